Context: an optimization exercise on an open-source flow, tuned for small area, a short achievable clock period and few clock cycles per item. The choices shown serve that exercise and are no tape-out recipe.
Where RTL was checked, it was by simulation tests only, not by an equivalence proof against the original.
Runs are listed by start time; runs that overlapped did not see each other's results, and the first one shown may already differ from the original design.
The series may have gaps, and a smaller design here may also do less where the tests do not look.
For run 3, only the layout was checked, not whether the RTL still works.

### flow/config.mk
export PLATFORM = sky130hd
export DESIGN_NAME = sorted_table_binary_search_top
export DESIGN_NICKNAME = sorted_table_binary_search_top
export VERILOG_FILES = /design/flow/design.v
export SDC_FILE = /design/flow/constraint.sdc
export NUM_CORES = 4
export LEC_CHECK = 0
export CAP_MARGIN = 20
export CORE_MARGIN = 2
export CORE_UTILIZATION = 45
export PLACE_DENSITY = 0.6
export SLEW_MARGIN = 20
export SYNTH_MEMORY_MAX_BITS = 16384
### flow/constraint.sdc
create_clock -name core_clock -period 8.0 [get_ports {i_clk}]
set_input_delay 1.6000 -clock core_clock [delete_from_list [all_inputs] [get_ports {i_clk}]]
set_output_delay 1.6000 -clock core_clock [all_outputs]
set_load 0.01 [all_outputs]
### flow/design.v
package stbs_pkg;
    localparam int unsigned TABLE_DEPTH_DEF = 64;
    localparam int unsigned VALUE_W         = 32;
    localparam int unsigned INDEX_W         = 8;
    localparam int unsigned COUNT_W         = 9;
    localparam int unsigned BOUND_W         = 10;
    typedef logic signed [BOUND_W-1:0] t_bound;
    localparam logic OP_WRITE  = 1'b0;
    localparam logic OP_SEARCH = 1'b1;
    typedef struct packed {
        logic                      op;
        logic [INDEX_W-1:0]        entry_index;
        logic signed [VALUE_W-1:0] item_value;
    } t_in_item;
    typedef struct packed {
        logic               found;
        logic [INDEX_W-1:0] match_index;
    } t_out_item;
    typedef logic [1:0] t_state;
    localparam t_state S_IDLE  = 2'd0;
    localparam t_state S_START = 2'd1;
    localparam t_state S_PROBE = 2'd2;
    localparam t_state S_DONE  = 2'd3;
    typedef struct packed {
        logic wr;         
        logic load;       
        logic rd_first;   
        logic rd_next;    
        logic set_hit;    
        logic set_miss;   
        logic out_load;   
    } t_cmd;
    typedef struct packed {
        logic range_empty;   
        logic hit;           
        logic next_empty;    
    } t_status;
endpackage
module stbs_ram #(
    parameter int unsigned WIDTH = 32,
    parameter int unsigned DEPTH = 256
) (
    input  logic                                   i_clk,
    input  logic                                   i_we,
    input  logic [((DEPTH > 1) ? $clog2(DEPTH) : 1)-1:0] i_waddr,
    input  logic [WIDTH-1:0]                       i_wdata,
    input  logic                                   i_re,
    input  logic [((DEPTH > 1) ? $clog2(DEPTH) : 1)-1:0] i_raddr,
    output logic [WIDTH-1:0]                       o_rdata
);
    logic [WIDTH-1:0] r_mem [DEPTH];
    logic [WIDTH-1:0] r_rdata;
    always_ff @(posedge i_clk) begin
        if (i_we) begin
            r_mem[i_waddr] <= i_wdata;
        end
        if (i_re) begin
            r_rdata <= r_mem[i_raddr];
        end
    end
    assign o_rdata = r_rdata;
endmodule
module stbs_ctrl (
    input  logic              i_clk,
    input  logic              i_rst_n,
    input  logic              i_in_valid,
    input  logic              i_in_op,
    output logic              o_in_stall,
    output logic              o_out_valid,
    input  logic              i_out_stall,
    input  stbs_pkg::t_status i_status,
    output stbs_pkg::t_cmd    o_cmd
);
    stbs_pkg::t_state r_state, n_state;
    logic   r_out_valid, n_out_valid;
    always_ff @(posedge i_clk) begin
        if (!i_rst_n) begin
            r_state     <= stbs_pkg::S_IDLE;
            r_out_valid <= 1'b0;
        end else begin
            r_state     <= n_state;
            r_out_valid <= n_out_valid;
        end
    end
    always_comb begin
        n_state    = r_state;
        o_cmd      = '0;
        o_in_stall = 1'b1;
        case (r_state)
            stbs_pkg::S_IDLE: begin
                o_in_stall = 1'b0;
                if (i_in_valid) begin
                    if (i_in_op == stbs_pkg::OP_SEARCH) begin
                        o_cmd.load = 1'b1;
                        n_state    = stbs_pkg::S_START;
                    end else begin
                        o_cmd.wr = 1'b1;
                    end
                end
            end
            stbs_pkg::S_START: begin
                if (i_status.range_empty) begin
                    o_cmd.set_miss = 1'b1;
                    n_state        = stbs_pkg::S_DONE;
                end else begin
                    o_cmd.rd_first = 1'b1;
                    n_state        = stbs_pkg::S_PROBE;
                end
            end
            stbs_pkg::S_PROBE: begin
                if (i_status.hit) begin
                    o_cmd.set_hit = 1'b1;
                    n_state       = stbs_pkg::S_DONE;
                end else if (i_status.next_empty) begin
                    o_cmd.set_miss = 1'b1;
                    n_state        = stbs_pkg::S_DONE;
                end else begin
                    o_cmd.rd_next = 1'b1;
                end
            end
            stbs_pkg::S_DONE: begin
                if (!r_out_valid || !i_out_stall) begin
                    o_cmd.out_load = 1'b1;
                    n_state        = stbs_pkg::S_IDLE;
                end
            end
            default: begin
                n_state = stbs_pkg::S_IDLE;
            end
        endcase
        n_out_valid = o_cmd.out_load | (r_out_valid & i_out_stall);
    end
    assign o_out_valid = r_out_valid;
endmodule
module stbs_dpath #(
    parameter int unsigned TABLE_DEPTH = stbs_pkg::TABLE_DEPTH_DEF
) (
    input  logic                          i_clk,
    input  logic                          i_rst_n,
    input  logic                          i_cfg_we,
    input  logic [stbs_pkg::COUNT_W-1:0]  i_cfg_data,
    input  stbs_pkg::t_in_item            i_in_data,
    input  stbs_pkg::t_cmd                i_cmd,
    output stbs_pkg::t_status             o_status,
    output stbs_pkg::t_out_item           o_out_data
);
    localparam int unsigned ADDR_W = (TABLE_DEPTH > 1) ? $clog2(TABLE_DEPTH) : 1;
    logic [stbs_pkg::COUNT_W-1:0]        r_count;
    logic signed [stbs_pkg::VALUE_W-1:0] r_value;
    stbs_pkg::t_bound                    r_lo, r_hi, r_mid;
    logic                      r_found;
    logic [stbs_pkg::INDEX_W-1:0]        r_match;
    stbs_pkg::t_out_item                 r_out;
    logic [stbs_pkg::COUNT_W-1:0]        w_count_clip;
    stbs_pkg::t_bound                    w_start_hi;
    stbs_pkg::t_bound                    w_mid_cur;
    stbs_pkg::t_bound                    w_lo_l, w_mid_l, w_hi_g, w_mid_g;
    logic                      w_empty_l, w_empty_g;
    stbs_pkg::t_bound                    w_next_lo, w_next_hi, w_next_mid, w_rd_mid;
    logic signed [stbs_pkg::VALUE_W-1:0] w_q;
    logic [stbs_pkg::VALUE_W-1:0]        w_rdata;
    logic                      w_hit, w_less;
    logic                      w_ram_we;
    assign w_count_clip = (32'(r_count) > TABLE_DEPTH) ? stbs_pkg::COUNT_W'(TABLE_DEPTH) : r_count;
    assign w_start_hi   = stbs_pkg::t_bound'(w_count_clip) - stbs_pkg::t_bound'(1);
    assign w_mid_cur = r_lo + ((r_hi - r_lo) >>> 1);
    assign w_lo_l    = r_mid + stbs_pkg::t_bound'(1);
    assign w_mid_l   = w_lo_l + ((r_hi - w_lo_l) >>> 1);
    assign w_empty_l = w_lo_l > r_hi;
    assign w_hi_g    = r_mid - stbs_pkg::t_bound'(1);
    assign w_mid_g   = r_lo + ((w_hi_g - r_lo) >>> 1);
    assign w_empty_g = r_lo > w_hi_g;
    assign w_q    = $signed(w_rdata);
    assign w_hit  = (w_q == r_value);
    assign w_less = (w_q < r_value);
    assign w_next_lo  = w_less ? w_lo_l  : r_lo;
    assign w_next_hi  = w_less ? r_hi    : w_hi_g;
    assign w_next_mid = w_less ? w_mid_l : w_mid_g;
    assign w_rd_mid   = i_cmd.rd_first ? w_mid_cur : w_next_mid;
    assign o_status.range_empty = r_lo > r_hi;
    assign o_status.hit         = w_hit;
    assign o_status.next_empty  = w_less ? w_empty_l : w_empty_g;
    assign w_ram_we = i_cmd.wr && (32'(i_in_data.entry_index) < TABLE_DEPTH);
    stbs_ram #(
        .WIDTH (stbs_pkg::VALUE_W),
        .DEPTH (TABLE_DEPTH)
    ) u_table (
        .i_clk   (i_clk),
        .i_we    (w_ram_we),
        .i_waddr (ADDR_W'(i_in_data.entry_index)),
        .i_wdata (i_in_data.item_value),
        .i_re    (i_cmd.rd_first | i_cmd.rd_next),
        .i_raddr (ADDR_W'($unsigned(w_rd_mid))),
        .o_rdata (w_rdata)
    );
    always_ff @(posedge i_clk) begin
        if (!i_rst_n) begin
            r_count <= '0;
        end else if (i_cfg_we) begin
            r_count <= i_cfg_data;
        end
    end
    always_ff @(posedge i_clk) begin
        if (i_cmd.load) begin
            r_value <= i_in_data.item_value;
            r_lo    <= '0;
            r_hi    <= w_start_hi;
        end
        if (i_cmd.rd_first) begin
            r_mid <= w_mid_cur;
        end
        if (i_cmd.rd_next) begin
            r_lo  <= w_next_lo;
            r_hi  <= w_next_hi;
            r_mid <= w_next_mid;
        end
        if (i_cmd.set_hit) begin
            r_found <= 1'b1;
            r_match <= stbs_pkg::INDEX_W'($unsigned(r_mid));
        end
        if (i_cmd.set_miss) begin
            r_found <= 1'b0;
            r_match <= '0;
        end
        if (i_cmd.out_load) begin
            r_out.found       <= r_found;
            r_out.match_index <= r_match;
        end
    end
    assign o_out_data = r_out;
endmodule
module sorted_table_binary_search_top #(
    parameter int unsigned TABLE_DEPTH = stbs_pkg::TABLE_DEPTH_DEF
) (
    input  logic                         i_clk,
    input  logic                         i_rst_n,
    input  logic                         i_cfg_valid,
    output logic                         o_cfg_ready,
    input  logic [stbs_pkg::COUNT_W-1:0] i_cfg_data,
    input  logic                         i_in_valid,
    output logic                         o_in_stall,
    input  logic [40:0]                  i_in_data,
    output logic                         o_out_valid,
    input  logic                         i_out_stall,
    output logic [8:0]                   o_out_data
);
    stbs_pkg::t_cmd      w_cmd;
    stbs_pkg::t_status   w_status;
    stbs_pkg::t_in_item  w_in_data;
    stbs_pkg::t_out_item w_out_data;
    assign w_in_data  = i_in_data;
    assign o_out_data = w_out_data;
    assign o_cfg_ready = 1'b1;
    stbs_ctrl u_ctrl (
        .i_clk       (i_clk),
        .i_rst_n     (i_rst_n),
        .i_in_valid  (i_in_valid),
        .i_in_op     (w_in_data.op),
        .o_in_stall  (o_in_stall),
        .o_out_valid (o_out_valid),
        .i_out_stall (i_out_stall),
        .i_status    (w_status),
        .o_cmd       (w_cmd)
    );
    stbs_dpath #(
        .TABLE_DEPTH (TABLE_DEPTH)
    ) u_dpath (
        .i_clk      (i_clk),
        .i_rst_n    (i_rst_n),
        .i_cfg_we   (i_cfg_valid & o_cfg_ready),
        .i_cfg_data (i_cfg_data),
        .i_in_data  (w_in_data),
        .i_cmd      (w_cmd),
        .o_status   (w_status),
        .o_out_data (w_out_data)
    );
endmodule
### flow/run.sh
#!/bin/bash
# synth_recipe.tcl (not shown) runs the flow's synth.tcl, then flattens the netlist and writes it again
# the make line also repeats each setting of config.mk as NAME=value (left out here)
make -C /OpenROAD-flow-scripts/flow DESIGN_CONFIG=/design/flow/config.mk WORK_HOME=/design/flow/orfs CLKGATE_MAP_FILE= SYNTH_SCRIPT=/design/flow/synth_recipe.tcl finish
==> qor.yml, run 1 <==
status: "finished clean"
post_cts_buffers: 0
synth_mux_area_frac: 0.0946
min_path_type: "flop to flop"
synthXorXnorAreaFrac: 0.00615
core-area_mm2: 0.194
yosysSeqAreaShare: 0.741
cts_resized: 0
setup_tns_ns: 0
grt_pass1_wl_um: 374000
ios: 67
synth_warnings: 3
dieArea_mm2: 0.198
endpoint_kind: "flop"
path_cells: "inv_1 -> ha_1 -> inv_1 -> ha_1 -> o21a_1 -> o21ai_0 -> a21boi_0 -> o21ai_0 -> a21boi_0 -> nor2_1 -> ha_1 -> o21ai_0 -> inv_1 -> a211oi_1 -> nand4_1 -> a21oi_1 -> a21oi_2 -> buf_4 -> nor2_4 -> buf_4 -> nand3_1 -> a21oi_1 -> or3_1"
synthAdderAreaFrac: 0.0151
relSlewSlack: 0.177
grt_max_degree: 118
max_cap_viol_count: 0
clk_path_buf_depth: 3
rsz0062_at_grt: "false"
finalClockSkew_ns: 0.0671
crit_buf_inv: 5
synth_edf_count: 2151
critical-path-max-stage-delay_ns: 0.80
required_ns: 8.73
path_delay_family: "compound AO/OA/AOI/OAI gates"
start_util: 0.452
fp-row-count: 162
n_fill_cell: 15600
cts.htree.levels: 4
synth-main-ff-cell: "edfxtp_1"
hpwl_um: 158000
grt_overflow: 0
period_needed_ns: 7.18
cts_buffers: 217
final-max-slew-violation-count: 0
postCtsHoldBufs: 0
clock_latency_ns: 0.88
cp_max_fo: 27
cp.arrival_ns: 7.91
clock.fmax_mhz: 139
synthCells: 5220
synth_comb_area_leader: "multiplexers"
start_kind: "flop"
cts_root_buf: "clkbuf_16"
worst_pin_slew_ns: 1.23
cts.sinks: 2172
yosysUniqueCellTypes: 91
path_clk_slew_ns: 0.06
synth_compound_area_frac: 0.0393
grt_antenna_before_repair: 16
place_congestion: 0.875
async_reset_ff_frac: 0
routed_wl_um: 267000
portBuffers: 65
firstDrtPassIters: 6
crit_type: "flop to flop"
drtIter0Drc: 7382
hold_violations: 0
drc: 0
drive_gt1_frac: 0.169
syn_area_per_cell_um2: 16.8
wl_per_cell_um: 32.8
die_w_um: 445
grt_pass1_vias: 48800
reg2reg_from: "u_dpath.r_mid[0]"
worstHoldStart: "u_dpath.r_match[7]"
fin_nets: 5568
synthToLayoutAreaGrowth_pct: 13.2
cts_tree: "built"
vias_per_cell: 6.28
synth_seq_cells: 2172
startpoint: "u_dpath.r_mid[0]"
ant_nets: 0
num_vias: 51100
post-route-period-util: 0.898
yosys.area_share.simple: 0.0828
setup_viol: 0
grtUsageTotal: 0.267
syn-cell-area_mm2: 0.0877
die_y_um: 445
slowest_stage: "a211oi_1"
==> per-layer routing <==
| layer | routed length, um | GRT usage | vias to the layer above |
|---|---|---|---|
| met5 | 57 | 0 | - |
| met4 | 10900 | 0.0993 | 8 |
| met3 | 26600 | 0.0521 | 510 |
| met2 | 125000 | 0.420 | 3016 |
| met1 | 105000 | 0.373 | 26500 |
| li1 | - | - | 21100 |
==> Yosys cell counts (23+ instances only) <==
cell | n | area [um2]
edfxtp_1 | 2151 | 64600
nand2_1 | 756 | 2840
nand3_1 | 410 | 2050
mux4_2 | 302 | 6800
nor2_1 | 169 | 634
mux2i_1 | 127 | 1270
nand4_1 | 127 | 795
clkbuf_1 | 100 | 375
ha_1 | 96 | 1200
buf_2 | 94 | 470
inv_1 | 90 | 338
a21oi_1 | 82 | 410
a32oi_1 | 50 | 438
xnor2_1 | 38 | 333
o21ai_0 | 36 | 180
buf_1 | 34 | 128
a311oi_1 | 30 | 263
buf_4 | 30 | 225
a22oi_1 | 26 | 195
and3_1 | 26 | 163
or4_1 | 23 | 173
==> worst paths after layout <==
path | slack (ns) | end | cells after the start
worst max register to register | 0.82 | u_dpath.u_table.r_rdata[5] | 23
worst min-delay path | 0.43 | u_dpath.r_out[7] | 0
worst max-delay path | 0.82 | u_dpath.u_table.r_rdata[5] | 23
worst min register to register | 0.43 | u_dpath.r_out[7] | 0
==> state kept, by name, indices dropped and copies added (netlist names), 9 cells and up <==
name / count
u_dpath.u_table.r_mem: 2048
u_dpath.r_value: 32
u_dpath.u_table.r_rdata: 32
u_dpath.r_hi: 10
u_dpath.r_lo: 10
u_dpath.r_mid: 10
u_dpath.r_count: 9
u_dpath.r_out: 9
==> worst register-to-register path, cell delays in order, from the launching register on <==
cell      delay [ns]
edfxtp_1        0.55
inv_1           0.21
ha_1            0.47
inv_1           0.12
ha_1            0.29
o21a_1          0.10
o21ai_0         0.09
a21boi_0        0.24
o21ai_0         0.15
a21boi_0        0.29
nor2_1          0.09
ha_1            0.36
o21ai_0         0.22
inv_1           0.09
a211oi_1        0.80
nand4_1         0.18
a21oi_1         0.24
a21oi_2         0.05
buf_4           0.25
nor2_4          0.73
buf_4           0.42
nand3_1         0.13
a21oi_1         0.78
or3_1           0.22
==> placed cells by master, fill, tap and decap left out, types with 38 or more instances in the layout <==
| cell | n |
|---|---|
| edfxtp_1 | 2151 |
| nand2_1 | 755 |
| nand3_1 | 410 |
| mux4_2 | 302 |
| clkbuf_16 | 220 |
| buf_4 | 174 |
| nand4_1 | 127 |
| mux2i_1 | 127 |
| nor2_1 | 101 |
| ha_1 | 96 |
| inv_1 | 90 |
| a21oi_1 | 77 |
| nor2_4 | 71 |
| clkinv_1 | 60 |
| a32oi_1 | 50 |
| clkinv_2 | 43 |
| clkbuf_1 | 43 |
| xnor2_1 | 38 |
==> layout make-up <==
class / instances / area, um2 / share of cell area
Sequential cell: 2172 / 65000 / 0.655
Inverter: 90 / 338 / 0.00340
Clock buffer: 263 / 5670 / 0.0571
Timing Repair Buffer: 251 / 2220 / 0.0224
Tap cell: 2542 / 3180 / 0.0320
Multi-Input combinational cell: 2679 / 21500 / 0.217
Antenna cell: 5 / 12.5 / 0.000126
Clock inverter: 138 / 1290 / 0.0130
==> cell families (layout without fill, tap and decap cells) <==
| group | Yosys count | after routing |
|---|---|---|
| AND/OR/NAND/NOR | 1600 | 1600 |
| AO/OA/AOI/OAI | 469 | 469 |
| other | 1 | 6 |
| XOR/XNOR | 60 | 60 |
| flip-flops | 2172 | 2172 |
| multiplexers | 447 | 447 |
| adder cells (fa/ha/maj) | 102 | 102 |
| buffers and inverters | 369 | 742 |
==> per-stage QoR <==
stage / worst slack [ns] / hold slack [ns] / utilization / std cells / area (um2)
after floorplan: 2.84 / 0.408 / - / 5220 / 87700
after global placement: 1.04 / 0.416 / 0.474 / 7725 / 92100
after detailed placement: 1.00 / 0.419 / 0.475 / 7734 / 92300
after CTS: 0.970 / 0.433 / 0.511 / 8135 / 99200
after global routing: 0.518 / 0.448 / 0.511 / 8136 / 99300
final: 0.816 / 0.432 / 0.511 / 8140 / 99300
Testbench counts, summed over its fixed seeds: cycles 25,516, items 3,051.
Power of run 1 is not shown: default switching activity piles up to over one toggle a cycle in this logic, so the estimate is an artifact.
==> inputs of run 2 (changes only) <==
==> flow/design.v (replaced) <==
package stbs_pkg;
    localparam int unsigned TABLE_DEPTH_DEF = 64;
    localparam int unsigned VALUE_W         = 32;
    localparam int unsigned INDEX_W         = 8;
    localparam int unsigned COUNT_W         = 9;
    typedef logic signed [7:0] t_bound;
endpackage
module stbs_ram #(
    parameter int unsigned WIDTH = 32,
    parameter int unsigned DEPTH = 64
) (
    input  logic                     i_clk,
    input  logic                     i_we,
    input  logic [$clog2(DEPTH)-1:0] i_waddr,
    input  logic [WIDTH-1:0]         i_wdata,
    input  logic [WIDTH-1:0]         i_value,
    output logic [DEPTH-1:0]         o_lt,
    output logic [DEPTH-1:0]         o_gt
);
    logic [WIDTH-1:0] r_mem [DEPTH];
    always_ff @(posedge i_clk) begin
        if (i_we) begin
            r_mem[i_waddr] <= i_wdata;
        end
    end
    for (genvar i = 0; i < DEPTH; i++) begin : g_cmp
        assign o_lt[i] = $signed(r_mem[i]) < $signed(i_value);
        assign o_gt[i] = $signed(r_mem[i]) > $signed(i_value);
    end
endmodule
module stbs_ctrl #(
    parameter int unsigned FIFO_DEPTH = 6
) (
    input  logic       i_clk,
    input  logic       i_rst_n,
    input  logic       i_acc,         
    input  logic       i_res_valid,   
    input  logic [8:0] i_res_data,
    output logic       o_in_stall,
    output logic       o_out_valid,
    input  logic       i_out_stall,
    output logic [8:0] o_out_data
);
    localparam int unsigned CAP = FIFO_DEPTH + 1;
    localparam int unsigned PW  = $clog2(FIFO_DEPTH);
    localparam int unsigned CW  = $clog2(CAP + 2);
    logic [8:0]    r_mem [FIFO_DEPTH];
    logic [PW-1:0] r_rptr, r_wptr;
    logic [PW:0]   r_fcnt;
    logic          r_ov;
    logic [8:0]    r_od;
    logic [CW-1:0] r_oc;
    logic          r_stall;
    logic take, free_out, fifo_ne, pop, push;
    logic [8:0] next_od;
    assign take     = r_ov & ~i_out_stall;
    assign free_out = ~r_ov | take;
    assign fifo_ne  = r_fcnt != '0;
    assign pop      = free_out & fifo_ne;
    assign push     = i_res_valid & ~(free_out & ~fifo_ne);
    assign next_od  = fifo_ne ? r_mem[r_rptr] : i_res_data;
    function automatic logic [PW-1:0] inc(logic [PW-1:0] p);
        if (p == PW'(FIFO_DEPTH - 1)) inc = '0;
        else inc = p + PW'(1);
    endfunction
    logic s_same, s_up, s_down;
    assign s_same = r_oc >= CW'(CAP);
    assign s_up   = r_oc >= CW'(CAP - 1);
    assign s_down = r_oc >= CW'(CAP + 1);
    always_ff @(posedge i_clk) begin
        if (!i_rst_n) begin
            r_rptr  <= '0;
            r_wptr  <= '0;
            r_fcnt  <= '0;
            r_ov    <= 1'b0;
            r_oc    <= '0;
            r_stall <= 1'b0;
        end else begin
            if (push) r_wptr <= inc(r_wptr);
            if (pop)  r_rptr <= inc(r_rptr);
            r_fcnt <= r_fcnt + (PW+1)'(push) - (PW+1)'(pop);
            if (free_out) r_ov <= fifo_ne | i_res_valid;
            r_oc <= r_oc + CW'(i_acc) - CW'(take);
            case ({i_acc, take})
                2'b10:   r_stall <= s_up;
                2'b01:   r_stall <= s_down;
                default: r_stall <= s_same;
            endcase
        end
    end
    always_ff @(posedge i_clk) begin
        if (push) r_mem[r_wptr] <= i_res_data;
        if (free_out) r_od <= next_od;
    end
    assign o_in_stall  = r_stall;
    assign o_out_valid = r_ov;
    assign o_out_data  = r_od;
endmodule
module stbs_dpath #(
    parameter int unsigned DEPTH = 64
) (
    input  logic                   i_act,      
    input  logic                   i_found,
    input  logic [5:0]             i_idx,
    input  stbs_pkg::t_bound       i_lo,
    input  stbs_pkg::t_bound       i_hi,
    input  stbs_pkg::t_bound       i_mid,
    input  stbs_pkg::t_bound       i_mid_l,
    input  stbs_pkg::t_bound       i_mid_r,
    input  logic [DEPTH-1:0]       i_lt,
    input  logic [DEPTH-1:0]       i_gt,
    output logic                   o_act,
    output logic                   o_found,
    output logic [5:0]             o_idx,
    output stbs_pkg::t_bound       o_lo,
    output stbs_pkg::t_bound       o_hi,
    output stbs_pkg::t_bound       o_mid,
    output stbs_pkg::t_bound       o_mid_l,
    output stbs_pkg::t_bound       o_mid_r
);
    typedef stbs_pkg::t_bound t_b;
    function automatic t_b half(t_b a, t_b b);
        t_b s;
        s = a + b;
        half = s >>> 1;
    endfunction
    logic l0, g0, ll, gl, lr, gr;
    logic e0, el, er;
    assign l0 = i_lt[i_mid[5:0]];
    assign g0 = i_gt[i_mid[5:0]];
    assign ll = i_lt[i_mid_l[5:0]];
    assign gl = i_gt[i_mid_l[5:0]];
    assign lr = i_lt[i_mid_r[5:0]];
    assign gr = i_gt[i_mid_r[5:0]];
    assign e0 = i_lo > i_hi;
    assign el = i_lo == i_mid;        
    assign er = i_mid == i_hi;        
    t_b q_lo [4], q_hi [4], q_mid [4], q_ml [4], q_mr [4];
    always_comb begin
        q_lo[0] = i_lo;                q_hi[0] = i_mid_l - t_b'(1);
        q_lo[1] = i_mid_l + t_b'(1);   q_hi[1] = i_mid - t_b'(1);
        q_lo[2] = i_mid + t_b'(1);     q_hi[2] = i_mid_r - t_b'(1);
        q_lo[3] = i_mid_r + t_b'(1);   q_hi[3] = i_hi;
        for (int k = 0; k < 4; k++) begin
            q_mid[k] = half(q_lo[k], q_hi[k]);
            q_ml[k]  = half(q_lo[k], q_mid[k] - t_b'(1));
            q_mr[k]  = half(q_mid[k] + t_b'(1), q_hi[k]);
        end
    end
    logic       c_e, c_l, c_g;
    t_b         c_mid;
    logic [1:0] q;
    always_comb begin
        c_e   = l0 ? er : el;
        c_l   = l0 ? lr : ll;
        c_g   = l0 ? gr : gl;
        c_mid = l0 ? i_mid_r : i_mid_l;
        q     = {l0, c_l};
        o_act   = 1'b0;
        o_found = i_found;
        o_idx   = i_idx;
        if (i_act) begin
            o_found = 1'b0;
            o_idx   = '0;
            if (e0) begin
            end else if (!l0 && !g0) begin
                o_found = 1'b1;
                o_idx   = i_mid[5:0];
            end else if (c_e) begin
            end else if (!c_l && !c_g) begin
                o_found = 1'b1;
                o_idx   = c_mid[5:0];
            end else begin
                o_act = 1'b1;
            end
        end
        o_lo    = q_lo[q];
        o_hi    = q_hi[q];
        o_mid   = q_mid[q];
        o_mid_l = q_ml[q];
        o_mid_r = q_mr[q];
    end
endmodule
module sorted_table_binary_search_top #(
    parameter int unsigned TABLE_DEPTH = stbs_pkg::TABLE_DEPTH_DEF
) (
    input  logic                         i_clk,
    input  logic                         i_rst_n,
    input  logic                         i_cfg_valid,
    output logic                         o_cfg_ready,
    input  logic [stbs_pkg::COUNT_W-1:0] i_cfg_data,
    input  logic                         i_in_valid,
    output logic                         o_in_stall,
    input  logic [40:0]                  i_in_data,
    output logic                         o_out_valid,
    input  logic                         i_out_stall,
    output logic [8:0]                   o_out_data
);
    typedef stbs_pkg::t_bound t_b;
    localparam int unsigned D = TABLE_DEPTH;
    function automatic t_b half(t_b a, t_b b);
        t_b s;
        s = a + b;
        half = s >>> 1;
    endfunction
    assign o_cfg_ready = 1'b1;
    logic [stbs_pkg::COUNT_W-1:0] r_count;
    always_ff @(posedge i_clk) begin
        if (!i_rst_n)         r_count <= '0;
        else if (i_cfg_valid) r_count <= i_cfg_data;
    end
    t_b w_hi0, w_mid0;
    t_b r_hi0, r_mid0, r_ml0, r_mr0;
    assign w_hi0  = ((r_count > stbs_pkg::COUNT_W'(D)) ? t_b'(D) : t_b'(r_count)) - t_b'(1);
    assign w_mid0 = half(t_b'(0), w_hi0);
    always_ff @(posedge i_clk) begin
        r_hi0  <= w_hi0;
        r_mid0 <= w_mid0;
        r_ml0  <= half(t_b'(0), w_mid0 - t_b'(1));
        r_mr0  <= half(w_mid0 + t_b'(1), w_hi0);
    end
    logic        r_iv, r_iop;
    logic [7:0]  r_iidx;
    logic [31:0] r_ival;
    logic        w_acc;
    assign w_acc = i_in_valid & ~o_in_stall;
    always_ff @(posedge i_clk) begin
        r_iv   <= i_rst_n & w_acc;
        r_iop  <= i_in_data[40];
        r_iidx <= i_in_data[39:32];
        r_ival <= i_in_data[31:0];
    end
    logic [D-1:0] w_lt, w_gt;
    stbs_ram #(
        .WIDTH (32),
        .DEPTH (D)
    ) u_table (
        .i_clk   (i_clk),
        .i_we    (r_iv & ~r_iop & (32'(r_iidx) < D)),
        .i_waddr (r_iidx[$clog2(D)-1:0]),
        .i_wdata (r_ival),
        .i_value (r_ival),
        .o_lt    (w_lt),
        .o_gt    (w_gt)
    );
    logic         r1_v;
    logic [D-1:0] r1_lt, r1_gt;
    always_ff @(posedge i_clk) begin
        r1_v  <= i_rst_n & r_iv & r_iop;
        r1_lt <= w_lt;
        r1_gt <= w_gt;
    end
    logic         w2_act, w2_found;
    logic [5:0]   w2_idx;
    t_b           w2_lo, w2_hi, w2_mid, w2_ml, w2_mr;
    stbs_dpath #(.DEPTH(D)) u_s2 (
        .i_act (r1_v), .i_found (1'b0), .i_idx ('0),
        .i_lo (t_b'(0)), .i_hi (r_hi0), .i_mid (r_mid0), .i_mid_l (r_ml0), .i_mid_r (r_mr0),
        .i_lt (r1_lt), .i_gt (r1_gt),
        .o_act (w2_act), .o_found (w2_found), .o_idx (w2_idx),
        .o_lo (w2_lo), .o_hi (w2_hi), .o_mid (w2_mid), .o_mid_l (w2_ml), .o_mid_r (w2_mr)
    );
    logic         r2_v, r2_act, r2_found;
    logic [5:0]   r2_idx;
    t_b           r2_lo, r2_hi, r2_mid, r2_ml, r2_mr;
    logic [D-1:0] r2_lt, r2_gt;
    always_ff @(posedge i_clk) begin
        r2_v     <= i_rst_n & r1_v;
        r2_act   <= w2_act;
        r2_found <= w2_found;
        r2_idx   <= w2_idx;
        r2_lo    <= w2_lo;
        r2_hi    <= w2_hi;
        r2_mid   <= w2_mid;
        r2_ml    <= w2_ml;
        r2_mr    <= w2_mr;
        r2_lt    <= r1_lt;
        r2_gt    <= r1_gt;
    end
    logic         w3_act, w3_found;
    logic [5:0]   w3_idx;
    t_b           w3_lo, w3_hi, w3_mid, w3_ml, w3_mr;
    stbs_dpath #(.DEPTH(D)) u_s3 (
        .i_act (r2_act), .i_found (r2_found), .i_idx (r2_idx),
        .i_lo (r2_lo), .i_hi (r2_hi), .i_mid (r2_mid), .i_mid_l (r2_ml), .i_mid_r (r2_mr),
        .i_lt (r2_lt), .i_gt (r2_gt),
        .o_act (w3_act), .o_found (w3_found), .o_idx (w3_idx),
        .o_lo (w3_lo), .o_hi (w3_hi), .o_mid (w3_mid), .o_mid_l (w3_ml), .o_mid_r (w3_mr)
    );
    logic         r3_v, r3_act, r3_found;
    logic [5:0]   r3_idx;
    t_b           r3_lo, r3_hi, r3_mid, r3_ml, r3_mr;
    logic [D-1:0] r3_lt, r3_gt;
    always_ff @(posedge i_clk) begin
        r3_v     <= i_rst_n & r2_v;
        r3_act   <= w3_act;
        r3_found <= w3_found;
        r3_idx   <= w3_idx;
        r3_lo    <= w3_lo;
        r3_hi    <= w3_hi;
        r3_mid   <= w3_mid;
        r3_ml    <= w3_ml;
        r3_mr    <= w3_mr;
        r3_lt    <= r2_lt;
        r3_gt    <= r2_gt;
    end
    logic         w4_act, w4_found;
    logic [5:0]   w4_idx;
    t_b           w4_lo, w4_hi, w4_mid, w4_ml, w4_mr;
    stbs_dpath #(.DEPTH(D)) u_s4 (
        .i_act (r3_act), .i_found (r3_found), .i_idx (r3_idx),
        .i_lo (r3_lo), .i_hi (r3_hi), .i_mid (r3_mid), .i_mid_l (r3_ml), .i_mid_r (r3_mr),
        .i_lt (r3_lt), .i_gt (r3_gt),
        .o_act (w4_act), .o_found (w4_found), .o_idx (w4_idx),
        .o_lo (w4_lo), .o_hi (w4_hi), .o_mid (w4_mid), .o_mid_l (w4_ml), .o_mid_r (w4_mr)
    );
    logic       w_res_found;
    logic [5:0] w_res_idx;
    always_comb begin
        w_res_found = w4_found;
        w_res_idx   = w4_idx;
        if (w4_act) begin
            w_res_found = (w4_lo <= w4_hi) & ~r3_lt[D-1] & ~r3_gt[D-1];
            w_res_idx   = w_res_found ? 6'(D - 1) : '0;
        end
    end
    logic       r4_v;
    logic [8:0] r4_res;
    always_ff @(posedge i_clk) begin
        r4_v   <= i_rst_n & r3_v;
        r4_res <= {w_res_found, 2'b00, w_res_idx};
    end
    stbs_ctrl #(.FIFO_DEPTH(6)) u_ctrl (
        .i_clk       (i_clk),
        .i_rst_n     (i_rst_n),
        .i_acc       (w_acc & i_in_data[40]),
        .i_res_valid (r4_v),
        .i_res_data  (r4_res),
        .o_in_stall  (o_in_stall),
        .o_out_valid (o_out_valid),
        .i_out_stall (i_out_stall),
        .o_out_data  (o_out_data)
    );
endmodule
==> qor.yml, run 2 <==
status: "finished clean"  # unchanged
period_needed_ns: 7.48  # was 7.18 ns
finalClockSkew_ns: 0.0619  # was 0.0671 ns
place_congestion: 0.972  # was 0.875
top_register: "u_table.r_mem"  # was u_dpath.u_table.r_mem
synth_seq_cells: 2674  # was 2172
async_reset_ff_frac: 0  # unchanged
synthToLayoutAreaGrowth_pct: 12.7  # was 13.2%
yosysTopAreaCell: "edfxtp_1"  # unchanged
required_ns: 8.82  # was 8.73 ns
cts_tree: "built"  # unchanged
die_y_um: 565  # was 445 um
setup_tns_ns: 0  # unchanged
relSlewSlack: 0.137  # was 0.177
cts.sinks: 2674  # was 2172
grtUsageTotal: 0.304  # was 0.267
path_delay_family: "simple AND/OR/NAND/NOR gates"  # was compound AO/OA/AOI/OAI gates
vias_per_cell: 6.17  # was 6.28
grt_util_met3: 0.0450  # was 0.0521
drtIter0Drc: 11200  # was 7382
cp_max_fo: 9  # was 27
clk_path_buf_depth: 4  # was 3
post-route-period-util: 0.936  # was 0.898
synth_most_common_cell: "ha_1"  # was edfxtp_1
synthTopCellsByArea: "edfxtp_1, ha_1, dfxtp_1, mux2i_1, a21oi_1"  # was edfxtp_1, mux4_2, nand2_1, nand3_1, mux2i_1
drive_gt1_frac: 0.0892  # was 0.169
finalNonFillerCells: 15800  # was 8140
wl_per_cell_um: 31.2  # was 32.8 um
syn-cell-area_mm2: 0.142  # was 0.0877 mm2
die_w_um: 565  # was 445 um
ant_nets: 0  # unchanged
synth-main-ff-cell: "edfxtp_1"  # unchanged
endpoint_kind: "flop"  # unchanged
portBuffers: 63  # was 65
grt_pass1_wl_um: 694000  # was 374000 um
synth_edf_count: 2097  # was 2151
crit_type: "flop to flop"  # unchanged
ios: 67  # unchanged
hold_violations: 0  # unchanged
start_kind: "flop"  # unchanged
largest_reg_flops: 2048  # unchanged
cts_buffers: 300  # was 217
yosysUniqueCellTypes: 88  # was 91
worst_pin_slew_ns: 1.29  # was 1.23 ns
routed_wl_um: 493000  # was 267000 um
yosysSeqAreaShare: 0.526  # was 0.741
fin_nets: 13800  # was 5568
max_cap_viol_count: 0  # unchanged
core-area_mm2: 0.312  # was 0.194 mm2
grtUsageMet1: 0.400  # was 0.373
min_path_type: "flop to flop"  # unchanged
setup_viol: 0  # unchanged
slowest_stage: "or4_1"  # was a211oi_1
synth_top_area_frac: 0.445  # was 0.737
final_cell_mix: "ha_1, edfxtp_1, a21oi_1"  # was edfxtp_1, nand2_1, nand3_1
grt_most_used_layer: "met2"  # unchanged
synth_top_cells_by_count: "ha_1, edfxtp_1, a21oi_1, dfxtp_1, nand4_1"  # was edfxtp_1, nand2_1, nand3_1, mux4_2, nor2_1
firstDrtPassIters: 6  # unchanged
critical-path-max-stage-delay_ns: 0.56  # was 0.80 ns
clock_latency_ns: 0.92  # was 0.88 ns
grt_max_degree: 67  # was 118
num_vias: 97400  # was 51100
grt_overflow: 0  # unchanged
cts_root_buf: "clkbuf_16"  # unchanged
final-max-slew-violation-count: 0  # unchanged
clock.fmax_mhz: 134  # was 139 MHz
fp-row-count: 205  # was 162
crit_buf_inv: 3  # was 5
grt_pass1_vias: 96200  # was 48800
synthCells: 10900  # was 5220
grt_antenna_before_repair: 54  # was 16
mostFrequentLayoutCell: "ha_1"  # was edfxtp_1
syn_area_per_cell_um2: 12.9  # was 16.8 um2
met2_usage: 0.490  # was 0.420
path_clk_slew_ns: 0.06  # about the same
synth_warnings: 9  # was 3
start_util: 0.453  # was 0.452
cts.htree.levels: 5  # was 4
drc: 0  # unchanged
cp_common_cell: "o21ai_0"
cp.arrival_ns: 8.30  # was 7.91 ns
hpwl_um: 322000  # was 158000 um
dieArea_mm2: 0.319  # was 0.198 mm2
rsz0062_at_grt: "false"  # unchanged
dp_cells: 15200  # was 7734
==> run 2: cell count changes in the layout (fill, tap and decap cells not counted), moves of 382 or more <==
cell,delta
nand4_1,+382
dfxtp_1,+517
a21oi_1,+629
nand2b_1,+402
o21ai_0,+467
nor2b_1,+436
nand2_1,-410
ha_1,+2216
==> run 2: cell type report <==
cell class                      instances  area (um2)
Clock inverter                        135        1460
Timing Repair Buffer                  312        2690
Inverter                              383        1590
Clock buffer                          416        8620
Fill cell                           26700      153000
Antenna cell                           23        57.6
Tap cell                             4140        5180
Multi-Input combinational cell       7710       65400
Sequential cell                      2674       74700
==> run 2: routing by layer <==
layer	wire (um)	up-vias	part of all wire
met5	85	-	0.00017
met4	28100	14	0.057
met3	40400	1174	0.082
met2	225000	4630	0.46
met1	200000	48600	0.41
li1	-	43000	-
==> run 2: metrics by stage <==
step | worst slack [ns] | hold WS, ns | instance area, um2 | util
6_report | 0.516 | 0.362 | 160000 | 0.511
5_1_grt | 0.0357 | 0.376 | 160000 | 0.511
3_5_place_dp | 0.332 | 0.359 | 149000 | 0.478
2_1_floorplan | 1.39 | 0.339 | 142000 | -
4_1_cts | 0.273 | 0.366 | 159000 | 0.510
3_3_place_gp | 0.0929 | 0.363 | 149000 | 0.478
==> run 2: worst paths after layout <==
check | start | endpoint | slack (ns) | cells after the start
hold / removal | r1_lt[45] | r2_lt[45] | 0.36 | 0
hold reg to reg | r1_lt[45] | r2_lt[45] | 0.36 | 0
setup reg to reg | r3_mid[2] | r4_res[4] | 0.52 | 34
setup / recovery | r3_mid[2] | r4_res[4] | 0.52 | 34
==> run 2: cells by family after synthesis <==
kind of cell | Yosys count | synth area share
and+or+nand+nor | 2473 | 0.0955
muxes | 571 | 0.0505
buffers and inverters | 554 | 0.0156
DFF | 2674 | 0.526
xor gates and xnor gates | 238 | 0.0147
AOI/OAI and AO/OA | 2089 | 0.0898
other | 2 | 0.0000530
adders and majority gates | 2336 | 0.208
==> run 2: what timing repair did <==
action                     CTS  global route
resized for setup            0             7
setup buffers                0             4
setup endpoints to repair    0             7
hold buffers                 0             0
==> run 2: worst reg2reg max path: cells and delay by family (launching register included) <==
family                   cells  cell delay (ns)
adder cells (fa/ha/maj)      3             0.97
AO/OA/AOI/OAI               13             2.13
AND/OR/NAND/NOR             13             2.58
buffers and inverters        3             0.57
flip-flops                   1             0.40
multiplexers                 2             0.76
Testbench counts for the RTL of run 2, summed over its fixed seeds: cycles 3,247, items 3,051.
Power of run 2 is not shown: the default activity estimate is doubtful for this run.
==> inputs of run 3 (changes only) <==
--- a/flow/design.v
+++ b/flow/design.v
@@ -24,7 +24,23 @@
         end
     end
+    function automatic logic [1:0] cmp_gl(logic [WIDTH-1:0] a, logic [WIDTH-1:0] b);
+        logic [WIDTH-1:0] g, l;
+        g = a & ~b;
+        l = ~a & b;
+        for (int w = 1; w < WIDTH; w = w * 2) begin
+            for (int k = 0; k + w < WIDTH; k = k + 2 * w) begin
+                g[k] = g[k + w] | (~l[k + w] & g[k]);
+                l[k] = l[k + w] | (~g[k + w] & l[k]);
+            end
+        end
+        cmp_gl = {g[0], l[0]};
+    endfunction
+    logic [WIDTH-1:0] w_v;
+    assign w_v = {~i_value[WIDTH-1], i_value[WIDTH-2:0]};
     for (genvar i = 0; i < DEPTH; i++) begin : g_cmp
-        assign o_lt[i] = $signed(r_mem[i]) < $signed(i_value);
-        assign o_gt[i] = $signed(r_mem[i]) > $signed(i_value);
+        logic [1:0] w_gl;
+        assign w_gl    = cmp_gl({~r_mem[i][WIDTH-1], r_mem[i][WIDTH-2:0]}, w_v);
+        assign o_gt[i] = w_gl[1];
+        assign o_lt[i] = w_gl[0];
     end
 endmodule
@@ -117,5 +133,6 @@
     output stbs_pkg::t_bound       o_mid,
     output stbs_pkg::t_bound       o_mid_l,
-    output stbs_pkg::t_bound       o_mid_r
+    output stbs_pkg::t_bound       o_mid_r,
+    output logic                   o_ne        
 );
     typedef stbs_pkg::t_bound t_b;
@@ -137,4 +154,5 @@
     assign er = i_mid == i_hi;        
     t_b q_lo [4], q_hi [4], q_mid [4], q_ml [4], q_mr [4];
+    logic [3:0] q_ne;
     always_comb begin
         q_lo[0] = i_lo;                q_hi[0] = i_mid_l - t_b'(1);
@@ -146,4 +164,5 @@
             q_ml[k]  = half(q_lo[k], q_mid[k] - t_b'(1));
             q_mr[k]  = half(q_mid[k] + t_b'(1), q_hi[k]);
+            q_ne[k]  = q_lo[k] <= q_hi[k];
         end
     end
@@ -180,4 +199,5 @@
         o_mid_l = q_ml[q];
         o_mid_r = q_mr[q];
+        o_ne    = q_ne[q];
     end
 endmodule
@@ -251,5 +271,5 @@
         r1_gt <= w_gt;
     end
-    logic         w2_act, w2_found;
+    logic         w2_act, w2_found, w2_ne;
     logic [5:0]   w2_idx;
     t_b           w2_lo, w2_hi, w2_mid, w2_ml, w2_mr;
@@ -259,5 +279,5 @@
         .i_lt (r1_lt), .i_gt (r1_gt),
         .o_act (w2_act), .o_found (w2_found), .o_idx (w2_idx),
-        .o_lo (w2_lo), .o_hi (w2_hi), .o_mid (w2_mid), .o_mid_l (w2_ml), .o_mid_r (w2_mr)
+        .o_lo (w2_lo), .o_hi (w2_hi), .o_mid (w2_mid), .o_mid_l (w2_ml), .o_mid_r (w2_mr), .o_ne (w2_ne)
     );
     logic         r2_v, r2_act, r2_found;
@@ -278,5 +298,5 @@
         r2_gt    <= r1_gt;
     end
-    logic         w3_act, w3_found;
+    logic         w3_act, w3_found, w3_ne;
     logic [5:0]   w3_idx;
     t_b           w3_lo, w3_hi, w3_mid, w3_ml, w3_mr;
@@ -286,5 +306,5 @@
         .i_lt (r2_lt), .i_gt (r2_gt),
         .o_act (w3_act), .o_found (w3_found), .o_idx (w3_idx),
-        .o_lo (w3_lo), .o_hi (w3_hi), .o_mid (w3_mid), .o_mid_l (w3_ml), .o_mid_r (w3_mr)
+        .o_lo (w3_lo), .o_hi (w3_hi), .o_mid (w3_mid), .o_mid_l (w3_ml), .o_mid_r (w3_mr), .o_ne (w3_ne)
     );
     logic         r3_v, r3_act, r3_found;
@@ -305,5 +325,5 @@
         r3_gt    <= r2_gt;
     end
-    logic         w4_act, w4_found;
+    logic         w4_act, w4_found, w4_ne;
     logic [5:0]   w4_idx;
     t_b           w4_lo, w4_hi, w4_mid, w4_ml, w4_mr;
@@ -313,5 +333,5 @@
         .i_lt (r3_lt), .i_gt (r3_gt),
         .o_act (w4_act), .o_found (w4_found), .o_idx (w4_idx),
-        .o_lo (w4_lo), .o_hi (w4_hi), .o_mid (w4_mid), .o_mid_l (w4_ml), .o_mid_r (w4_mr)
+        .o_lo (w4_lo), .o_hi (w4_hi), .o_mid (w4_mid), .o_mid_l (w4_ml), .o_mid_r (w4_mr), .o_ne (w4_ne)
     );
     logic       w_res_found;
@@ -321,5 +341,5 @@
         w_res_idx   = w4_idx;
         if (w4_act) begin
-            w_res_found = (w4_lo <= w4_hi) & ~r3_lt[D-1] & ~r3_gt[D-1];
+            w_res_found = w4_ne & ~r3_lt[D-1] & ~r3_gt[D-1];
             w_res_idx   = w_res_found ? 6'(D - 1) : '0;
         end
--- a/flow/config.mk
+++ b/flow/config.mk
@@ -10,4 +10,5 @@
 export CORE_UTILIZATION = 45
 export PLACE_DENSITY = 0.6
+export SETUP_SLACK_MARGIN = 5
 export SLEW_MARGIN = 20
 export SYNTH_MEMORY_MAX_BITS = 16384
==> qor.yml, run 3 <==
status: "finished clean"  # unchanged
yosysSeqAreaShare: 0.517  # was 0.526
yosysUniqueCellTypes: 108  # was 88
grtUsageTotal: 0.303  # was 0.304
clock_latency_ns: 0.91  # was 0.92 ns
place_congestion: 0.927  # was 0.972
clk_path_buf_depth: 4  # unchanged
synth_top_cells_by_count: "edfxtp_1, maj3_1, nor2b_1, a21oi_1, o21ai_0"  # was ha_1, edfxtp_1, a21oi_1, dfxtp_1, nand4_1
synth_edf_count: 2097  # unchanged
endpoint_kind: "flop"  # unchanged
fin_nets: 13300  # was 13800
cts_tree: "built"  # unchanged
setup_viol: 0  # unchanged
hold_violations: 0  # unchanged
final_cell_mix: "edfxtp_1, maj3_1, nor2b_1"  # was ha_1, edfxtp_1, a21oi_1
placed_cell_area_mm2: 0.150  # was 0.149 mm2
finalClockSkew_ns: 0.0362  # was 0.0619 ns
grt_pass1_wl_um: 712000  # was 694000 um
hpwl_um: 309000  # was 322000 um
relSlewSlack: 0.0618  # was 0.137
firstDrtPassIters: 6  # unchanged
cts_buffers: 308  # was 300
synth_most_common_cell: "edfxtp_1"  # was ha_1
stdcell_area_mm2: 0.169  # was 0.160 mm2
setup_tns_ns: 0  # unchanged
synth-main-ff-cell: "edfxtp_1"  # unchanged
hold_slack_ns: 0.375  # was 0.362 ns
drc: 0  # unchanged
synth_top_area_frac: 0.437  # was 0.445
num_vias: 105000  # was 97400
routed_wl_um: 513000  # was 493000 um
synthCells: 12500  # was 10900
largest_reg_flops: 2048  # unchanged
synthTopCellsByArea: "edfxtp_1, maj3_1, dfxtp_1, nor2b_1, nand2b_1"  # was edfxtp_1, ha_1, dfxtp_1, mux2i_1, a21oi_1
die_w_um: 570  # was 565 um
drive_gt1_frac: 0.143  # was 0.0892
dp_cells: 16300  # was 15200
vias_per_cell: 6.03  # was 6.17
yosysTopAreaCell: "edfxtp_1"  # unchanged
top_register: "u_table.r_mem"  # unchanged
final-max-slew-violation-count: 0  # unchanged
cts.sinks: 2674  # unchanged
clock.fmax_mhz: 223  # was 134 MHz
cp_max_fo: 6  # was 9
grt_max_degree: 147  # was 67
synthToLayoutAreaGrowth_pct: 16.9  # was 12.7%
crit_type: "flop to flop"  # unchanged
dieArea_mm2: 0.325  # was 0.319 mm2
required_ns: 8.76  # was 8.82 ns
syn-cell-area_mm2: 0.144  # was 0.142 mm2
fp-row-count: 207  # was 205
syn_area_per_cell_um2: 11.5  # was 12.9 um2
grt_pass1_vias: 102000  # was 96200
synth_seq_cells: 2674  # unchanged
max_cap_viol_count: 0  # unchanged
start_util: 0.453  # about the same
portBuffers: 63  # unchanged
async_reset_ff_frac: 0  # unchanged
cts.htree.levels: 5  # unchanged
cp.arrival_ns: 5.24  # was 8.30 ns
start_kind: "flop"  # unchanged
ios: 67  # unchanged
finalNonFillerCells: 17300  # was 15800
period_needed_ns: 4.48  # was 7.48 ns
grt_antenna_before_repair: 52  # was 54
core-area_mm2: 0.319  # was 0.312 mm2
grt_overflow: 0  # unchanged
ant_nets: 0  # unchanged
path_clk_slew_ns: 0.06  # about the same
die_y_um: 570  # was 565 um
rsz0062_at_grt: "true"  # was false
mostFrequentLayoutCell: "edfxtp_1"  # was ha_1
wl_per_cell_um: 29.6  # was 31.2 um
worst_pin_slew_ns: 1.41  # was 1.29 ns
cts_root_buf: "clkbuf_16"  # unchanged
synth_warnings: 9  # unchanged
drtIter0Drc: 10000  # was 11200
min_path_type: "flop to flop"  # unchanged
post-route-period-util: 0.560  # was 0.936
[run 3: changes by cell type in the layout (fill, tap and decap cells not counted), sizes merged, moves of 50 or more]
cell    change
maj3     +2048
ha       -2018
nand2b    +652
nor2b     +639
o21ai     +574
nand4     -479
a21oi     +380
buf       +351
o21a      -164
mux2i     -152
nor2      -137
a21o      -132
nor3       -63
inv        +50
[run 3: kinds of logic after synthesis]
group | Yosys count | synth area share
simple gates | 3055 | 0.123
compound gates | 2691 | 0.104
flops | 2674 | 0.517
fa+ha+maj | 2367 | 0.171
buf+inv | 1087 | 0.0305
mux | 404 | 0.0391
xor+xnor | 260 | 0.0158
other cells | 2 | 0.0000521
[run 3: area by class of cell]
cell class	count	area [um2]
Fill cell	27100	150000
Sequential cell	2674	74700
Multi-Input combinational cell	8795	69000
Clock buffer	413	8440
Timing Repair Buffer	676	7980
Tap cell	4180	5230
Inverter	436	1860
Clock inverter	141	1270
Antenna cell	23	57.6
Timing Repair inverter	3	31.3
[run 3: worst max-delay path, cell delays in order (launching register included)]
cell,delay [ns]
dfxtp_4,0.45
buf_12,0.15
mux4_2,0.48
mux2_4,0.29
a221oi_4,0.44
or2_4,0.27
and2_4,0.20
mux2i_4,0.26
buf_12,0.16
buf_8,0.11
mux2i_1,0.06
mux4_2,0.57
nor3_4,0.22
nor4b_4,0.08
o21a_2,0.24
a221o_1,0.32
[run 3: per-layer routing]
layer / share of wire / GRT usage / routed length (um)
met1: 0.42 / 0.408 / 218000
met2: 0.46 / 0.488 / 235000
met3: 0.072 / 0.0432 / 36900
met4: 0.046 / 0.126 / 23800
met5: 0.00019 / 0 / 100
[run 3: final timing paths]
path,startpoint,end,slack [ns],depth (start not counted)
hold reg to reg,r1_gt[41],r2_gt[41],0.38,0
setup reg to reg,r2_mid[0],r3_idx[3],3.52,15
hold / removal,r1_gt[41],r2_gt[41],0.38,0
setup / recovery,r2_mid[0],r3_idx[3],3.52,15
[run 3: repair_timing]
action                     4_1_cts  5_1_grt
setup buffers                  319       48
cloned                          43       17
pin swaps                      119      130
gates resized for setup        689      291
setup endpoints to repair      713      305
hold buffers                     0        0
[run 3: through the flow]
stage | setup WS (ns) | utilization
final | 3.52 | 0.529
after global routing | 3.45 | 0.529
after CTS | 3.58 | 0.523
after detailed placement | 1.96 | 0.471
after global placement | 1.98 | 0.471
after floorplan | 3.70 | -
Power of run 3 is not shown: the default activity estimate is doubtful for this run.
==> inputs of run 4 (changes only) <==
--- a/flow/design.v
+++ b/flow/design.v
@@ -4,5 +4,4 @@
     localparam int unsigned INDEX_W         = 8;
     localparam int unsigned COUNT_W         = 9;
-    typedef logic signed [7:0] t_bound;
 endpackage
 module stbs_ram #(
@@ -114,14 +113,15 @@
 endmodule
 module stbs_dpath #(
-    parameter int unsigned DEPTH = 64
+    parameter int unsigned DEPTH = 64,
+    parameter int unsigned SW    = 7       
 ) (
     input  logic                   i_act,      
     input  logic                   i_found,
     input  logic [5:0]             i_idx,
-    input  stbs_pkg::t_bound       i_lo,
-    input  stbs_pkg::t_bound       i_hi,
-    input  stbs_pkg::t_bound       i_mid,
-    input  stbs_pkg::t_bound       i_mid_l,
-    input  stbs_pkg::t_bound       i_mid_r,
+    input  logic [5:0]             i_lo,
+    input  logic [SW-1:0]          i_s,
+    input  logic [5:0]             i_mid,
+    input  logic [5:0]             i_mid_l,
+    input  logic [5:0]             i_mid_r,
     input  logic [DEPTH-1:0]       i_lt,
     input  logic [DEPTH-1:0]       i_gt,
@@ -129,51 +129,77 @@
     output logic                   o_found,
     output logic [5:0]             o_idx,
-    output stbs_pkg::t_bound       o_lo,
-    output stbs_pkg::t_bound       o_hi,
-    output stbs_pkg::t_bound       o_mid,
-    output stbs_pkg::t_bound       o_mid_l,
-    output stbs_pkg::t_bound       o_mid_r,
+    output logic [5:0]             o_lo,
+    output logic [SW-1:0]          o_s,
+    output logic [5:0]             o_mid,
+    output logic [5:0]             o_mid_l,
+    output logic [5:0]             o_mid_r,
     output logic                   o_ne        
 );
-    typedef stbs_pkg::t_bound t_b;
-    function automatic t_b half(t_b a, t_b b);
-        t_b s;
-        s = a + b;
-        half = s >>> 1;
-    endfunction
+    typedef logic [SW-1:0] t_s;
     logic l0, g0, ll, gl, lr, gr;
+    assign l0 = i_lt[i_mid];
+    assign g0 = i_gt[i_mid];
+    assign ll = i_lt[i_mid_l];
+    assign gl = i_gt[i_mid_l];
+    assign lr = i_lt[i_mid_r];
+    assign gr = i_gt[i_mid_r];
+    function automatic int unsigned off_mid(int unsigned z);
+        off_mid = (z >= 1) ? (z - 1) / 2 : 0;
+    endfunction
+    function automatic int unsigned off_ml(int unsigned z);
+        int unsigned hl;
+        hl = off_mid(z);
+        off_ml = off_mid(hl);
+    endfunction
+    function automatic int unsigned off_mr(int unsigned z);
+        int unsigned hl;
+        hl = off_mid(z);
+        off_mr = hl + 1 + off_mid(z / 2);
+    endfunction
+    function automatic logic [30:0] quarter(int unsigned z, int unsigned k);
+        int unsigned hl, hr, qo, qz;
+        hl = off_mid(z);                        
+        hr = z / 2;                             
+        case (k)
+            0:       begin qo = 0;                      qz = off_mid(hl);  end
+            1:       begin qo = off_mid(hl) + 1;        qz = hl / 2;       end
+            2:       begin qo = hl + 1;                 qz = off_mid(hr);  end
+            default: begin qo = hl + 1 + off_mid(hr) + 1; qz = hr / 2;     end
+        endcase
+        quarter = {7'(qz), 6'(qo), 6'(qo + off_mid(qz)), 6'(qo + off_ml(qz)), 6'(qo + off_mr(qz))};
+    endfunction
     logic e0, el, er;
-    assign l0 = i_lt[i_mid[5:0]];
-    assign g0 = i_gt[i_mid[5:0]];
-    assign ll = i_lt[i_mid_l[5:0]];
-    assign gl = i_gt[i_mid_l[5:0]];
-    assign lr = i_lt[i_mid_r[5:0]];
-    assign gr = i_gt[i_mid_r[5:0]];
-    assign e0 = i_lo > i_hi;
-    assign el = i_lo == i_mid;        
-    assign er = i_mid == i_hi;        
-    t_b q_lo [4], q_hi [4], q_mid [4], q_ml [4], q_mr [4];
-    logic [3:0] q_ne;
+    assign e0 = i_s == '0;
+    assign el = i_s <= t_s'(2);        
+    assign er = i_s <= t_s'(1);        
+    logic [30:0] w_q [4];
     always_comb begin
-        q_lo[0] = i_lo;                q_hi[0] = i_mid_l - t_b'(1);
-        q_lo[1] = i_mid_l + t_b'(1);   q_hi[1] = i_mid - t_b'(1);
-        q_lo[2] = i_mid + t_b'(1);     q_hi[2] = i_mid_r - t_b'(1);
-        q_lo[3] = i_mid_r + t_b'(1);   q_hi[3] = i_hi;
         for (int k = 0; k < 4; k++) begin
-            q_mid[k] = half(q_lo[k], q_hi[k]);
-            q_ml[k]  = half(q_lo[k], q_mid[k] - t_b'(1));
-            q_mr[k]  = half(q_mid[k] + t_b'(1), q_hi[k]);
-            q_ne[k]  = q_lo[k] <= q_hi[k];
+            w_q[k] = '0;
+            for (int v = 0; v < (1 << SW); v++) begin
+                if (i_s == t_s'(v)) w_q[k] = quarter(v, k);
+            end
+        end
+    end
+    logic [5:0] q_lo [4], q_mid [4], q_ml [4], q_mr [4];
+    t_s         q_s [4];
+    always_comb begin
+        for (int k = 0; k < 4; k++) begin
+            q_s[k]   = t_s'(w_q[k][30:24]);
+            q_lo[k]  = i_lo + w_q[k][23:18];
+            q_mid[k] = i_lo + w_q[k][17:12];
+            q_ml[k]  = i_lo + w_q[k][11:6];
+            q_mr[k]  = i_lo + w_q[k][5:0];
         end
     end
     logic       c_e, c_l, c_g;
-    t_b         c_mid;
-    logic [1:0] q;
+    logic [5:0] c_mid;
+    logic [3:0] qh;    
     always_comb begin
-        c_e   = l0 ? er : el;
-        c_l   = l0 ? lr : ll;
-        c_g   = l0 ? gr : gl;
-        c_mid = l0 ? i_mid_r : i_mid_l;
-        q     = {l0, c_l};
+        c_e   = (l0 & er) | (~l0 & el);
+        c_l   = (l0 & lr) | (~l0 & ll);
+        c_g   = (l0 & gr) | (~l0 & gl);
+        c_mid = ({6{l0}} & i_mid_r) | ({6{~l0}} & i_mid_l);
+        qh    = {l0 & c_l, l0 & ~c_l, ~l0 & c_l, ~l0 & ~c_l};
         o_act   = 1'b0;
         o_found = i_found;
@@ -185,19 +211,26 @@
             end else if (!l0 && !g0) begin
                 o_found = 1'b1;
-                o_idx   = i_mid[5:0];
+                o_idx   = i_mid;
             end else if (c_e) begin
             end else if (!c_l && !c_g) begin
                 o_found = 1'b1;
-                o_idx   = c_mid[5:0];
+                o_idx   = c_mid;
             end else begin
                 o_act = 1'b1;
             end
         end
-        o_lo    = q_lo[q];
-        o_hi    = q_hi[q];
-        o_mid   = q_mid[q];
-        o_mid_l = q_ml[q];
-        o_mid_r = q_mr[q];
-        o_ne    = q_ne[q];
+        o_lo    = '0;
+        o_s     = '0;
+        o_mid   = '0;
+        o_mid_l = '0;
+        o_mid_r = '0;
+        for (int k = 0; k < 4; k++) begin
+            o_lo    = o_lo    | ({6{qh[k]}} & q_lo[k]);
+            o_s     = o_s     | ({SW{qh[k]}} & q_s[k]);
+            o_mid   = o_mid   | ({6{qh[k]}} & q_mid[k]);
+            o_mid_l = o_mid_l | ({6{qh[k]}} & q_ml[k]);
+            o_mid_r = o_mid_r | ({6{qh[k]}} & q_mr[k]);
+        end
+        o_ne = o_s != '0;
     end
 endmodule
@@ -217,11 +250,5 @@
     output logic [8:0]                   o_out_data
 );
-    typedef stbs_pkg::t_bound t_b;
     localparam int unsigned D = TABLE_DEPTH;
-    function automatic t_b half(t_b a, t_b b);
-        t_b s;
-        s = a + b;
-        half = s >>> 1;
-    endfunction
     assign o_cfg_ready = 1'b1;
     logic [stbs_pkg::COUNT_W-1:0] r_count;
@@ -230,13 +257,23 @@
         else if (i_cfg_valid) r_count <= i_cfg_data;
     end
-    t_b w_hi0, w_mid0;
-    t_b r_hi0, r_mid0, r_ml0, r_mr0;
-    assign w_hi0  = ((r_count > stbs_pkg::COUNT_W'(D)) ? t_b'(D) : t_b'(r_count)) - t_b'(1);
-    assign w_mid0 = half(t_b'(0), w_hi0);
+    function automatic int unsigned off_mid(int unsigned z);
+        off_mid = (z >= 1) ? (z - 1) / 2 : 0;
+    endfunction
+    logic [6:0] r_n;
+    logic [5:0] r_mid0, r_ml0, r_mr0;
     always_ff @(posedge i_clk) begin
-        r_hi0  <= w_hi0;
-        r_mid0 <= w_mid0;
-        r_ml0  <= half(t_b'(0), w_mid0 - t_b'(1));
-        r_mr0  <= half(w_mid0 + t_b'(1), w_hi0);
+        r_n <= (r_count > stbs_pkg::COUNT_W'(D)) ? 7'(D) : 7'(r_count);
+    end
+    always_ff @(posedge i_clk) begin
+        r_mid0 <= '0;
+        r_ml0  <= '0;
+        r_mr0  <= '0;
+        for (int v = 1; v <= D; v++) begin
+            if (r_n == 7'(v)) begin
+                r_mid0 <= 6'(off_mid(v));
+                r_ml0  <= 6'(off_mid(off_mid(v)));
+                r_mr0  <= 6'(off_mid(v) + 1 + off_mid(v / 2));
+            end
+        end
     end
     logic        r_iv, r_iop;
@@ -273,15 +310,17 @@
     logic         w2_act, w2_found, w2_ne;
     logic [5:0]   w2_idx;
-    t_b           w2_lo, w2_hi, w2_mid, w2_ml, w2_mr;
-    stbs_dpath #(.DEPTH(D)) u_s2 (
+    logic [5:0]   w2_lo, w2_mid, w2_ml, w2_mr;
+    logic [6:0]   w2_s;
+    stbs_dpath #(.DEPTH(D), .SW(7)) u_s2 (
         .i_act (r1_v), .i_found (1'b0), .i_idx ('0),
-        .i_lo (t_b'(0)), .i_hi (r_hi0), .i_mid (r_mid0), .i_mid_l (r_ml0), .i_mid_r (r_mr0),
+        .i_lo (6'd0), .i_s (r_n), .i_mid (r_mid0), .i_mid_l (r_ml0), .i_mid_r (r_mr0),
         .i_lt (r1_lt), .i_gt (r1_gt),
         .o_act (w2_act), .o_found (w2_found), .o_idx (w2_idx),
-        .o_lo (w2_lo), .o_hi (w2_hi), .o_mid (w2_mid), .o_mid_l (w2_ml), .o_mid_r (w2_mr), .o_ne (w2_ne)
+        .o_lo (w2_lo), .o_s (w2_s), .o_mid (w2_mid), .o_mid_l (w2_ml), .o_mid_r (w2_mr), .o_ne (w2_ne)
     );
     logic         r2_v, r2_act, r2_found;
     logic [5:0]   r2_idx;
-    t_b           r2_lo, r2_hi, r2_mid, r2_ml, r2_mr;
+    logic [5:0]   r2_lo, r2_mid, r2_ml, r2_mr;
+    logic [4:0]   r2_s;
     logic [D-1:0] r2_lt, r2_gt;
     always_ff @(posedge i_clk) begin
@@ -291,5 +330,5 @@
         r2_idx   <= w2_idx;
         r2_lo    <= w2_lo;
-        r2_hi    <= w2_hi;
+        r2_s     <= w2_s[4:0];    
         r2_mid   <= w2_mid;
         r2_ml    <= w2_ml;
@@ -300,15 +339,17 @@
     logic         w3_act, w3_found, w3_ne;
     logic [5:0]   w3_idx;
-    t_b           w3_lo, w3_hi, w3_mid, w3_ml, w3_mr;
-    stbs_dpath #(.DEPTH(D)) u_s3 (
+    logic [5:0]   w3_lo, w3_mid, w3_ml, w3_mr;
+    logic [4:0]   w3_s;
+    stbs_dpath #(.DEPTH(D), .SW(5)) u_s3 (
         .i_act (r2_act), .i_found (r2_found), .i_idx (r2_idx),
-        .i_lo (r2_lo), .i_hi (r2_hi), .i_mid (r2_mid), .i_mid_l (r2_ml), .i_mid_r (r2_mr),
+        .i_lo (r2_lo), .i_s (r2_s), .i_mid (r2_mid), .i_mid_l (r2_ml), .i_mid_r (r2_mr),
         .i_lt (r2_lt), .i_gt (r2_gt),
         .o_act (w3_act), .o_found (w3_found), .o_idx (w3_idx),
-        .o_lo (w3_lo), .o_hi (w3_hi), .o_mid (w3_mid), .o_mid_l (w3_ml), .o_mid_r (w3_mr), .o_ne (w3_ne)
+        .o_lo (w3_lo), .o_s (w3_s), .o_mid (w3_mid), .o_mid_l (w3_ml), .o_mid_r (w3_mr), .o_ne (w3_ne)
     );
     logic         r3_v, r3_act, r3_found;
     logic [5:0]   r3_idx;
-    t_b           r3_lo, r3_hi, r3_mid, r3_ml, r3_mr;
+    logic [5:0]   r3_lo, r3_mid, r3_ml, r3_mr;
+    logic [2:0]   r3_s;
     logic [D-1:0] r3_lt, r3_gt;
     always_ff @(posedge i_clk) begin
@@ -318,5 +359,5 @@
         r3_idx   <= w3_idx;
         r3_lo    <= w3_lo;
-        r3_hi    <= w3_hi;
+        r3_s     <= w3_s[2:0];    
         r3_mid   <= w3_mid;
         r3_ml    <= w3_ml;
@@ -327,11 +368,12 @@
     logic         w4_act, w4_found, w4_ne;
     logic [5:0]   w4_idx;
-    t_b           w4_lo, w4_hi, w4_mid, w4_ml, w4_mr;
-    stbs_dpath #(.DEPTH(D)) u_s4 (
+    logic [5:0]   w4_lo, w4_mid, w4_ml, w4_mr;
+    logic [2:0]   w4_s;
+    stbs_dpath #(.DEPTH(D), .SW(3)) u_s4 (
         .i_act (r3_act), .i_found (r3_found), .i_idx (r3_idx),
-        .i_lo (r3_lo), .i_hi (r3_hi), .i_mid (r3_mid), .i_mid_l (r3_ml), .i_mid_r (r3_mr),
+        .i_lo (r3_lo), .i_s (r3_s), .i_mid (r3_mid), .i_mid_l (r3_ml), .i_mid_r (r3_mr),
         .i_lt (r3_lt), .i_gt (r3_gt),
         .o_act (w4_act), .o_found (w4_found), .o_idx (w4_idx),
-        .o_lo (w4_lo), .o_hi (w4_hi), .o_mid (w4_mid), .o_mid_l (w4_ml), .o_mid_r (w4_mr), .o_ne (w4_ne)
+        .o_lo (w4_lo), .o_s (w4_s), .o_mid (w4_mid), .o_mid_l (w4_ml), .o_mid_r (w4_mr), .o_ne (w4_ne)
     );
     logic       w_res_found;
==> qor.yml, run 4 <==
status: "finished clean"  # unchanged
num_vias: 106000  # was 105000
cts.sinks: 2650  # was 2674
dp_cells: 16000  # was 16300
yosysTopAreaCell: "edfxtp_1"  # unchanged
drive_gt1_frac: 0.140  # was 0.143
core-area_mm2: 0.312  # was 0.319 mm2
grt_antenna_before_repair: 48  # was 52
min_path_type: "flop to flop"  # unchanged
rrSetupSlack_ns: 4.82  # was 3.52 ns
cts.htree.levels: 5  # unchanged
yosysSeqAreaShare: 0.525  # was 0.517
fin_nets: 12600  # was 13300
synth-main-ff-cell: "edfxtp_1"  # unchanged
endpoint_kind: "flop"  # unchanged
die_y_um: 564  # was 570 um
startpoint: "r_n[3]"  # was r2_mid[0]
synth_seq_cells: 2650  # was 2674
required_ns: 8.76  # about the same
max_cap_viol_count: 0  # unchanged
grtUsageTotal: 0.314  # was 0.303
vias_per_cell: 6.31  # was 6.03
drc: 0  # unchanged
synthCells: 12200  # was 12500
cts_buffers: 299  # was 308
hpwl_um: 314000  # was 309000 um
syn-cell-area_mm2: 0.141  # was 0.144 mm2
synth_warnings: 24  # was 9
relSlewSlack: 0.100  # was 0.0618
grt_max_degree: 132  # was 147
dieArea_mm2: 0.318  # was 0.325 mm2
portBuffers: 63  # unchanged
fp-row-count: 205  # was 207
synth_most_common_cell: "edfxtp_1"  # unchanged
cts_root_buf: "clkbuf_16"  # unchanged
n_fill_cell: 26800  # was 27100
synth_edf_count: 2097  # unchanged
setup_viol: 0  # unchanged
final-max-slew-violation-count: 0  # unchanged
final_cell_mix: "edfxtp_1, maj3_1, o21ai_0"  # was edfxtp_1, maj3_1, nor2b_1
die_w_um: 564  # was 570 um
post-route-period-util: 0.397  # was 0.560
setup_tns_ns: 0  # unchanged
start_kind: "flop"  # unchanged
mostFrequentLayoutCell: "edfxtp_1"  # unchanged
worst_pin_slew_ns: 1.34  # was 1.41 ns
reg2reg_from: "r_n[3]"  # was r2_mid[0]
synth_top_area_frac: 0.446  # was 0.437
cp_max_fo: 32  # was 6
largest_reg_flops: 2048  # unchanged
ant_nets: 0  # unchanged
top_register: "u_table.r_mem"  # unchanged
period_needed_ns: 3.18  # was 4.48 ns
finalClockSkew_ns: 0.0584  # was 0.0362 ns
postCtsHoldBufs: 0  # unchanged
clock.fmax_mhz: 314  # was 223 MHz
async_reset_ff_frac: 0  # unchanged
cts_tree: "built"  # unchanged
clk_path_buf_depth: 4  # unchanged
grt_overflow: 0  # unchanged
place_congestion: 1.02  # was 0.927
hold_violations: 0  # unchanged
wl_per_cell_um: 31.1  # was 29.6 um
ios: 67  # unchanged
worstHoldStart: "r1_gt[61]"  # was r1_gt[41]
routed_wl_um: 523000  # was 513000 um
synthTopCellsByArea: "edfxtp_1, maj3_1, dfxtp_1, nor2b_1, nand2b_1"  # unchanged
yosysUniqueCellTypes: 102  # was 108
synth_top_cells_by_count: "edfxtp_1, maj3_1, o21ai_0, a21oi_1, nor2b_1"  # was edfxtp_1, maj3_1, nor2b_1, a21oi_1, o21ai_0
firstDrtPassIters: 10  # was 6
crit_type: "flop to flop"  # unchanged
path_clk_slew_ns: 0.06  # about the same
synthToLayoutAreaGrowth_pct: 15.5  # was 16.9%
rsz0062_at_grt: "true"  # unchanged
syn_area_per_cell_um2: 11.5  # about the same
start_util: 0.452  # was 0.453
cp.arrival_ns: 3.94  # was 5.24 ns
finalNonFillerCells: 16800  # was 17300
clock_latency_ns: 0.94  # was 0.91 ns
grt_pass1_wl_um: 722000  # was 712000 um
drtIter0Drc: 12300  # was 10000
grt_pass1_vias: 103000  # was 102000
run 4: cell count changes after synthesis, moves of 83 or more:
cell,delta
a22oi_1,+83
clkbuf_1,+94
ha_1,-232
inv_1,-222
mux2i_1,-127
mux4_2,+110
nor2_1,+90
o21ai_0,+157
xnor2_1,-145
run 4: cell type report:
| type | instances | area (um2) | share of cell area |
|---|---|---|---|
| antenna | 13 | 32.5 | 0.000200 |
| sequential | 2650 | 74300 | 0.455 |
| multi-input combinational | 8613 | 65200 | 0.400 |
| clock buffer | 411 | 8310 | 0.0510 |
| inverter | 209 | 968 | 0.00594 |
| timing repair buffer | 647 | 7840 | 0.0481 |
| clock inverter | 134 | 1200 | 0.00734 |
| timing repair inverter | 2 | 13.8 | 0.0000844 |
| tap | 4140 | 5180 | 0.0318 |
run 4: layer usage:
metal / GRT usage / vias to the layer above / share of wire
met5: 0 / - / 0.00026
met4: 0.141 / 20 / 0.052
met3: 0.0619 / 1374 / 0.087
met2: 0.504 / 4864 / 0.46
met1: 0.412 / 53900 / 0.41
li1: - / 46000 / -
run 4: worst paths after layout:
kind,to,cells past startpoint
setup / recovery,r2_ml[0],9
hold / removal,r2_gt[61],0
setup reg to reg,r2_ml[0],9
hold reg to reg,r2_gt[61],0
run 4: critical path, cell delays in order, from the launching register on:
cell      delay, ns
dfxtp_4        0.54
buf_6          0.29
buf_6          0.36
nor2_1         0.29
o21ai_0        0.24
o21ai_0        0.23
a21oi_1        0.29
o21ai_0        0.19
mux2i_1        0.32
o221ai_2       0.21
run 4: cell families after synthesis:
family,Yosys count,synth area share
AND/OR/NAND/NOR,3044,0.124
AO/OA/AOI/OAI,2990,0.118
flip-flops,2650,0.525
adder cells (fa/ha/maj),2126,0.153
buffers and inverters,990,0.0281
multiplexers,389,0.0499
XOR/XNOR,43,0.00267
other,2,0.0000532
run 4: per-stage QoR:
stage               setup WS, ns  utilization  area [um2]  hold WS, ns
floorplan                   4.64            -      141000        0.326
global placement            3.76        0.471      147000        0.331
detailed placement          3.62        0.471      147000        0.338
CTS                         4.77        0.515      161000        0.351
global route                4.80        0.523      163000        0.361
finish                      4.82        0.523      163000        0.352
run 4: what timing repair did:
action                                   CTS  global route
endpoints found under the setup margin  2054           320
gates resized for setup                  529           299
setup buffers                            128           109
cloned                                    49            22
pin swaps                                 60            78
Testbench counts for the RTL of run 4, summed over its fixed seeds: cycles 3,247, items 3,051.
Power of run 4 is not shown: the default activity estimate is doubtful for this run.
==> inputs of run 5 (changes only) <==
--- a/flow/design.v
+++ b/flow/design.v
@@ -51,5 +51,5 @@
     input  logic       i_acc,         
     input  logic       i_res_valid,   
-    input  logic [8:0] i_res_data,
+    input  logic [6:0] i_res_data,    
     output logic       o_in_stall,
     output logic       o_out_valid,
@@ -60,13 +60,13 @@
     localparam int unsigned PW  = $clog2(FIFO_DEPTH);
     localparam int unsigned CW  = $clog2(CAP + 2);
-    logic [8:0]    r_mem [FIFO_DEPTH];
+    logic [6:0]    r_mem [FIFO_DEPTH];
     logic [PW-1:0] r_rptr, r_wptr;
     logic [PW:0]   r_fcnt;
     logic          r_ov;
-    logic [8:0]    r_od;
+    logic [6:0]    r_od;
     logic [CW-1:0] r_oc;
     logic          r_stall;
     logic take, free_out, fifo_ne, pop, push;
-    logic [8:0] next_od;
+    logic [6:0] next_od;
     assign take     = r_ov & ~i_out_stall;
     assign free_out = ~r_ov | take;
@@ -110,5 +110,5 @@
     assign o_in_stall  = r_stall;
     assign o_out_valid = r_ov;
-    assign o_out_data  = r_od;
+    assign o_out_data  = {r_od[6], 2'b00, r_od[5:0]};
 endmodule
 module stbs_dpath #(
@@ -388,8 +388,8 @@
     end
     logic       r4_v;
-    logic [8:0] r4_res;
+    logic [6:0] r4_res;
     always_ff @(posedge i_clk) begin
         r4_v   <= i_rst_n & r3_v;
-        r4_res <= {w_res_found, 2'b00, w_res_idx};
+        r4_res <= {w_res_found, w_res_idx};
     end
     stbs_ctrl #(.FIFO_DEPTH(6)) u_ctrl (
--- a/flow/config.mk
+++ b/flow/config.mk
@@ -10,5 +10,5 @@
 export CORE_UTILIZATION = 45
 export PLACE_DENSITY = 0.6
-export SETUP_SLACK_MARGIN = 5
+export SETUP_SLACK_MARGIN = 4.9
 export SLEW_MARGIN = 20
 export SYNTH_MEMORY_MAX_BITS = 16384
==> qor.yml, run 5 <==
status: "finished clean"  # unchanged
grt_overflow: 0  # unchanged
dieArea_mm2: 0.317  # was 0.318 mm2
yosys.area_share.simple: 0.124  # about the same
utilization: 0.517  # was 0.523
drive_gt1_frac: 0.131  # was 0.140
synth_top_area_frac: 0.448  # was 0.446
portBuffers: 63  # unchanged
synth_mux_area_frac: 0.0517  # was 0.0499
multi_input_area_mm2: 0.0645  # was 0.0652 mm2
synthXorXnorAreaFrac: 0.00293  # was 0.00267
async_reset_ff_frac: 0  # unchanged
wl_per_cell_um: 30.3  # was 31.1 um
finalNonFillerCells: 16600  # was 16800
syn-cell-area_mm2: 0.141  # about the same
yosysSeqAreaShare: 0.527  # was 0.525
seq_area_mm2: 0.0742  # was 0.0743 mm2
synthTopCellsByArea: "edfxtp_1, maj3_1, dfxtp_1, nor2b_1, nand2b_1"  # unchanged
vias_per_cell: 6.25  # was 6.31
core-area_mm2: 0.311  # was 0.312 mm2
relSlewSlack: 0.0984  # was 0.100
endpoint_kind: "flop"  # unchanged
fin_nets: 12300  # was 12600
cts.sinks: 2650  # unchanged
largest_reg_flops: 2048  # unchanged
routed_wl_um: 504000  # was 523000 um
ios: 67  # unchanged
ant_nets: 0  # unchanged
grt_pass1_vias: 101000  # was 103000
finalClockSkew_ns: 0.0489  # was 0.0584 ns
cts_tree: "built"  # unchanged
stdcell_area_mm2: 0.161  # was 0.163 mm2
worst_pin_slew_ns: 1.34  # about the same
n_fill_cell: 26700  # was 26800
fp-row-count: 205  # unchanged
synthToLayoutAreaGrowth_pct: 14.5  # was 15.5%
final_cell_mix: "edfxtp_1, maj3_1, o21ai_0"  # unchanged
cts_buffers: 301  # was 299
clock.fmax_mhz: 284  # was 314 MHz
post-route-period-util: 0.440  # was 0.397
setup_viol: 0  # unchanged
slowest_stage: "mux4_2"  # was dfxtp_4
placed_cell_area_mm2: 0.146  # was 0.147 mm2
synth_warnings: 24  # unchanged
cp_max_fo: 8  # was 32
grt_pass1_wl_um: 710000  # was 722000 um
grtUsageTotal: 0.309  # was 0.314
start_util: 0.451  # was 0.452
required_ns: 8.77  # was 8.76 ns
yosysUniqueCellTypes: 84  # was 102
die_y_um: 563  # was 564 um
path_clk_slew_ns: 0.06  # about the same
path_cells: "buf_6 -> buf_16 -> mux4_2 -> mux4_2 -> mux4_2 -> nor2b_4 -> inv_2 -> o32a_1 -> or2_4 -> nor2_2 -> a221o_1"  # was buf_6 -> buf_6 -> nor2_1 -> o21ai_0 -> o21ai_0 -> a21oi_1 -> o21ai_0 -> mux2i_1 -> o221ai_2
start_kind: "flop"  # unchanged
num_vias: 104000  # was 106000
critical-path-max-stage-delay_ns: 0.66  # was 0.54 ns
period_needed_ns: 3.52  # was 3.18 ns
cts.htree.levels: 5  # unchanged
place_congestion: 1.00  # was 1.02
cp_common_cell: "mux4_2"  # was o21ai_0
synthCells: 12100  # was 12200
mostFrequentLayoutCell: "edfxtp_1"  # unchanged
drtIter0Drc: 11700  # was 12300
synth_edf_count: 2097  # unchanged
top_register: "u_table.r_mem"  # unchanged
setup_tns_ns: 0  # unchanged
clk_path_buf_depth: 4  # unchanged
syn_area_per_cell_um2: 11.6  # was 11.5 um2
rsz0062_at_grt: "true"  # unchanged
crit_type: "flop to flop"  # unchanged
min_path_type: "flop to flop"  # unchanged
hold_violations: 0  # unchanged
yosysTopAreaCell: "edfxtp_1"  # unchanged
cp.arrival_ns: 4.28  # was 3.94 ns
dp_cells: 15800  # was 16000
synthAdderAreaFrac: 0.153  # about the same
final-max-slew-violation-count: 0  # unchanged
synth_compound_area_frac: 0.115  # was 0.118
synth_most_common_cell: "edfxtp_1"  # unchanged
synth-main-ff-cell: "edfxtp_1"  # unchanged
synth_top_cells_by_count: "edfxtp_1, maj3_1, o21ai_0, a21oi_1, nor2b_1"  # unchanged
grt_max_degree: 127  # was 132
synth_seq_cells: 2650  # unchanged
cts_root_buf: "clkbuf_16"  # unchanged
clock_latency_ns: 0.92  # was 0.94 ns
grt_antenna_before_repair: 46  # was 48
drc: 0  # unchanged
max_cap_viol_count: 0  # unchanged
die_w_um: 563  # was 564 um
synth_comb_area_leader: "adder cells"  # unchanged
hpwl_um: 305000  # was 314000 um
firstDrtPassIters: 8  # was 10
-- run 5: layout make-up --
class | count | area share
multi-input cells | 8511 | 0.401
repair inverters | 1 | 0.0000467
well taps | 4140 | 0.0322
repair buffers | 525 | 0.0376
flip-flops and latches | 2650 | 0.461
diodes | 19 | 0.000296
clock buffers | 424 | 0.0528
inverters | 211 | 0.00576
clock inverters | 131 | 0.00902
-- run 5: cells by family after synthesis --
family | Yosys count
compound gates | 2903
xor+xnor | 47
fa+ha+maj | 2124
buf+inv | 974
flops | 2650
mux | 379
other cells | 2
simple gates | 3046
-- run 5: metrics by stage --
stage                     setup WS (ns)  hold slack (ns)
after global routing               4.47            0.344
after global placement             3.41            0.337
final                              4.48            0.342
after CTS                          4.58            0.340
after floorplan                    4.63            0.326
after detailed placement           3.36            0.337
-- run 5: repair_timing --
action                                  4_1_cts  5_1_grt
endpoints found under the hold margin         0        0
setup buffers                               109       56
hold buffers                                  0        0
resized for setup                           412      212
endpoints found under the setup margin      361      344
gates cloned                                 27        9
pin swaps                                    33       44
-- run 5: path summary, 6_finish.rpt --
check	startpoint	endpoint	cells past startpoint	slack, ns
worst max-delay path	r2_mid[0]	r3_idx[0]	11	4.48
worst min-delay path	r1_lt[45]	r2_lt[45]	0	0.34
worst max register to register	r2_mid[0]	r3_idx[0]	11	4.48
worst min register to register	r1_lt[45]	r2_lt[45]	0	0.34
-- run 5: layer usage --
metal  GRT usage  part of all wire  up-vias  wire [um]
met4       0.133             0.048       28      24300
met1       0.408              0.41    52500     207000
li1            -                 -    45400          -
met2       0.494              0.45     4674     229000
met5           0           0.00038        -        193
met3      0.0617             0.086     1222      43400
-- run 5: critical path, delay by kind of cell (launching register included) --
family | cells | cell delay (ns)
compound gates | 2 | 0.49
flops | 1 | 0.43
simple gates | 3 | 0.44
mux | 3 | 1.65
buf+inv | 3 | 0.35
Testbench counts for the RTL of run 5, summed over its fixed seeds: cycles 3,247, items 3,051.
Power of run 5 is not shown: the default activity estimate is doubtful for this run.
==> inputs of run 6 (changes only) <==
--- a/flow/design.v
+++ b/flow/design.v
@@ -114,5 +114,6 @@
 module stbs_dpath #(
     parameter int unsigned DEPTH = 64,
-    parameter int unsigned SW    = 7       
+    parameter int unsigned SW    = 7,      
+    parameter bit          QIN   = 1'b0    
 ) (
     input  logic                   i_act,      
@@ -126,4 +127,5 @@
     input  logic [DEPTH-1:0]       i_lt,
     input  logic [DEPTH-1:0]       i_gt,
+    input  logic [3:0][30:0]       i_q,        
     output logic                   o_act,
     output logic                   o_found,
@@ -173,10 +175,31 @@
     assign el = i_s <= t_s'(2);        
     assign er = i_s <= t_s'(1);        
+    function automatic logic [5:0] add6(logic [5:0] a, logic [5:0] b);
+        logic [5:0] g, p, gn, pn;
+        g = a & b;
+        p = a ^ b;
+        add6 = p;
+        for (int d = 1; d < 6; d = d * 2) begin
+            gn = g;
+            pn = p;
+            for (int k = d; k < 6; k++) begin
+                gn[k] = g[k] | (p[k] & g[k-d]);
+                pn[k] = p[k] & p[k-d];
+            end
+            g = gn;
+            p = pn;
+        end
+        add6 = add6 ^ {g[4:0], 1'b0};
+    endfunction
     logic [30:0] w_q [4];
     always_comb begin
         for (int k = 0; k < 4; k++) begin
             w_q[k] = '0;
-            for (int v = 0; v < (1 << SW); v++) begin
-                if (i_s == t_s'(v)) w_q[k] = quarter(v, k);
+            if (QIN) begin
+                w_q[k] = i_q[k];
+            end else begin
+                for (int v = 0; v < (1 << SW); v++) begin
+                    if (i_s == t_s'(v)) w_q[k] = quarter(v, k);
+                end
             end
         end
@@ -187,8 +210,15 @@
         for (int k = 0; k < 4; k++) begin
             q_s[k]   = t_s'(w_q[k][30:24]);
-            q_lo[k]  = i_lo + w_q[k][23:18];
-            q_mid[k] = i_lo + w_q[k][17:12];
-            q_ml[k]  = i_lo + w_q[k][11:6];
-            q_mr[k]  = i_lo + w_q[k][5:0];
+            if (QIN) begin
+                q_lo[k]  = w_q[k][23:18];
+                q_mid[k] = w_q[k][17:12];
+                q_ml[k]  = w_q[k][11:6];
+                q_mr[k]  = w_q[k][5:0];
+            end else begin
+                q_lo[k]  = add6(i_lo, w_q[k][23:18]);
+                q_mid[k] = add6(i_lo, w_q[k][17:12]);
+                q_ml[k]  = add6(i_lo, w_q[k][11:6]);
+                q_mr[k]  = add6(i_lo, w_q[k][5:0]);
+            end
         end
     end
@@ -260,6 +290,25 @@
         off_mid = (z >= 1) ? (z - 1) / 2 : 0;
     endfunction
-    logic [6:0] r_n;
-    logic [5:0] r_mid0, r_ml0, r_mr0;
+    function automatic int unsigned off_ml(int unsigned z);
+        off_ml = off_mid(off_mid(z));
+    endfunction
+    function automatic int unsigned off_mr(int unsigned z);
+        off_mr = off_mid(z) + 1 + off_mid(z / 2);
+    endfunction
+    function automatic logic [30:0] quarter(int unsigned z, int unsigned k);
+        int unsigned hl, hr, qo, qz;
+        hl = off_mid(z);
+        hr = z / 2;
+        case (k)
+            0:       begin qo = 0;                        qz = off_mid(hl);  end
+            1:       begin qo = off_mid(hl) + 1;          qz = hl / 2;       end
+            2:       begin qo = hl + 1;                   qz = off_mid(hr);  end
+            default: begin qo = hl + 1 + off_mid(hr) + 1; qz = hr / 2;       end
+        endcase
+        quarter = {7'(qz), 6'(qo), 6'(qo + off_mid(qz)), 6'(qo + off_ml(qz)), 6'(qo + off_mr(qz))};
+    endfunction
+    logic [6:0]  r_n;
+    logic [5:0]  r_mid0, r_ml0, r_mr0;
+    logic [3:0][30:0] r_q0;
     always_ff @(posedge i_clk) begin
         r_n <= (r_count > stbs_pkg::COUNT_W'(D)) ? 7'(D) : 7'(r_count);
@@ -269,9 +318,11 @@
         r_ml0  <= '0;
         r_mr0  <= '0;
+        for (int k = 0; k < 4; k++) r_q0[k] <= '0;
         for (int v = 1; v <= D; v++) begin
             if (r_n == 7'(v)) begin
                 r_mid0 <= 6'(off_mid(v));
-                r_ml0  <= 6'(off_mid(off_mid(v)));
-                r_mr0  <= 6'(off_mid(v) + 1 + off_mid(v / 2));
+                r_ml0  <= 6'(off_ml(v));
+                r_mr0  <= 6'(off_mr(v));
+                for (int k = 0; k < 4; k++) r_q0[k] <= quarter(v, k);
             end
         end
@@ -312,8 +363,8 @@
     logic [5:0]   w2_lo, w2_mid, w2_ml, w2_mr;
     logic [6:0]   w2_s;
-    stbs_dpath #(.DEPTH(D), .SW(7)) u_s2 (
+    stbs_dpath #(.DEPTH(D), .SW(7), .QIN(1'b1)) u_s2 (
         .i_act (r1_v), .i_found (1'b0), .i_idx ('0),
         .i_lo (6'd0), .i_s (r_n), .i_mid (r_mid0), .i_mid_l (r_ml0), .i_mid_r (r_mr0),
-        .i_lt (r1_lt), .i_gt (r1_gt),
+        .i_lt (r1_lt), .i_gt (r1_gt), .i_q (r_q0),
         .o_act (w2_act), .o_found (w2_found), .o_idx (w2_idx),
         .o_lo (w2_lo), .o_s (w2_s), .o_mid (w2_mid), .o_mid_l (w2_ml), .o_mid_r (w2_mr), .o_ne (w2_ne)
@@ -344,5 +395,5 @@
         .i_act (r2_act), .i_found (r2_found), .i_idx (r2_idx),
         .i_lo (r2_lo), .i_s (r2_s), .i_mid (r2_mid), .i_mid_l (r2_ml), .i_mid_r (r2_mr),
-        .i_lt (r2_lt), .i_gt (r2_gt),
+        .i_lt (r2_lt), .i_gt (r2_gt), .i_q ('0),
         .o_act (w3_act), .o_found (w3_found), .o_idx (w3_idx),
         .o_lo (w3_lo), .o_s (w3_s), .o_mid (w3_mid), .o_mid_l (w3_ml), .o_mid_r (w3_mr), .o_ne (w3_ne)
@@ -373,5 +424,5 @@
         .i_act (r3_act), .i_found (r3_found), .i_idx (r3_idx),
         .i_lo (r3_lo), .i_s (r3_s), .i_mid (r3_mid), .i_mid_l (r3_ml), .i_mid_r (r3_mr),
-        .i_lt (r3_lt), .i_gt (r3_gt),
+        .i_lt (r3_lt), .i_gt (r3_gt), .i_q ('0),
         .o_act (w4_act), .o_found (w4_found), .o_idx (w4_idx),
         .o_lo (w4_lo), .o_s (w4_s), .o_mid (w4_mid), .o_mid_l (w4_ml), .o_mid_r (w4_mr), .o_ne (w4_ne)
--- a/flow/config.mk
+++ b/flow/config.mk
@@ -9,4 +9,6 @@
 export CORE_MARGIN = 2
 export CORE_UTILIZATION = 45
+export CTS_CLUSTER_DIAMETER = 100
+export CTS_CLUSTER_SIZE = 24
 export PLACE_DENSITY = 0.6
 export SETUP_SLACK_MARGIN = 4.9
==> qor.yml, run 6 <==
status: "finished clean"  # unchanged
drtIter0Drc: 10300  # was 11700
path_cells: "inv_2 -> nand2_1 -> nor2_1 -> o21ai_0 -> nand4_1"  # was buf_6 -> buf_16 -> mux4_2 -> mux4_2 -> mux4_2 -> nor2b_4 -> inv_2 -> o32a_1 -> or2_4 -> nor2_2 -> a221o_1
grt_pass1_wl_um: 632000  # was 710000 um
ios: 67  # unchanged
rrSetupSlack_ns: 4.84  # was 4.48 ns
start_kind: "flop"  # unchanged
slowest_stage: "nor2_1"  # was mux4_2
grt_antenna_before_repair: 37  # was 46
yosysSeqAreaShare: 0.542  # was 0.527
synth_seq_cells: 2728  # was 2650
grt_overflow: 0  # unchanged
yosysTopAreaCell: "edfxtp_1"  # unchanged
path_clk_slew_ns: 0.10  # was 0.06 ns
clock_latency_ns: 0.89  # was 0.92 ns
hpwl_um: 270000  # was 305000 um
vias_per_cell: 6.09  # was 6.25
syn-cell-area_mm2: 0.139  # was 0.141 mm2
synthTopCellsByArea: "edfxtp_1, maj3_1, dfxtp_1, nor2b_1, nand2b_1"  # unchanged
period_needed_ns: 3.16  # was 3.52 ns
synth-main-ff-cell: "edfxtp_1"  # unchanged
n_fill_cell: 26700  # about the same
yosysUniqueCellTypes: 93  # was 84
cts_buffers: 143  # was 301
syn_area_per_cell_um2: 11.9  # was 11.6 um2
core-area_mm2: 0.309  # was 0.311 mm2
synth_edf_count: 2097  # unchanged
grt_pass1_vias: 93900  # was 101000
die_w_um: 561  # was 563 um
synth_top_area_frac: 0.452  # was 0.448
place_congestion: 0.935  # was 1.00
critical-path-max-stage-delay_ns: 0.80  # was 0.66 ns
async_reset_ff_frac: 0  # unchanged
dieArea_mm2: 0.314  # was 0.317 mm2
firstDrtPassIters: 6  # was 8
drive_gt1_frac: 0.0963  # was 0.131
required_ns: 8.79  # was 8.77 ns
wl_per_cell_um: 28.0  # was 30.3 um
die_y_um: 561  # was 563 um
mostFrequentLayoutCell: "edfxtp_1"  # unchanged
final_cell_mix: "edfxtp_1, maj3_1, o21ai_0"  # unchanged
portBuffers: 63  # unchanged
synth_most_common_cell: "edfxtp_1"  # unchanged
grt_max_degree: 110  # was 127
top_register: "u_table.r_mem"  # unchanged
fp-row-count: 204  # was 205
fin_nets: 11700  # was 12300
synth_warnings: 24  # unchanged
setup_viol: 0  # unchanged
post-route-period-util: 0.396  # was 0.440
cts_tree: "built"  # unchanged
cp_max_fo: 26  # was 8
min_path_type: "flop to flop"  # unchanged
grtUsageTotal: 0.272  # was 0.309
endpoint_kind: "flop"  # unchanged
setup_tns_ns: 0  # unchanged
num_vias: 96400  # was 104000
cts.htree.levels: 4  # was 5
max_cap_viol_count: 0  # unchanged
worst_pin_slew_ns: 1.17  # was 1.34 ns
final-max-slew-violation-count: 0  # unchanged
clk_path_buf_depth: 4  # unchanged
drc: 0  # unchanged
finalClockSkew_ns: 0.0605  # was 0.0489 ns
synthCells: 11700  # was 12100
routed_wl_um: 444000  # was 504000 um
reg.largest.list: "u_table.r_mem: 2048 flops, r_q0: 69 flops"
ant_nets: 0  # unchanged
synth_top_cells_by_count: "edfxtp_1, maj3_1, o21ai_0, a21oi_1, nor2b_1"  # unchanged
clock.fmax_mhz: 316  # was 284 MHz
start_util: 0.452  # was 0.451
hold_violations: 0  # unchanged
crit_type: "flop to flop"  # unchanged
finalNonFillerCells: 15800  # was 16600
cts.sinks: 2728  # was 2650
rsz0062_at_grt: "true"  # unchanged
largest_reg_flops: 2048  # unchanged
relSlewSlack: 0.220  # was 0.0984
cts_root_buf: "clkbuf_16"  # unchanged
synthToLayoutAreaGrowth_pct: 9.27  # was 14.5%
cp.arrival_ns: 3.95  # was 4.28 ns
dp_cells: 15400  # was 15800
## run 6: layout make-up
class                           instances  area [um2]  share of cell area
Multi-Input combinational cell       8052       61100               0.401
Tap cell                             4120        5150              0.0338
Sequential cell                      2728       75800               0.497
Clock buffer                          230        4010              0.0263
Clock inverter                         22         318             0.00209
Inverter                              219         967             0.00635
Antenna cell                            6        15.0           0.0000986
Timing Repair Buffer                  447        4980              0.0327
## run 6: path summary, 6_finish.rpt
kind         startpoint        end  cells past startpoint
min           r1_gt[57]  r2_gt[57]                      0
min reg2reg   r1_gt[57]  r2_gt[57]                      0
max              r_n[3]   r_q0[70]                      5
max reg2reg      r_n[3]   r_q0[70]                      5
## run 6: through the flow
| step | hold WS, ns | util | instance area (um2) | worst slack, ns |
|---|---|---|---|---|
| 6_report | 0.361 | 0.494 | 152000 | 4.84 |
| 5_1_grt | 0.365 | 0.494 | 152000 | 4.78 |
| 3_3_place_gp | 0.354 | 0.470 | 145000 | 3.90 |
| 3_5_place_dp | 0.356 | 0.470 | 145000 | 3.88 |
| 4_1_cts | 0.365 | 0.490 | 151000 | 4.87 |
| 2_1_floorplan | 0.326 | - | 140000 | 4.56 |
## run 6: per-layer routing
metal | GRT usage | routed length (um)
met5 | 0 | 13
met1 | 0.368 | 188000
met3 | 0.0323 | 29200
met4 | 0.0924 | 16700
met2 | 0.453 | 209000
## run 6: logic make-up after synthesis
family          share of synthesized area
fa+ha+maj                           0.154
buf+inv                            0.0252
simple gates                        0.119
xor+xnor                          0.00276
mux                                0.0538
other cells                     0.0000539
compound gates                      0.103
flops                               0.542
## run 6: timing repair
action                     CTS  global route
hold endpoints to repair     0             0
resized for setup          189           123
hold buffers                 0             0
setup endpoints to repair  407           217
cloned                      14             7
setup buffers               75            43
pin swaps                    6            25
## run 6: worst max-delay path, delay by kind of cell (launching register included)
family | cells | cell delay [ns]
AND/OR/NAND/NOR | 3 | 1.63
buffers and inverters | 1 | 0.52
AO/OA/AOI/OAI | 1 | 0.50
flip-flops | 1 | 0.42
Testbench counts for the RTL of run 6, summed over its fixed seeds: cycles 3,247, items 3,051.
Power of run 6 is not shown: the default activity estimate is doubtful for this run.
==> inputs of run 7 (changes only) <==
--- a/flow/config.mk
+++ b/flow/config.mk
@@ -8,8 +8,8 @@
 export CAP_MARGIN = 20
 export CORE_MARGIN = 2
-export CORE_UTILIZATION = 45
+export CORE_UTILIZATION = 55
 export CTS_CLUSTER_DIAMETER = 100
 export CTS_CLUSTER_SIZE = 24
-export PLACE_DENSITY = 0.6
+export PLACE_DENSITY = 0.7
 export SETUP_SLACK_MARGIN = 4.9
 export SLEW_MARGIN = 20
==> qor.yml, run 7 <==
async_reset_ff_frac: 0  # unchanged
rr_endpoint: "u_table.r_mem[56][8]"  # was r_q0[70]
setup_tns_ns: 0  # unchanged
relSlewSlack: 0.234  # was 0.220
synth_edf_count: 2097  # unchanged
holdPathEnd: "r2_gt[61]"  # was r2_gt[57]
finalNonFillerCells: 15000  # was 15800
worstHoldStart: "r1_gt[61]"  # was r1_gt[57]
largest_reg_flops: 2048  # unchanged
crit_buf_inv: 1  # unchanged
period_needed_ns: 3.22  # was 3.16 ns
syn-cell-area_mm2: 0.139  # unchanged
synthTopCellsByArea: "edfxtp_1, maj3_1, dfxtp_1, nor2b_1, nand2b_1"  # unchanged
ios: 67  # unchanged
critical-path-max-stage-delay_ns: 1.06  # was 0.80 ns
portBuffers: 63  # unchanged
grt_max_degree: 115  # was 110
place_congestion: 0.984  # was 0.935
cts.sinks: 2728  # unchanged
grt_pass1_wl_um: 621000  # was 632000 um
postCtsHoldBufs: 0  # unchanged
rsz0062_at_grt: "true"  # unchanged
start_util: 0.554  # was 0.452
start_kind: "flop"  # unchanged
status: "finished clean"  # unchanged
clock_latency_ns: 0.87  # was 0.89 ns
post-route-period-util: 0.403  # was 0.396
die_w_um: 507  # was 561 um
max_cap_viol_count: 0  # unchanged
synth_top_area_frac: 0.452  # unchanged
dp_cells: 14600  # was 15400
cp.arrival_ns: 3.70  # was 3.95 ns
final_cell_mix: "edfxtp_1, maj3_1, o21ai_0"  # unchanged
yosysTopAreaCell: "edfxtp_1"  # unchanged
worst_pin_slew_ns: 1.15  # was 1.17 ns
path_clk_slew_ns: 0.10  # about the same
setup_viol: 0  # unchanged
required_ns: 8.48  # was 8.79 ns
grtUsageTotal: 0.328  # was 0.272
synth_most_common_cell: "edfxtp_1"  # unchanged
syn_area_per_cell_um2: 11.9  # unchanged
hold_depth: 0  # unchanged
yosysSeqAreaShare: 0.542  # unchanged
yosysUniqueCellTypes: 93  # unchanged
grt_antenna_before_repair: 29  # was 37
synthToLayoutAreaGrowth_pct: 8.30  # was 9.27%
reg2reg_from: "r_iop"  # was r_n[3]
grt_overflow: 0  # unchanged
synth_warnings: 24  # unchanged
crit_type: "flop to flop"  # unchanged
min_path_type: "flop to flop"  # unchanged
hold_violations: 0  # unchanged
synth-main-ff-cell: "edfxtp_1"  # unchanged
drive_gt1_frac: 0.0934  # was 0.0963
path_cells: "nor4b_2 -> buf_4 -> nand2_1 -> nor2_4"  # was inv_2 -> nand2_1 -> nor2_1 -> o21ai_0 -> nand4_1
core-area_mm2: 0.252  # was 0.309 mm2
slowest_stage: "nor2_4"  # was nor2_1
clock.fmax_mhz: 310  # was 316 MHz
clk_path_buf_depth: 3  # was 4
rrSetupSlack_ns: 4.78  # was 4.84 ns
vias_per_cell: 6.49  # was 6.09
cts_root_buf: "clkbuf_16"  # unchanged
mostFrequentLayoutCell: "edfxtp_1"  # unchanged
hpwl_um: 258000  # was 270000 um
drc: 0  # unchanged
dieArea_mm2: 0.258  # was 0.314 mm2
fp-row-count: 184  # was 204
num_vias: 97600  # was 96400
cp_max_fo: 32  # was 26
endpoint_kind: "flop"  # unchanged
cts.htree.levels: 4  # unchanged
ant_nets: 0  # unchanged
wl_per_cell_um: 28.9  # was 28.0 um
cts_buffers: 137  # was 143
firstDrtPassIters: 7  # was 6
reg.largest.list: "u_table.r_mem: 2048 flops, r_q0: 69 flops"  # unchanged
synthCells: 11700  # unchanged
top_register: "u_table.r_mem"  # unchanged
path_delay_family: "simple AND/OR/NAND/NOR gates"  # unchanged
drtIter0Drc: 11400  # was 10300
grt_pass1_vias: 95900  # was 93900
final-max-slew-violation-count: 0  # unchanged
fin_nets: 11700  # about the same
finalClockSkew_ns: 0.0345  # was 0.0605 ns
routed_wl_um: 434000  # was 444000 um
reg2regPathDepth: 4  # was 5
die_y_um: 507  # was 561 um
cts_tree: "built"  # unchanged
synth_top_cells_by_count: "edfxtp_1, maj3_1, o21ai_0, a21oi_1, nor2b_1"  # unchanged
synth_seq_cells: 2728  # unchanged
run 7: worst max path at each step:
stage | slack, ns | endpoint | from | depth (start not counted)
6_report | 4.78 | u_table.r_mem[56][8] | r_iop | 4
5_1_grt | 4.75 | u_table.r_mem[56][20] | r_iop | 4
4_1_cts | 4.75 | r1_lt[15] | r_ival[12] | 8
3_5_place_dp | 3.92 | r4_res[5] | r3_mid[0] | 9
3_3_place_gp | 4.00 | r3_mid[5] | r2_s[4] | 16
2_1_floorplan | 4.56 | u_table.r_mem[31][0] | r_iop | 4
run 7: through the flow:
step	util	hold WS [ns]	area [um2]	worst slack, ns
after CTS	0.596	0.366	150000	4.75
final	0.600	0.365	151000	4.78
after global routing	0.600	0.374	151000	4.75
after floorplan	-	0.326	140000	4.56
after global placement	0.573	0.342	144000	4.00
after detailed placement	0.573	0.349	144000	3.92
run 7: worst reg2reg max path, cell delays in order, from the launching register on:
cell and delay (ns):
dfxtp_1 0.34, nor4b_2 0.36, buf_4 0.33, nand2_1 0.72, nor2_4 1.08
run 7: cell families (layout without fill, tap and decap cells):
group / after synthesis / count (layout) / synth area share
AOI/OAI and AO/OA: 2631 / 2632 / 0.103
xor gates and xnor gates: 44 / 44 / 0.00276
adders and majority gates: 2123 / 2123 / 0.154
buffers and inverters: 895 / 889 / 0.0252
DFF: 2728 / 2728 / 0.542
muxes: 393 / 393 / 0.0538
other: 2 / 14 / 0.0000539
and+or+nand+nor: 2855 / 2856 / 0.119
run 7: area by class of cell:
class / instances / area [um2]
antenna: 11 / 27.5
clock buffer: 223 / 3880
clock inverter: 23 / 282
fill: 19800 / 101000
inverter: 219 / 955
multi-input combinational: 8051 / 61100
sequential: 2728 / 75800
tap: 3348 / 4190
timing repair buffer: 424 / 4810
run 7: metal layers:
| metal | vias up | GRT usage | part of all wire |
|---|---|---|---|
| met5 | - | 0 | 0.00015 |
| met4 | 8 | 0.138 | 0.046 |
| met3 | 941 | 0.0510 | 0.089 |
| met2 | 4405 | 0.534 | 0.47 |
| met1 | 49300 | 0.437 | 0.40 |
| li1 | 43000 | - | - |
run 7: timing repair:
| action | 4_1_cts | 5_1_grt |
|---|---|---|
| cloned | 15 | 9 |
| pin swaps | 6 | 20 |
| setup endpoints to repair | 380 | 296 |
| resized for setup | 184 | 121 |
| setup buffers | 50 | 47 |
Power of run 7 is not shown: the default activity estimate is doubtful for this run.

## separate check: timing with driven ports
Ports are ideal in the flow. The routed layouts listed here were re-timed in OpenROAD. Step 1 assumes that a clkbuf_16 drives the clock port and a buf_2 every other input. Step 2 also shifts input and output timing later by t, the mid clock arrival at the registers, as if the neighbouring blocks saw the same clock. Three values: ideal ports, drivers, drivers and shift; two values: the first two.
run	t, ns	setup slack, ns	worst hold slack (ns)	worst data-port slew with drivers (ns)
run 1	0.941	0.816 / 0.816 / 0.816	0.432 / 0.432 / 0.432	0.12
run 2	1.006	0.516 / 0.516 / 0.516	0.362 / 0.362 / 0.362	0.06
run 3	1.001	3.521 / 3.521 / 3.521	0.375 / 0.375 / 0.375	0.10
run 4	1.010	4.820 / 4.820 / 4.193	0.352 / 0.352 / 0.352	0.09
run 5	0.999	4.483 / 4.483 / 4.189	0.342 / 0.342 / 0.342	0.11
run 6	0.957	4.835 / 4.835 / 4.181	0.361 / 0.361 / 0.361	0.05
run 7	0.940	4.776 / 4.776 / 4.200	0.365 / 0.365 / 0.365	0.06
After both steps setup and hold are still met in every run listed. The setup slack of run 6, which loses most, moves by 0.000 ns with the drivers and by -0.654 ns with both steps.
